What follows belongs to an exercise in optimizing a design on an open flow for small area; a production flow would make more cautious choices. Where RTL was checked, it was by simulation tests only, not by an equivalence proof against the original. Runs are listed by start time; runs that overlapped did not see each other's results, and the first one shown may already differ from the original design. Some runs may be left out. An edit can pass the tests and still lose a function that they never use. The RTL of run 11 was laid out without a check of its function. No driver is modelled on the clock port, so clocking that relies on it looks cheaper here than on a real chip. Power is estimated from default activity; no workload was simulated.

## design/flow/config.mk

```make
export PLATFORM = sky130hd
export DESIGN_NAME = mipsCore
export DESIGN_NICKNAME = mipsCore
export VERILOG_FILES = /design/flow/design.v
export SDC_FILE = /design/flow/constraint.sdc
export NUM_CORES = 4
export LEC_CHECK = 0
export CAP_MARGIN = 20
export CORE_MARGIN = 2
export CORE_UTILIZATION = 40
export SLEW_MARGIN = 20
```

## design/flow/constraint.sdc

```tcl
create_clock -name core_clock -period 10.0 [get_ports {clk}]
set_input_delay 2.0000 -clock core_clock [delete_from_list [all_inputs] [get_ports {clk}]]
set_output_delay 2.0000 -clock core_clock [all_outputs]
set_load 0.01 [all_outputs]
```

## design/flow/design.v

```verilog
`default_nettype none
package mipsPkg;
	localparam int DataWidth = 32;
	localparam int RegAddrWidth = 5;
	localparam int RegCount = 32;
	localparam int ShamtWidth = 5;
	localparam int OpcodeMsb = 31;
	localparam int OpcodeLsb = 26;
	localparam int RsMsb = 25;
	localparam int RsLsb = 21;
	localparam int RtMsb = 20;
	localparam int RtLsb = 16;
	localparam int RdMsb = 15;
	localparam int RdLsb = 11;
	localparam int ShamtMsb = 10;
	localparam int ShamtLsb = 6;
	localparam int FunctMsb = 5;
	localparam int FunctLsb = 0;
	localparam int ImmMsb = 15;
	localparam int ImmLsb = 0;
	typedef logic [DataWidth-1:0] word_t;
	typedef logic [RegAddrWidth-1:0] regAddr_t;
	typedef enum logic [5:0] {
		OpRType = 6'b000000,
		OpAddi  = 6'b001000
	} opcode_e;
	typedef enum logic [5:0] {
		FnSll = 6'b000000,
		FnSrl = 6'b000010,
		FnSra = 6'b000011,
		FnAdd = 6'b100000,
		FnSub = 6'b100010,
		FnAnd = 6'b100100
	} funct_e;
	typedef enum logic [1:0] {AluAdd, AluSub, AluAnd} aluOp_e;
	typedef enum logic [1:0] {ShiftLeft, ShiftRightLogic, ShiftRightArith} shiftOp_e;
	typedef enum logic [2:0] {
		FetchWait, FetchAck, Decode, Execute, ShiftRun, WriteBack
	} state_e;
endpackage
`default_nettype wire
`timescale 1ns/1ps
`default_nettype none
module regFile (
	input logic clk,
	input logic reset,
	input mipsPkg::regAddr_t rdAddrA,
	input mipsPkg::regAddr_t rdAddrB,
	output mipsPkg::word_t rdDataA,
	output mipsPkg::word_t rdDataB,
	input logic wrEn,
	input mipsPkg::regAddr_t wrAddr,
	input mipsPkg::word_t wrData
);
	mipsPkg::word_t regs [0:mipsPkg::RegCount-1];
	always_ff @(posedge clk) begin
		if (reset) begin
			for (int i = 0; i < mipsPkg::RegCount; i++)
				regs[i] <= '0;
		end else if (wrEn && (wrAddr != '0)) begin
			regs[wrAddr] <= wrData;
		end
	end
	assign rdDataA = (rdAddrA == '0) ? '0 : regs[rdAddrA];
	assign rdDataB = (rdAddrB == '0) ? '0 : regs[rdAddrB];
endmodule
`default_nettype wire
`timescale 1ns/1ps
`default_nettype none
module aluUnit (
	input logic clk,
	input logic reset,
	input logic start,
	input mipsPkg::aluOp_e op,
	input mipsPkg::word_t a,
	input mipsPkg::word_t b,
	output mipsPkg::word_t result
);
	always_ff @(posedge clk) begin
		if (reset) begin
			result <= '0;
		end else if (start) begin
			case (op)
				mipsPkg::AluAdd: result <= a + b;  
				mipsPkg::AluSub: result <= a - b;
				mipsPkg::AluAnd: result <= a & b;
				default: result <= a + b;
			endcase
		end
	end
endmodule
`default_nettype wire
`timescale 1ns/1ps
`default_nettype none
module shiftUnit (
	input logic clk,
	input logic reset,
	input logic start,
	input mipsPkg::shiftOp_e op,
	input mipsPkg::word_t value,
	input logic [mipsPkg::ShamtWidth-1:0] amount,
	output mipsPkg::word_t result,
	output logic done
);
	mipsPkg::word_t data;
	logic [mipsPkg::ShamtWidth-1:0] count;  
	logic busy;
	assign done = busy && (count <= mipsPkg::ShamtWidth'(1));
	assign result = data;
	always_ff @(posedge clk) begin
		if (reset) begin
			busy <= 1'b0;
			count <= '0;
		end else if (start) begin
			busy <= 1'b1;
			count <= amount;
		end else if (busy) begin
			if (count != '0)
				count <= count - 1'b1;
			if (done)
				busy <= 1'b0;
		end
	end
	always_ff @(posedge clk) begin
		if (start) begin
			data <= value;
		end else if (busy && (count != '0)) begin
			case (op)
				mipsPkg::ShiftLeft: data <= data << 1;
				mipsPkg::ShiftRightLogic: data <= data >> 1;
				mipsPkg::ShiftRightArith: data <= {data[mipsPkg::DataWidth-1], data[mipsPkg::DataWidth-1:1]};  
				default: data <= data;
			endcase
		end
	end
endmodule
`default_nettype wire
`timescale 1ns/1ps
`default_nettype none
module datapath (
	input logic clk,
	input logic reset,
	input mipsPkg::word_t instr,
	input logic irLoad,
	input logic operandLoad,
	input logic aluStart,
	input logic shiftStart,
	input logic writeFromShift,
	input logic destIsRt,
	input logic regWrite,
	input mipsPkg::aluOp_e aluOp,
	input mipsPkg::shiftOp_e shiftOp,
	output mipsPkg::opcode_e opcode,
	output mipsPkg::funct_e funct,
	output logic shiftDone,
	output mipsPkg::regAddr_t regWrAddr,
	output mipsPkg::word_t regWrData
);
	mipsPkg::word_t ir;
	mipsPkg::word_t regA;
	mipsPkg::word_t regB;
	mipsPkg::word_t rdDataA;
	mipsPkg::word_t rdDataB;
	mipsPkg::word_t immExt;
	mipsPkg::word_t aluB;
	mipsPkg::word_t aluResult;
	mipsPkg::word_t shiftResult;
	always_ff @(posedge clk) begin
		if (irLoad)
			ir <= instr;
		if (operandLoad) begin
			regA <= rdDataA;
			regB <= rdDataB;
		end
	end
	assign opcode = mipsPkg::opcode_e'(ir[mipsPkg::OpcodeMsb:mipsPkg::OpcodeLsb]);
	assign funct = mipsPkg::funct_e'(ir[mipsPkg::FunctMsb:mipsPkg::FunctLsb]);
	assign immExt = {{(mipsPkg::DataWidth - mipsPkg::ImmMsb - 1){ir[mipsPkg::ImmMsb]}}, ir[mipsPkg::ImmMsb:mipsPkg::ImmLsb]};
	assign aluB = destIsRt ? immExt : regB;  
	assign regWrAddr = destIsRt ? ir[mipsPkg::RtMsb:mipsPkg::RtLsb] : ir[mipsPkg::RdMsb:mipsPkg::RdLsb];
	assign regWrData = writeFromShift ? shiftResult : aluResult;
	regFile u_regFile (
		.clk(clk),
		.reset(reset),
		.rdAddrA(ir[mipsPkg::RsMsb:mipsPkg::RsLsb]),
		.rdAddrB(ir[mipsPkg::RtMsb:mipsPkg::RtLsb]),
		.rdDataA(rdDataA),
		.rdDataB(rdDataB),
		.wrEn(regWrite),
		.wrAddr(regWrAddr),
		.wrData(regWrData)
	);
	aluUnit u_aluUnit (
		.clk(clk),
		.reset(reset),
		.start(aluStart),
		.op(aluOp),
		.a(regA),
		.b(aluB),
		.result(aluResult)
	);
	shiftUnit u_shiftUnit (
		.clk(clk),
		.reset(reset),
		.start(shiftStart),
		.op(shiftOp),
		.value(regB),  
		.amount(ir[mipsPkg::ShamtMsb:mipsPkg::ShamtLsb]),
		.result(shiftResult),
		.done(shiftDone)
	);
endmodule
`default_nettype wire
`timescale 1ns/1ps
`default_nettype none
module controlFsm (
	input logic clk,
	input logic reset,
	input logic instrReq,
	output logic instrAck,
	input mipsPkg::opcode_e opcode,
	input mipsPkg::funct_e funct,
	input logic shiftDone,
	output logic irLoad,
	output logic operandLoad,
	output logic aluStart,
	output logic shiftStart,
	output logic writeFromShift,
	output logic destIsRt,
	output logic regWrite,
	output mipsPkg::aluOp_e aluOp,
	output mipsPkg::shiftOp_e shiftOp
);
	mipsPkg::state_e state;
	mipsPkg::state_e nextState;
	logic opValid;  
	logic decValid;
	logic decShift;
	logic decRt;
	mipsPkg::aluOp_e decAluOp;
	mipsPkg::shiftOp_e decShiftOp;
	always_comb begin
		decValid = 1'b1;
		decShift = 1'b0;
		decRt = 1'b0;
		decAluOp = mipsPkg::AluAdd;
		decShiftOp = mipsPkg::ShiftLeft;
		case (opcode)
			mipsPkg::OpRType: begin
				case (funct)
					mipsPkg::FnAdd: decAluOp = mipsPkg::AluAdd;
					mipsPkg::FnSub: decAluOp = mipsPkg::AluSub;
					mipsPkg::FnAnd: decAluOp = mipsPkg::AluAnd;
					mipsPkg::FnSll: begin
						decShift = 1'b1;
						decShiftOp = mipsPkg::ShiftLeft;
					end
					mipsPkg::FnSrl: begin
						decShift = 1'b1;
						decShiftOp = mipsPkg::ShiftRightLogic;
					end
					mipsPkg::FnSra: begin
						decShift = 1'b1;
						decShiftOp = mipsPkg::ShiftRightArith;
					end
					default: decValid = 1'b0;  
				endcase
			end
			mipsPkg::OpAddi: decRt = 1'b1;  
			default: decValid = 1'b0;
		endcase
	end
	always_comb begin
		nextState = state;
		case (state)
			mipsPkg::FetchWait: begin
				if (instrReq)
					nextState = mipsPkg::FetchAck;
			end
			mipsPkg::FetchAck: begin
				if (!instrReq)
					nextState = mipsPkg::Decode;
			end
			mipsPkg::Decode: nextState = mipsPkg::Execute;
			mipsPkg::Execute: begin
				if (!opValid)
					nextState = mipsPkg::FetchWait;  
				else if (writeFromShift)
					nextState = mipsPkg::ShiftRun;
				else
					nextState = mipsPkg::WriteBack;
			end
			mipsPkg::ShiftRun: begin
				if (shiftDone)
					nextState = mipsPkg::WriteBack;
			end
			mipsPkg::WriteBack: nextState = mipsPkg::FetchWait;
			default: nextState = mipsPkg::FetchWait;
		endcase
	end
	always_ff @(posedge clk) begin
		if (reset) begin
			state <= mipsPkg::FetchWait;
			opValid <= 1'b0;
			writeFromShift <= 1'b0;
			destIsRt <= 1'b0;
			aluOp <= mipsPkg::AluAdd;
			shiftOp <= mipsPkg::ShiftLeft;
		end else begin
			state <= nextState;
			if (state == mipsPkg::Decode) begin  
				opValid <= decValid;
				writeFromShift <= decShift;
				destIsRt <= decRt;
				aluOp <= decAluOp;
				shiftOp <= decShiftOp;
			end
		end
	end
	assign irLoad = (state == mipsPkg::FetchWait) && instrReq;
	assign instrAck = (state == mipsPkg::FetchAck);
	assign operandLoad = (state == mipsPkg::Decode);
	assign aluStart = (state == mipsPkg::Execute) && opValid && !writeFromShift;
	assign shiftStart = (state == mipsPkg::Execute) && opValid && writeFromShift;
	assign regWrite = (state == mipsPkg::WriteBack);
endmodule
`default_nettype wire
`timescale 1ns/1ps
`default_nettype none
module mipsCore (
	input logic clk,
	input logic reset,
	input logic instrReq,
	input mipsPkg::word_t instr,
	output logic instrAck,
	output logic regWrite,
	output mipsPkg::regAddr_t regWrAddr,
	output mipsPkg::word_t regWrData
);
	mipsPkg::opcode_e opcode;
	mipsPkg::funct_e funct;
	mipsPkg::aluOp_e aluOp;
	mipsPkg::shiftOp_e shiftOp;
	logic shiftDone;
	logic irLoad;
	logic operandLoad;
	logic aluStart;
	logic shiftStart;
	logic writeFromShift;
	logic destIsRt;
	controlFsm u_controlFsm (
		.clk(clk),
		.reset(reset),
		.instrReq(instrReq),
		.instrAck(instrAck),
		.opcode(opcode),
		.funct(funct),
		.shiftDone(shiftDone),
		.irLoad(irLoad),
		.operandLoad(operandLoad),
		.aluStart(aluStart),
		.shiftStart(shiftStart),
		.writeFromShift(writeFromShift),
		.destIsRt(destIsRt),
		.regWrite(regWrite),
		.aluOp(aluOp),
		.shiftOp(shiftOp)
	);
	datapath u_datapath (
		.clk(clk),
		.reset(reset),
		.instr(instr),
		.irLoad(irLoad),
		.operandLoad(operandLoad),
		.aluStart(aluStart),
		.shiftStart(shiftStart),
		.writeFromShift(writeFromShift),
		.destIsRt(destIsRt),
		.regWrite(regWrite),
		.aluOp(aluOp),
		.shiftOp(shiftOp),
		.opcode(opcode),
		.funct(funct),
		.shiftDone(shiftDone),
		.regWrAddr(regWrAddr),
		.regWrData(regWrData)
	);
endmodule
`default_nettype wire
```

## design/flow/run.sh

```bash
#!/bin/bash
# synth_recipe.tcl (not shown) runs the flow's synth.tcl, then flattens the netlist and writes it again
# the make line also repeats each setting of config.mk as NAME=value (left out here)
make -C /OpenROAD-flow-scripts/flow DESIGN_CONFIG=/design/flow/config.mk WORK_HOME=/design/flow/orfs CLKGATE_MAP_FILE= SYNTH_SCRIPT=/design/flow/synth_recipe.tcl finish
```

==> flow_summary.yaml, run 1 <==
synthesis:
  ys_async_sr_fraction_pct: 0
  yosysWarnings: 5
  synth.area.mux_share_pct: 25.2
  ys.flop_type: "edfxtp_1"
  synth_comb_area_leader: "multiplexers"
  synth.top_cell.area_share_pct: 55.9
  synth_adder_area_share_pct: 0.821
  synthCells: 4303
  avgSynthCellArea_um2: 14.4
  synth_top_cell_by_area: "edfxtp_1"
  synth-edff-count: 1152
  synth_compound_area_share_pct: 3.10
  synth_xor_area_share_pct: 0.821
  synth_area_leaders: "edfxtp_1, mux4_2, nor2_1"
  ys_seq_elements: 1200
  syn-cell-area_um2: 61900
  synth_cell_types: 79
  synth-simple-area-share_pct: 9.64
  yosysSeqAreaShare_pct: 57.4
critical_path:
  reg2reg_to: "u_datapath.u_aluUnit.result[27]"
  arrival_ps: 6720
  crit_buf_inv: 1
  r2r_setup_slack_ps: 3920
  crit_path_start: "u_controlFsm.destIsRt"
  cp.depth: 18
  reg2reg_from: "u_controlFsm.destIsRt"
  crit_chain: "buf_4 -> mux2i_1 -> ha_1 -> o211ai_1 -> nor4_2 -> nand2_1 -> a21oi_2 -> a31oi_1 -> xnor2_1 -> o21ai_0 -> ha_1 -> a21o_1 -> a2111oi_0 -> o22ai_1 -> a21oi_1 -> o21ai_1 -> xnor2_1 -> a2111oi_0"
  worstRegToRegCells: 18
  critPathKind: "register to register"
  path_max_fanout: 41
  critPathRequiredTime_ps: 10650
  crit_end: "u_datapath.u_aluUnit.result[27]"
  critPathLaunchType: "register"
  cpMaxStageDelayCell: "dfxtp_2"
  cp_top_family: "compound AO/OA/AOI/OAI gates"
  worst_setup_path_end_kind: "register"
  cpPeakStageDelay_ps: 860
clock_network:
  holdBufCountCts: 0
  tritoncts: "built"
  post_cts_resized: 0
  cts_max_path_buffers: 3
  cts.clk_slew.worst_paths_ps: 60
  cts_buffers: 135
  clock_sinks: 1200
  cts_setup_buffers: 0
  cts_root_buf: "clkbuf_16"
  cts-htree-levels: 4
  insertion_delay_ps: 780
placed_design:
  dp_worst_setup_slack_ps: 4010
  port_buffers: 73
  gp_congestion: 0.928
  hpwl_um: 127000
status:
  status: "timing/DRC/antenna clean"
cells_and_area:
  multiInputGateArea_um2: 25300
  syn_to_final_growth_pct: 12.5
  final-seq-area_um2: 35600
  layout-drive-gt1-share_pct: 24.9
  fin_nets: 4342
  fillCellCount: 13500
timing:
  max_freq_mhz: 165
  fin_tns_setup_ps: 0
  setup_slack_ps: 3920
  setup_viol_count_final: 0
  tightestPinTransition_ps: 1120
  finalHoldViolCount: 0
  maxSlewHeadroom_pct: 25.2
  report.final.slew_viol_count: 0
  fin_crit_sh_pct: 60.8
  fin_crit_ps: 6080
  finalClockSkew_ps: 38.7
  rsz0062_at_grt: "no"
die:
  io_pins: 74
  num_rows: 144
  dieHeight_um: 397
  initial_utilization_pct: 40.2
  coreArea_um2: 154000
  fp.dieW_um: 397
  dieArea_um2: 158000
run:
  cap_violations: 0
detailed_routing:
  dr_total_vias: 40800
  drc: 0
  first_iter_violations: 5702
  routed_via_density: 6.35
  dr.pass1.iters: 8
  wl_per_cell_um: 32.8
  drt_wl_total_um: 211000
  antenna_left: 0
power_and_ir_drop:
  p_per_area_nw_per_um2: 170
  vdd_drop_max_mv: 0.159
  leakagePower_nw: 22.8
global_route:
  grt-ovfl-total: 0
  antenna_found_initial: 6
  grt_usage_pct: 26.7
  grt_pass1_wl_um: 298000
  grt_pass1_vias: 39900
  grt_max_degree: 118
min_path:
  worstHoldPathType: "register to register"
-- flip-flops by register name, summed over array words and instances (netlist names) --
| signal | count |
|---|---|
| u_controlFsm.writeFromShift | 1 |
| u_datapath.u_shiftUnit.busy | 1 |
| u_controlFsm.shiftOp | 2 |
| u_controlFsm.destIsRt | 1 |
| u_datapath.u_regFile.regs | 1024 |
| u_datapath.regB | 32 |
| u_controlFsm.opValid | 1 |
| u_controlFsm.state | 3 |
| u_controlFsm.aluOp | 2 |
| u_datapath.regA | 32 |
| u_datapath.u_shiftUnit.data | 32 |
| u_datapath.u_aluUnit.result | 32 |
| u_datapath.u_shiftUnit.count | 5 |
| u_datapath.ir | 32 |
-- cell usage after synthesis (all sizes together) (12+ instances only) --
library cell,instances
clkbuf,341
a31oi,12
nand2,103
mux2i,113
buf,69
a211oi,13
nor2,1169
xnor2,35
nand3,24
edfxtp,1152
a21oi,122
nor3,29
o21ai,61
nor2b,36
a21o,24
mux4,640
nand2b,44
xor2,23
inv,70
ha,39
dfxtp,48
-- cells in the final DEF, fill, tap and decap left out, types with 28 or more instances in the layout --
| cell | netlist | routed |
|---|---|---|
| dfxtp_1 | 48 | 46 |
| ha_1 | 39 | 39 |
| clkinv_1 | 0 | 29 |
| clkbuf_1 | 341 | 28 |
| nor2b_1 | 36 | 34 |
| nand2_1 | 103 | 72 |
| clkbuf_16 | 0 | 137 |
| a21oi_1 | 121 | 121 |
| mux2i_1 | 112 | 80 |
| clkdlybuf4s50_1 | 0 | 72 |
| o21ai_0 | 52 | 51 |
| buf_4 | 0 | 124 |
| nand2_2 | 0 | 31 |
| nor2_1 | 1169 | 1166 |
| mux4_2 | 640 | 640 |
| xnor2_1 | 35 | 35 |
| inv_1 | 70 | 69 |
| mux2i_4 | 1 | 33 |
| nand2b_2 | 0 | 30 |
| edfxtp_1 | 1152 | 1152 |
| conb_1 | 1 | 32 |
-- worst reg2reg max path, delay by kind of cell, from the launching register on --
kind                       cells  cell delay, ps
xor gates and xnor gates       2             330
and+or+nand+nor                2             790
muxes                          1             350
DFF                            1             860
adders and majority gates      2             650
buffers and inverters          1             520
AOI/OAI and AO/OA             10            2470
-- through the flow --
| stage | instances | instance area [um^2] | util, % | power, mW | hold WS (ps) |
|---|---|---|---|---|---|
| 2_1_floorplan | 4334 | 62000 | - | 6.64 | 431 |
| 3_3_place_gp | 6173 | 65500 | 42.5 | 7.10 | 478 |
| 3_5_place_dp | 6173 | 65500 | 42.5 | 7.11 | 484 |
| 4_1_cts | 6415 | 69600 | 45.2 | 11.9 | 492 |
| 5_1_grt | 6416 | 69600 | 45.3 | 12.1 | 517 |
| 6_report | 6418 | 69600 | 45.3 | 11.8 | 494 |
-- report_power, final --
group	leakage [nW]	switching, mW	internal, mW	total (mW)
Combinational	8.65	0.705	0.544	1.25
Sequential	12.1	0.0953	5.68	5.77
Clock	2.02	2.10	2.70	4.80
-- layout make-up --
class	instances	area share, %
clock inverter	77	0.895
timing repair buffer	206	2.66
clock buffer	165	5.07
inverter	70	0.377
multi-input combinational	2654	36.3
tap	2044	3.67
antenna	2	0.00719
sequential	1200	51.1
-- layer usage --
layer	global-route usage [%]	up-vias	part of all wire, %
li1	-	16300	-
met3	5.87	426	12
met1	37.5	21300	39
met5	0	-	0.014
met4	11.3	4	4.6
met2	40.1	2690	45
-- worst min-delay path by stage --
stage	startpoint	endpoint	cells past startpoint
floorplan	u_datapath.u_aluUnit.result[23]	u_datapath.u_aluUnit.result[23]	2
CTS	u_datapath.u_aluUnit.result[0]	u_datapath.u_aluUnit.result[0]	2
global placement	u_datapath.u_aluUnit.result[0]	u_datapath.u_aluUnit.result[0]	2
finish	u_datapath.u_aluUnit.result[0]	u_datapath.u_aluUnit.result[0]	2
detailed placement	u_datapath.u_aluUnit.result[0]	u_datapath.u_aluUnit.result[0]	2
global route	u_datapath.u_aluUnit.result[16]	u_datapath.u_aluUnit.result[16]	2
-- cells by family (layout without fill, tap and decap cells) --
| group | after synthesis | count (layout) |
|---|---|---|
| AO/OA/AOI/OAI | 307 | 307 |
| XOR/XNOR | 58 | 58 |
| adder cells (fa/ha/maj) | 40 | 40 |
| buffers and inverters | 480 | 518 |
| flip-flops | 1200 | 1200 |
| multiplexers | 759 | 759 |
| other | 1 | 34 |
| AND/OR/NAND/NOR | 1458 | 1458 |
==> inputs of run 2 (changes only) <==
==> design/flow/design.v (replaced) <==
`default_nettype none
package mipsPkg;
	localparam int DataWidth = 32;
	localparam int RegAddrWidth = 5;
	localparam int RegCount = 32;
	typedef logic [DataWidth-1:0] word_t;
	typedef logic [RegAddrWidth-1:0] regAddr_t;
endpackage
`default_nettype wire
`timescale 1ns/1ps
`default_nettype none
module mipsCore (
	input logic clk,
	input logic reset,
	input logic instrReq,
	input mipsPkg::word_t instr,
	output logic instrAck,
	output logic regWrite,
	output mipsPkg::regAddr_t regWrAddr,
	output mipsPkg::word_t regWrData
);
	logic [5:0] opc, fn;
	logic [4:0] rsF, rtF, rdF, sa;
	logic isAddi, isR, isShift, isAlu, valid, isLeft, isSra, isSub, isAnd;
	assign opc = instr[31:26];
	assign fn = instr[5:0];
	assign rsF = instr[25:21];
	assign rtF = instr[20:16];
	assign rdF = instr[15:11];
	assign sa = instr[10:6];
	assign isAddi = (opc == 6'b001000);
	assign isR = (opc == 6'b000000);
	assign isShift = isR && (fn[5:2] == 4'b0000) && (fn[1:0] != 2'b01);
	assign isAlu = isR && (fn[5:3] == 3'b100) && (fn[0] == 1'b0) && (fn[2:1] != 2'b11);
	assign valid = isAddi || isShift || isAlu;
	assign isLeft = !fn[1];
	assign isSra = fn[0];
	assign isSub = !isAddi && fn[1];
	assign isAnd = !isAddi && fn[2];
	logic [4:0] ph;
	logic run, cpy, ack, wr, clr;
	logic [3:0] q;
	logic c, d0, d1;
	logic [31:0] o;
	logic [31:0] rbits;
	logic [4:0] dest, raddr;
	logic rbit, wbit, last, wen;
	logic [31:0] rf [1:31];
	assign dest = isAddi ? rtF : rdF;
	assign raddr = cpy ? rtF : rsF;
	assign rbits[0] = 1'b0;
	assign rbit = rbits[raddr];
	genvar gi;
	generate
		for (gi = 1; gi < 32; gi++) begin : g_reg
			logic [31:0] ring;
			always_ff @(posedge clk)
				ring <= {(clr || (wen && dest == gi)) ? wbit : ring[0], ring[31:1]};
			assign rbits[gi] = ring[0];
		end
	endgenerate
	logic immBit, srcB, cin, bb, sum, cout, alu, lres, rres, res, onext;
	assign immBit = ph[4] ? instr[15] : instr[ph[3:0]];
	assign srcB = isAddi ? immBit : rbit;
	assign cin = (ph == 5'd0) ? isSub : c;
	assign bb = o[0] ^ isSub;
	assign sum = rbit ^ bb ^ cin;
	assign cout = (rbit & bb) | (cin & (rbit ^ bb));
	assign alu = isAnd ? (rbit & o[0]) : sum;
	logic k1, k2;
	assign k1 = (q == 4'd0) && sa[0];
	assign k2 = (q != 4'd0);
	always_comb begin
		if (k2)
			lres = (ph[4:1] == 4'd0) ? 1'b0 : d1;
		else if (k1)
			lres = (ph == 5'd0) ? 1'b0 : d0;
		else
			lres = o[0];
		if (k2)
			rres = (ph == 5'd31) ? (isSra & o[0]) : (ph == 5'd30) ? (isSra & o[1]) : o[2];
		else if (k1)
			rres = (ph == 5'd31) ? (isSra & o[0]) : o[1];
		else
			rres = o[0];
	end
	assign res = isShift ? (isLeft ? lres : rres) : alu;
	assign onext = cpy ? srcB : res;
	assign last = isShift ? (q == sa[4:1]) : 1'b1;
	assign wen = run && !cpy && last;
	assign wbit = res && !clr;
	always_ff @(posedge clk) begin
		o <= {onext, o[31:1]};
		d0 <= o[0];
		d1 <= d0;
		c <= cout;
		if (reset) begin
			ph <= '0;
			run <= 1'b0;
			ack <= 1'b0;
			wr <= 1'b0;
			clr <= 1'b1;
		end else begin
			ph <= ph + 5'd1;
			wr <= 1'b0;
			if (ph == 5'd31)
				clr <= 1'b0;
			if (ack && !instrReq)
				ack <= 1'b0;
			if (!run && !ack && instrReq) begin
				if (!valid) begin
					ack <= 1'b1;  
				end else if (ph == 5'd31) begin
					run <= 1'b1;
					cpy <= 1'b1;
					q <= '0;
				end
			end
			if (run && ph == 5'd31) begin
				if (cpy) begin
					cpy <= 1'b0;
				end else if (last) begin
					run <= 1'b0;
					ack <= 1'b1;
					wr <= 1'b1;
				end else begin
					q <= q + 4'd1;
				end
			end
		end
	end
	assign instrAck = ack;
	assign regWrite = wr;
	assign regWrAddr = dest;
	assign regWrData = o;
endmodule
`default_nettype wire
==> run 2 against run 1 <==
Against the previous run: power fell by 34%; fmax is 11% lower; largest cell class unchanged; critical path depth is 12 lower; register-to-register slack improved by 1700 ps; sequential share of layout area up 24 points; via count is 77% lower; core utilization up 3.0 points; global-route usage is 16 points lower; cell count shrank 63%; non-clock buffer count shrank 132; clock power down 29%; first-iteration DRC count fell by 93%.
==> flow_summary.yaml, run 2 <==
cells_and_area:
  largest_reg_flops: 992
  final_common_cell: "dfxtp_1"
  layout-drive-gt1-share_pct: 10.1
  fin_nets: 1564
  utilization_pct: 48.3
  fillCellCount: 4757
  top_register: "g.ring"
  reg_top3: "g.ring x992, o x32, ph x5"
  final_cell_mix: "dfxtp_1, clkbuf_16, clkdlybuf4s50_1, nor2_1, nand2b_1"
  final_cell_area_um2: 27700
  syn_to_final_growth_pct: 20.1
die:
  initial_utilization_pct: 40.2
  fp.dieW_um: 244
  dieHeight_um: 244
  io_pins: 74
  num_rows: 88
  coreArea_um2: 57400
  dieArea_um2: 59600
min_path:
  hold-path-endpoint: "g_reg[29].ring[22]"
  worstHoldPathType: "register to register"
  worstHoldStart: "g_reg[29].ring[23]"
  hold_depth: 0
clock_network:
  insertion_delay_ps: 630
  cts_setup_buffers: 0
  post_cts_resized: 0
  cts_max_path_buffers: 3
  cts_root_buf: "clkbuf_16"
  cts.clk_slew.worst_paths_ps: 60
  cts-htree-levels: 3
  clock_sinks: 1041
  holdBufCountCts: 0
  cts_buffers: 87
  tritoncts: "built"
critical_path:
  critPathRequiredTime_ps: 8000
  worst_setup_path_end_kind: "primary output"
  arrival_ps: 4820
  critPathLaunchType: "primary input"
  path_max_fanout: 8
  reg2reg_to: "g_reg[21].ring[31]"
  critPathKind: "primary input to primary output"
  r2r_setup_slack_ps: 5670
  worstRegToRegCells: 12
  reg2reg_from: "cpy"
synthesis:
  synth.most_common_cell: "dfxtp_1"
  ys.flop_type: "dfxtp_1"
  netlist_top_cells_count: "dfxtp_1, nor2_1, nand2b_1, o21ai_0"
  ys_seq_elements: 1041
  synth.top_cell.area_share_pct: 89.9
  synth_area_leaders: "dfxtp_1, nor2_1, a311oi_1"
  synth-edff-count: 5
  ys_async_sr_fraction_pct: 0
  syn-cell-area_um2: 23100
  yosysWarnings: 1
  synthCells: 1378
  synth_top_cell_by_area: "dfxtp_1"
  avgSynthCellArea_um2: 16.7
  synth_cell_types: 60
  yosysSeqAreaShare_pct: 90.6
power_and_ir_drop:
  power.switching_mw: 1.52
  p_clk_share_pct: 43.6
  p_int_mw: 6.27
  p_comb_share_pct: 2.4
  pwr-share-seq_pct: 54.0
  power_switching_share_pct: 19.5
  vdd_drop_max_mv: 0.170
  leakagePower_nw: 10.8
  p_per_area_nw_per_um2: 281
global_route:
  grt_pass1_vias: 9333
  grt_max_degree: 33
  grt_pass1_wl_um: 49400
  antenna_found_initial: 3
  grt_usage_pct: 10.6
  grt-ovfl-total: 0
detailed_routing:
  antenna_left: 0
  dr_total_vias: 9562
  dr.pass1.iters: 5
  drc: 0
  routed_via_density: 4.05
  first_iter_violations: 395
  drt_wl_total_um: 30900
  wl_per_cell_um: 13.1
timing:
  fin_crit_ps: 6820
  finalClockSkew_ps: 20.6
  fin_tns_setup_ps: 0
  max_freq_mhz: 147
  fin_crit_sh_pct: 68.2
  report.final.slew_viol_count: 0
  maxSlewHeadroom_pct: 39.9
  setup_viol_count_final: 0
  finalHoldViolCount: 0
  rsz0062_at_grt: "no"
  tightestPinTransition_ps: 900
placed_design:
  gp_congestion: 0.864
  port_buffers: 73
  hpwl_um: 18500
  dpl-instance-area_um2: 24700
status:
  status: "timing/DRC/antenna clean"
run:
  cap_violations: 0
run 2: cell count changes in the layout (fill, tap and decap cells not counted), moves of 47 or more:
cell and delta:
mux2i_1 -72, a21oi_1 -108, buf_4 -124, mux4_2 -634, nor2_1 -1106, inv_1 -47, nand2_1 -56, dfxtp_1 +990
edfxtp_1 -1147
run 2: logic make-up after synthesis:
kind of cell               share of synthesized area (%)
muxes                                               1.10
and+or+nand+nor                                     3.46
adders and majority gates                          0.412
DFF                                                 90.6
xor gates and xnor gates                           0.304
AOI/OAI and AO/OA                                   3.36
buffers and inverters                              0.787
run 2: layer usage:
metal  global-route usage [%]  vias to the layer above  part of all wire [%]
li1                         -                     4796                     -
met1                     14.9                     4524                    50
met2                     14.7                      163                    41
met3                     3.59                       75                   5.6
met4                     5.00                        4                   3.0
met5                        0                        -                 0.081
run 2: how the worst max path moves through the flow:
stage / start / endpoint / slack [ps]
floorplan: instr[30] / regWrAddr[0] / 4640
global placement: instr[30] / regWrAddr[0] / 3280
detailed placement: instr[30] / regWrAddr[0] / 3180
CTS: instr[30] / regWrAddr[0] / 3190
global route: instr[30] / regWrAddr[0] / 2970
finish: instr[30] / regWrAddr[0] / 3180
run 2: power by group through the flow:
stage	logic [mW]	registers (mW)	clock network [mW]
after CTS	0.176	4.21	3.50
after detailed placement	0.176	4.30	0
final	0.184	4.21	3.40
after global placement	0.174	4.30	0
after global routing	0.196	4.21	3.67
after floorplan	0.0655	4.31	0
run 2: final cells by class:
class	instances	area, um^2	area share [%]
inverter	22	82.6	0.298
clock buffer	127	2600	9.40
sequential	1041	20900	75.4
clock inverter	33	413	1.49
antenna	1	2.50	0.00903
multi-input combinational	296	1990	7.19
timing repair buffer	74	758	2.74
tap	765	957	3.46
run 2: stage by stage:
step / power [mW] / cells / hold slack, ps / worst slack (ps)
4_1_cts: 7.88 / 2357 / 313 / 3190
5_1_grt: 8.07 / 2358 / 317 / 2970
6_report: 7.79 / 2359 / 311 / 3180
3_5_place_dp: 4.48 / 2197 / 312 / 3180
2_1_floorplan: 4.37 / 1378 / 310 / 4640
3_3_place_gp: 4.47 / 2197 / 310 / 3280
run 2: worst max-delay path, cell delays in order:
cell and delay (ps):
clkdlybuf4s50_1 440, nor4_4 440, and3_1 480, mux2i_1 610, inv_1 230, clkdlybuf4s50_1 620
==> inputs of run 3 (changes only) <==
--- a/design/flow/config.mk
+++ b/design/flow/config.mk
@@ -8,4 +8,5 @@
 export CAP_MARGIN = 20
 export CORE_MARGIN = 2
 export CORE_UTILIZATION = 40
+export CTS_BUF_LIST = sky130_fd_sc_hd__clkbuf_4
 export SLEW_MARGIN = 20
==> run 3 against run 2 <==
Against the previous run: still clean; first-iteration DRC count rose by 19%; routed wire length rose by 3.1%; combinational power fell by 5%; fmax fell by 0.13%; register-to-register slack got worse by 290 ps; critical path depth did not move; global-route usage rose by 0.53 points; core utilization fell by 0.47 points.
==> flow_summary.yaml, run 3 <==
critical_path:
  critPathRequiredTime_ps: 8000
  crit_chain: "clkdlybuf4s50_1 -> nor4_4 -> and3_1 -> mux2i_1 -> inv_1 -> clkdlybuf4s50_1"
  critPathLaunchType: "primary input"
  cpMaxStageDelayCell: "clkdlybuf4s50_1"
  arrival_ps: 4830
  critPathKind: "primary input to primary output"
  cpPeakStageDelay_ps: 620
  reg2reg_to: "g_reg[21].ring[31]"
  worstRegToRegCells: 11
  path_common_cell: "clkdlybuf4s50_1"
  worst_setup_path_end_kind: "primary output"
  r2r_setup_slack_ps: 5380
  path_max_fanout: 8
  reg2reg_from: "cpy"
timing:
  setup_slack_ps: 3170
  tightestPinTransition_ps: 1070
  setup_viol_count_final: 0
  maxSlewHeadroom_pct: 28.9
  max_freq_mhz: 146
  report.final.slew_viol_count: 0
  fin_tns_setup_ps: 0
  rsz0062_at_grt: "no"
  finalHoldViolCount: 0
  finalClockSkew_ps: 49.2
  fin_crit_sh_pct: 68.3
  fin_crit_ps: 6830
synthesis:
  ys_async_sr_fraction_pct: 0
  synth.top_cell.area_share_pct: 89.9
  synth-edff-count: 5
  synth_area_leaders: "dfxtp_1, nor2_1, a311oi_1"
  synth_cell_types: 60
  yosysWarnings: 1
  synth_comb_area_leader: "simple AND/OR/NAND/NOR gates"
  synth_xor_area_share_pct: 0.304
  synth-simple-area-share_pct: 3.46
  synth.most_common_cell: "dfxtp_1"
  synthCells: 1378
  ys.flop_type: "dfxtp_1"
  ys_seq_elements: 1041
  syn-cell-area_um2: 23100
  avgSynthCellArea_um2: 16.7
  synth_top_cell_by_area: "dfxtp_1"
  synth.area.mux_share_pct: 1.10
  netlist_top_cells_count: "dfxtp_1, nor2_1, nand2b_1, o21ai_0"
  yosysSeqAreaShare_pct: 90.6
  synth_adder_area_share_pct: 0.412
  synth_compound_area_share_pct: 3.36
detailed_routing:
  dr_total_vias: 10300
  dr.pass1.iters: 4
  routed_via_density: 4.00
  drc: 0
  wl_per_cell_um: 12.4
  antenna_left: 0
  drt_wl_total_um: 31800
  first_iter_violations: 470
die:
  fp.dieW_um: 244
  initial_utilization_pct: 40.2
  coreArea_um2: 57400
  io_pins: 74
  dieHeight_um: 244
  num_rows: 88
  dieArea_um2: 59600
clock_network:
  cts_root_buf: "clkbuf_4"
  cts.clk_slew.worst_paths_ps: 70
  insertion_delay_ps: 920
  cts_buffers: 216
  cts_max_path_buffers: 3
  cts-htree-levels: 4
  clock_sinks: 1041
  cts_setup_buffers: 0
  holdBufCountCts: 0
  tritoncts: "built"
  post_cts_resized: 0
global_route:
  antenna_found_initial: 5
  grt_pass1_vias: 10700
  grt-ovfl-total: 0
  grt_pass1_wl_um: 52100
  grt_usage_pct: 11.1
  grt_max_degree: 33
power_and_ir_drop:
  leakagePower_nw: 11.0
  vdd_drop_max_mv: 0.174
  p_per_area_nw_per_um2: 269
min_path:
  hold-path-endpoint: "g_reg[27].ring[20]"
  worstHoldPathType: "register to register"
  worstHoldStart: "g_reg[27].ring[21]"
  hold_depth: 0
run:
  cap_violations: 0
cells_and_area:
  final_cell_mix: "dfxtp_1, clkbuf_4, clkdlybuf4s50_1, nor2_1, clkinv_1"
  reg_top3: "g.ring x992, o x32, ph x5"
  layout-drive-gt1-share_pct: 20.1
  largest_reg_flops: 992
  final_common_cell: "dfxtp_1"
  top_register: "g.ring"
  fin_nets: 1692
  final_cell_area_um2: 27400
  syn_to_final_growth_pct: 18.9
placed_design:
  gp_congestion: 0.864
  dpl-instance-area_um2: 24700
  dp_worst_setup_slack_ps: 3180
  port_buffers: 73
  hpwl_um: 18500
status:
  status: "timing/DRC/antenna clean"
## run 3: changes by cell type in the layout (fill, tap and decap cells not counted), moves of 17 or more
cell,previous run,this run
clkbuf_1,17,0
clkbuf_16,91,0
clkbuf_8,19,0
clkinv_1,0,27
clkbuf_4,0,324
## run 3: worst max-delay path by stage
stage / start / cells past startpoint / slack [ps] / endpoint
after detailed placement: instr[30] / 6 / 3180 / regWrAddr[0]
after global placement: instr[30] / 6 / 3280 / regWrAddr[0]
after global routing: instr[30] / 6 / 2980 / regWrAddr[0]
after floorplan: instr[30] / 5 / 4640 / regWrAddr[0]
after CTS: instr[30] / 6 / 3190 / regWrAddr[0]
final: instr[30] / 6 / 3170 / regWrAddr[0]
## run 3: where the power goes
part           total, mW  internal [mW]  switching (mW)
clock network       2.99           1.58            1.41
registers           4.21           4.18          0.0223
logic              0.175         0.0906          0.0842
total               7.37           5.85            1.52
## run 3: kinds of logic (layout without fill, tap and decap cells)
group                      Yosys count  in the layout
other                                0              7
buffers and inverters               41            467
AOI/OAI and AO/OA                  110            110
adders and majority gates            7              7
xor gates and xnor gates             8              8
and+or+nand+nor                    154            154
DFF                               1041           1041
muxes                               17             17
## run 3: stage by stage
| stage | utilization (%) | std cells | hold WS (ps) | total power [mW] |
|---|---|---|---|---|
| 6_report | 47.8 | 2576 | 287 | 7.37 |
| 5_1_grt | 47.8 | 2575 | 288 | 7.75 |
| 4_1_cts | 47.8 | 2569 | 279 | 7.51 |
| 3_5_place_dp | 43.0 | 2197 | 312 | 4.48 |
| 3_3_place_gp | 43.0 | 2197 | 310 | 4.47 |
| 2_1_floorplan | - | 1378 | 310 | 4.37 |
## run 3: per-layer routing
layer | global-route usage [%] | part of all wire [%] | vias to the layer above | wire length [um]
met5 | 0 | 0.072 | - | 23
met4 | 6.24 | 2.7 | 4 | 860
met3 | 5.00 | 6.1 | 73 | 1940
met2 | 15.4 | 42 | 219 | 13500
met1 | 14.5 | 49 | 4837 | 15500
li1 | - | - | 5181 | -
## run 3: area by class of cell
| class | count | area (um^2) |
|---|---|---|
| fillers | 4931 | 29900 |
| repair buffers | 73 | 731 |
| clock inverters | 48 | 328 |
| flip-flops and latches | 1041 | 20900 |
| diodes | 7 | 17.5 |
| inverters | 22 | 82.6 |
| multi-input cells | 296 | 1990 |
| well taps | 765 | 957 |
| clock buffers | 324 | 2430 |
## run 3: critical path: cells and delay by family
kind | cells | cell delay [ps]
multiplexers | 1 | 610
AND/OR/NAND/NOR | 2 | 920
buffers and inverters | 3 | 1290
==> inputs of run 4 (changes only) <==
--- a/design/flow/config.mk
+++ b/design/flow/config.mk
@@ -8,5 +8,5 @@
 export CAP_MARGIN = 20
 export CORE_MARGIN = 2
 export CORE_UTILIZATION = 40
-export CTS_BUF_LIST = sky130_fd_sc_hd__clkbuf_4
+export CTS_BUF_LIST = sky130_fd_sc_hd__clkbuf_8
 export SLEW_MARGIN = 20
==> run 4 against run 3 <==
Against the previous run: global-route usage is 0.26 points lower; power is 0.64% higher; still clean on timing, DRC and antenna; area after synthesis did not move; critical path depth unchanged; setup slack better by 30 ps; register-to-register slack gained 310 ps; clock-buffer cell count fell by 157; routed wire length decreased by 1.3%.
==> flow_summary.yaml, run 4 <==
critical_path:
  worstRegToRegCells: 12
  crit_chain: "clkdlybuf4s50_1 -> nor4_4 -> and3_1 -> mux2i_1 -> inv_1 -> clkdlybuf4s50_1"
  critPathLaunchType: "primary input"
  cpMaxStageDelayCell: "clkdlybuf4s50_1"
  path_common_cell: "clkdlybuf4s50_1"
  cpPeakStageDelay_ps: 610
  worst_setup_path_end_kind: "primary output"
  arrival_ps: 4800
  crit_path_start: "instr[30]"
  path_max_fanout: 8
  reg2reg_to: "g_reg[21].ring[31]"
  cp_top_family: "buffers and inverters"
  reg2reg_from: "cpy"
  critPathKind: "primary input to primary output"
  critPathRequiredTime_ps: 8000
  crit_buf_inv: 3
  r2r_setup_slack_ps: 5690
detailed_routing:
  routed_via_density: 4.05
  first_iter_violations: 430
  wl_per_cell_um: 12.9
  dr.pass1.iters: 4
  drc: 0
  antenna_left: 0
  dr_total_vias: 9881
  drt_wl_total_um: 31400
timing:
  maxSlewHeadroom_pct: 39.6
  finalHoldViolCount: 0
  setup_viol_count_final: 0
  max_freq_mhz: 147
  rsz0062_at_grt: "no"
  fin_crit_ps: 6800
  finalClockSkew_ps: 20.0
  tightestPinTransition_ps: 904
  fin_crit_sh_pct: 68.0
  fin_tns_setup_ps: 0
  report.final.slew_viol_count: 0
die:
  coreArea_um2: 57400
  initial_utilization_pct: 40.2
  io_pins: 74
  fp.dieW_um: 244
  num_rows: 88
  dieHeight_um: 244
  dieArea_um2: 59600
synthesis:
  synth_top_cell_by_area: "dfxtp_1"
  avgSynthCellArea_um2: 16.7
  synth.top_cell.area_share_pct: 89.9
  synthCells: 1378
  netlist_top_cells_count: "dfxtp_1, nor2_1, nand2b_1, o21ai_0"
  ys.flop_type: "dfxtp_1"
  synth-edff-count: 5
  synth.most_common_cell: "dfxtp_1"
  yosysWarnings: 1
  yosysSeqAreaShare_pct: 90.6
  synth_area_leaders: "dfxtp_1, nor2_1, a311oi_1"
  ys_async_sr_fraction_pct: 0
  synth_cell_types: 60
  ys_seq_elements: 1041
  syn-cell-area_um2: 23100
global_route:
  grt.met2_usage_pct: 15.0
  grtUsageMet1_pct: 14.5
  grtUsageMet3_pct: 4.66
  gr-max-usage-layer: "met2"
  grt_usage_pct: 10.9
  antenna_found_initial: 2
  grt_pass1_vias: 10000
  grt-ovfl-total: 0
  grt_pass1_wl_um: 50700
  grt_max_degree: 33
placed_design:
  port_buffers: 73
  hpwl_um: 18500
  gp_congestion: 0.864
cells_and_area:
  largest_reg_flops: 992
  final_common_cell: "dfxtp_1"
  reg_top3: "g.ring x992, o x32, ph x5"
  layout-drive-gt1-share_pct: 12.5
  final_cell_mix: "dfxtp_1, clkbuf_8, clkdlybuf4s50_1, inv_1, nor2_1"
  syn_to_final_growth_pct: 19.0
  top_register: "g.ring"
  utilization_pct: 47.8
  fillCellCount: 4836
  fin_nets: 1618
clock_network:
  clock_sinks: 1041
  cts.clk_slew.worst_paths_ps: 70
  insertion_delay_ps: 710
  post_cts_resized: 0
  cts_max_path_buffers: 3
  cts-htree-levels: 4
  cts_buffers: 141
  cts_setup_buffers: 0
  holdBufCountCts: 0
  cts_root_buf: "clkbuf_8"
  tritoncts: "built"
min_path:
  worstHoldStart: "g_reg[2].ring[17]"
  hold_depth: 0
  worstHoldPathType: "register to register"
  hold-path-endpoint: "g_reg[2].ring[16]"
power_and_ir_drop:
  p_int_mw: 5.91
  power_switching_share_pct: 20.4
  p_comb_share_pct: 2.5
  power.switching_mw: 1.51
  leakagePower_nw: 10.9
  p_per_area_nw_per_um2: 270
  vdd_drop_max_mv: 0.154
  pwr-share-seq_pct: 56.7
  p_clk_share_pct: 40.8
status:
  status: "timing/DRC/antenna clean"
run:
  cap_violations: 0
[run 4: worst max-delay path by stage]
stage                   end  slack (ps)  cells past startpoint
2_1_floorplan  regWrAddr[0]        4640                      5
3_3_place_gp   regWrAddr[0]        3280                      6
3_5_place_dp   regWrAddr[0]        3180                      6
4_1_cts        regWrAddr[0]        3190                      6
5_1_grt        regWrAddr[0]        2980                      6
6_report       regWrAddr[0]        3200                      6
[run 4: per-stage QoR]
step / std cells / power, mW / worst slack (ps) / area (um^2) / hold slack (ps)
2_1_floorplan: 1378 / 4.37 / 4640 / 23100 / 310
3_3_place_gp: 2197 / 4.47 / 3280 / 24700 / 310
3_5_place_dp: 2197 / 4.48 / 3180 / 24700 / 312
4_1_cts: 2437 / 7.53 / 3190 / 27400 / 315
5_1_grt: 2438 / 7.74 / 2980 / 27400 / 315
6_report: 2440 / 7.42 / 3200 / 27400 / 316
[run 4: cell families (layout without fill, tap and decap cells)]
group / Yosys count / count (layout) / share of synthesized area, %
DFF: 1041 / 1041 / 90.6
and+or+nand+nor: 154 / 154 / 3.46
AOI/OAI and AO/OA: 110 / 110 / 3.36
buffers and inverters: 41 / 336 / 0.787
muxes: 17 / 17 / 1.10
xor gates and xnor gates: 8 / 8 / 0.304
adders and majority gates: 7 / 7 / 0.412
other: 0 / 2 / 0
[run 4: power by group through the flow]
| stage | combinational, mW | sequential, mW | clock [mW] |
|---|---|---|---|
| 2_1_floorplan | 0.0655 | 4.31 | 0 |
| 3_3_place_gp | 0.174 | 4.30 | 0 |
| 3_5_place_dp | 0.176 | 4.30 | 0 |
| 4_1_cts | 0.177 | 4.21 | 3.14 |
| 5_1_grt | 0.197 | 4.21 | 3.33 |
| 6_report | 0.184 | 4.21 | 3.02 |
[run 4: worst reg2reg max path, cell delays in order (launching register included)]
cell and delay [ps]:
edfxtp_1 820, mux2_4 360, mux4_2 510, nor2b_1 140, or4_4 510, and2_1 200, fa_1 560, inv_1 50
a21oi_1 140, a32o_1 140, inv_1 210, buf_16 250, a311oi_1 310
[run 4: layout make-up]
cell class              instances  area (um^2)  area share (%)
repair buffers                 74          758            2.76
clock buffers                 167         2300            8.38
inverters                      22         82.6           0.301
diodes                          2         5.00          0.0182
well taps                     765          957            3.49
clock inverters                73          454            1.66
multi-input cells             296         1990            7.26
flip-flops and latches       1041        20900            76.1
[run 4: routing by layer]
| metal | share of wire (%) | wire [um] |
|---|---|---|
| met1 | 49 | 15300 |
| met2 | 42 | 13100 |
| met3 | 6.8 | 2130 |
| met4 | 2.5 | 785 |
| met5 | 0.076 | 24 |
==> inputs of run 5 (changes only) <==
--- a/design/flow/config.mk
+++ b/design/flow/config.mk
@@ -9,4 +9,6 @@
 export CORE_MARGIN = 2
 export CORE_UTILIZATION = 40
 export CTS_BUF_LIST = sky130_fd_sc_hd__clkbuf_8
+export CTS_CLUSTER_DIAMETER = 50
+export CTS_CLUSTER_SIZE = 20
 export SLEW_MARGIN = 20
==> run 5 against run 4 <==
Against the previous run: via count fell by 6.6%; synthesized cell count did not move; non-clock buffer count fell by 1; clock power fell by 44%; global-route usage fell by 0.85 points; area after synthesis did not move; register-to-register slack got worse by 320 ps; worst hold slack improved by 0.84 ps; clock skew rose by 12 ps; flip-flop and latch count did not move; largest cell class unchanged.
==> flow_summary.yaml, run 5 <==
clock_network:
  cts_setup_buffers: 0
  post_cts_resized: 0
  cts_max_path_buffers: 3
  holdBufCountCts: 0
  tritoncts: "built"
  clock_sinks: 1041
  cts-htree-levels: 2
  insertion_delay_ps: 690
  cts_buffers: 60
  cts.clk_slew.worst_paths_ps: 110
  cts_root_buf: "clkbuf_8"
critical_path:
  reg2reg_from: "cpy"
  critPathRequiredTime_ps: 8000
  r2r_setup_slack_ps: 5370
  crit_chain: "clkdlybuf4s50_1 -> nor4_4 -> and3_1 -> mux2i_1 -> inv_1 -> clkdlybuf4s50_1"
  critPathLaunchType: "primary input"
  cp_top_family: "buffers and inverters"
  critPathKind: "primary input to primary output"
  worstRegToRegCells: 11
  cpMaxStageDelayCell: "clkdlybuf4s50_1"
  worst_setup_path_end_kind: "primary output"
  path_common_cell: "clkdlybuf4s50_1"
  cpPeakStageDelay_ps: 650
  crit_buf_inv: 3
  path_max_fanout: 8
  reg2reg_to: "g_reg[21].ring[31]"
  arrival_ps: 4850
power_and_ir_drop:
  vdd_drop_max_mv: 0.154
  leakagePower_nw: 9.84
  finalPower_mw: 6.07
  p_per_area_nw_per_um2: 237
timing:
  setup_viol_count_final: 0
  maxSlewHeadroom_pct: 27.0
  report.final.slew_viol_count: 0
  rsz0062_at_grt: "no"
  fin_tns_setup_ps: 0
  tightestPinTransition_ps: 1090
  fin_crit_ps: 6850
  finalClockSkew_ps: 31.7
  finalHoldViolCount: 0
  max_freq_mhz: 146
  fin_crit_sh_pct: 68.5
cells_and_area:
  final_cell_mix: "dfxtp_1, clkdlybuf4s50_1, nor2_1, clkbuf_8, nand2b_1"
  fin_nets: 1536
  syn_to_final_growth_pct: 11.0
  final_cells: 2271
  top_register: "g.ring"
  layout-drive-gt1-share_pct: 5.78
  final_common_cell: "dfxtp_1"
  largest_reg_flops: 992
  reg_top3: "g.ring x992, o x32, ph x5"
synthesis:
  synth_area_leaders: "dfxtp_1, nor2_1, a311oi_1"
  avgSynthCellArea_um2: 16.7
  synth.top_cell.area_share_pct: 89.9
  netlist_top_cells_count: "dfxtp_1, nor2_1, nand2b_1, o21ai_0"
  ys_seq_elements: 1041
  synth-edff-count: 5
  ys_async_sr_fraction_pct: 0
  synthCells: 1378
  synth_top_cell_by_area: "dfxtp_1"
  ys.flop_type: "dfxtp_1"
  yosysSeqAreaShare_pct: 90.6
  syn-cell-area_um2: 23100
  synth_cell_types: 60
  yosysWarnings: 1
  synth.most_common_cell: "dfxtp_1"
die:
  coreArea_um2: 57400
  dieHeight_um: 244
  fp.dieW_um: 244
  num_rows: 88
  io_pins: 74
  dieArea_um2: 59600
  initial_utilization_pct: 40.2
global_route:
  antenna_found_initial: 3
  grt_pass1_wl_um: 47400
  grt_pass1_vias: 9032
  grt_usage_pct: 10.0
  grt_max_degree: 33
  grt-ovfl-total: 0
detailed_routing:
  routed_via_density: 4.06
  dr.pass1.iters: 4
  drc: 0
  dr_total_vias: 9231
  antenna_left: 0
  first_iter_violations: 402
  drt_wl_total_um: 29700
  wl_per_cell_um: 13.1
placed_design:
  hpwl_um: 18500
  gp_congestion: 0.864
  dp_cells: 2197
  port_buffers: 73
run:
  cap_violations: 0
min_path:
  hold_depth: 0
  worstHoldStart: "g_reg[21].ring[1]"
  worstHoldPathType: "register to register"
  hold-path-endpoint: "g_reg[21].ring[0]"
status:
  status: "timing/DRC/antenna clean"
## run 5: changes by cell type in the layout (fill, tap and decap cells not counted), sizes merged
| cell | previous run | this run |
|---|---|---|
| clkbuf | 167 | 60 |
| inv | 79 | 27 |
| clkinvlp | 5 | 0 |
| bufinv | 4 | 0 |
| buf | 1 | 0 |
## run 5: logic make-up (layout without fill, tap and decap cells)
kind of cell	after synthesis	after routing	synth area share [%]
xor+xnor	8	8	0.304
mux	17	17	1.10
compound gates	110	110	3.36
simple gates	154	154	3.46
other cells	0	2	0
fa+ha+maj	7	7	0.412
flops	1041	1041	90.6
buf+inv	41	167	0.787
## run 5: metrics by stage
step | instance area, um^2 | setup slack, ps | utilization [%] | hold slack (ps)
5_1_grt | 25600 | 2980 | 44.6 | 317
6_report | 25600 | 3150 | 44.6 | 317
4_1_cts | 25600 | 3190 | 44.6 | 301
3_3_place_gp | 24700 | 3280 | 43.0 | 310
3_5_place_dp | 24700 | 3180 | 43.0 | 312
2_1_floorplan | 23100 | 4640 | - | 310
## run 5: where the power goes
part / internal, mW / switching [mW]
clock network: 0.565 / 1.13
logic: 0.0906 / 0.0849
registers: 4.18 / 0.0223
## run 5: routing by layer
| metal | part of all wire [%] | up-vias | GRT usage [%] |
|---|---|---|---|
| met5 | 0.077 | - | 0 |
| met4 | 3.4 | 4 | 4.16 |
| met1 | 51 | 4361 | 14.4 |
| met2 | 40 | 125 | 14.2 |
| met3 | 4.9 | 80 | 2.83 |
| li1 | - | 4661 | - |
## run 5: worst max path at each step
stage | startpoint | end | slack (ps) | cells after the start
after floorplan | instr[30] | regWrAddr[0] | 4640 | 5
final | instr[30] | regWrAddr[0] | 3150 | 6
after CTS | instr[30] | regWrAddr[0] | 3190 | 6
after detailed placement | instr[30] | regWrAddr[0] | 3180 | 6
after global placement | instr[30] | regWrAddr[0] | 3280 | 6
after global routing | instr[30] | regWrAddr[0] | 2980 | 6
## run 5: area by class of cell
| class | instances | area (um^2) |
|---|---|---|
| Antenna cell | 2 | 5.00 |
| Clock buffer | 60 | 826 |
| Clock inverter | 12 | 124 |
| Fill cell | 5001 | 31800 |
| Inverter | 22 | 82.6 |
| Multi-Input combinational cell | 296 | 1990 |
| Sequential cell | 1041 | 20900 |
| Tap cell | 765 | 957 |
| Timing Repair Buffer | 73 | 731 |
==> inputs of run 6 (changes only) <==
--- a/design/flow/config.mk
+++ b/design/flow/config.mk
@@ -7,7 +7,7 @@
 export LEC_CHECK = 0
 export CAP_MARGIN = 20
 export CORE_MARGIN = 2
-export CORE_UTILIZATION = 40
+export CORE_UTILIZATION = 65
 export CTS_BUF_LIST = sky130_fd_sc_hd__clkbuf_8
 export CTS_CLUSTER_DIAMETER = 50
 export CTS_CLUSTER_SIZE = 20
==> run 6 against run 5 <==
Against the previous run: die area shrank 38%; clock-buffer cell count increased by 2; via count fell by 0.17%; largest power group unchanged; core utilization is 28 points higher; power up 0.98%; routed wire length up 7.6%.
==> flow_summary.yaml, run 6 <==
status:
  status: "timing/DRC/antenna clean"
critical_path:
  reg2reg_to: "g_reg[29].ring[31]"
  worst_setup_path_end_kind: "primary output"
  path_max_fanout: 8
  arrival_ps: 4830
  r2r_setup_slack_ps: 5090
  crit_path_start: "instr[30]"
  crit_chain: "clkdlybuf4s50_1 -> nor4_4 -> and3_1 -> mux2i_1 -> inv_1 -> clkdlybuf4s50_1"
  worstRegToRegCells: 11
  cpPeakStageDelay_ps: 670
  crit_end: "regWrAddr[0]"
  path_common_cell: "clkdlybuf4s50_1"
  critPathRequiredTime_ps: 8000
  reg2reg_from: "cpy"
  critPathLaunchType: "primary input"
  critPathKind: "primary input to primary output"
  cpMaxStageDelayCell: "mux2i_1"
timing:
  setup_slack_ps: 3170
  rsz0062_at_grt: "no"
  finalClockSkew_ps: 36.3
  fin_tns_setup_ps: 0
  fin_crit_ps: 6830
  tightestPinTransition_ps: 1050
  max_freq_mhz: 146
  report.final.slew_viol_count: 0
  setup_viol_count_final: 0
  finalHoldViolCount: 0
  fin_crit_sh_pct: 68.3
  holdWs_ps: 312
  maxSlewHeadroom_pct: 29.9
placed_design:
  hpwl_um: 19700
  gp_congestion: 0.872
  dpl-instance-area_um2: 24300
  port_buffers: 73
  dp_worst_setup_slack_ps: 3180
  dp_cells: 1887
clock_network:
  cts.clk_slew.worst_paths_ps: 110
  holdBufCountCts: 0
  clock_sinks: 1041
  cts_root_buf: "clkbuf_8"
  cts-htree-levels: 2
  cts_max_path_buffers: 3
  insertion_delay_ps: 680
  cts_setup_buffers: 0
  cts_buffers: 60
  tritoncts: "built"
  post_cts_resized: 0
power_and_ir_drop:
  pwr-share-seq_pct: 68.6
  power_switching_share_pct: 20.1
  p_int_mw: 4.90
  p_per_area_nw_per_um2: 243
  leakagePower_nw: 9.87
  finalPower_mw: 6.13
  p_clk_share_pct: 28.5
  power.switching_mw: 1.23
  p_comb_share_pct: 2.9
  vdd_drop_max_mv: 0.205
detailed_routing:
  drt_wl_total_um: 32000
  wl_per_cell_um: 16.3
  dr_total_vias: 9215
  routed_via_density: 4.69
  antenna_left: 0
  drc: 0
  dr.pass1.iters: 5
  first_iter_violations: 466
run:
  cap_violations: 0
cells_and_area:
  syn_to_final_growth_pct: 9.56
  top_register: "g.ring"
  utilization_pct: 72.8
  largest_reg_flops: 992
  reg_top3: "g.ring x992, o x32, ph x5"
  final_cell_area_um2: 25300
  final_cells: 1964
  fin_nets: 1536
  final_common_cell: "dfxtp_1"
  final_cell_mix: "dfxtp_1, clkdlybuf4s50_1, clkbuf_8, nor2_1"
  layout-drive-gt1-share_pct: 5.84
die:
  dieHeight_um: 192
  initial_utilization_pct: 66.4
  io_pins: 74
  dieArea_um2: 37000
  coreArea_um2: 34700
  fp.dieW_um: 192
  num_rows: 68
global_route:
  grt_max_degree: 33
  grt.met2_usage_pct: 27.1
  grt_usage_pct: 17.8
  grt_pass1_vias: 9181
  gr-max-usage-layer: "met2"
  grt_pass1_wl_um: 49600
  grtUsageMet1_pct: 25.3
  antenna_found_initial: 1
  grt-ovfl-total: 0
  grtUsageMet3_pct: 4.64
synthesis:
  synth.top_cell.area_share_pct: 89.9
  syn-cell-area_um2: 23100
  synthCells: 1378
  ys.flop_type: "dfxtp_1"
  ys_async_sr_fraction_pct: 0
  synth_top_cell_by_area: "dfxtp_1"
  synth-edff-count: 5
  avgSynthCellArea_um2: 16.7
  ys_seq_elements: 1041
  synth_area_leaders: "dfxtp_1, nor2_1, a311oi_1"
  yosysWarnings: 1
  synth_cell_types: 60
  netlist_top_cells_count: "dfxtp_1, nor2_1, nand2b_1, o21ai_0"
  yosysSeqAreaShare_pct: 90.6
  synth.most_common_cell: "dfxtp_1"
min_path:
  worstHoldPathType: "register to register"
-- run 6: kinds of logic after synthesis --
family / after synthesis / share of synthesized area, %
compound gates: 110 / 3.36
xor+xnor: 8 / 0.304
fa+ha+maj: 7 / 0.412
buf+inv: 41 / 0.787
flops: 1041 / 90.6
mux: 17 / 1.10
simple gates: 154 / 3.46
-- run 6: power by group through the flow --
stage,combinational (mW),clock [mW],sequential (mW)
floorplan,0.0655,0,4.31
global placement,0.177,0,4.30
detailed placement,0.178,0,4.30
CTS,0.179,1.81,4.21
global route,0.192,1.94,4.21
finish,0.178,1.75,4.21
-- run 6: worst min path at each step --
stage,slack (ps),startpoint,endpoint,cells after the start
6_report,310,g_reg[19].ring[24],g_reg[19].ring[23],0
5_1_grt,320,g_reg[10].ring[24],g_reg[10].ring[23],0
4_1_cts,310,g_reg[19].ring[24],g_reg[19].ring[23],0
3_5_place_dp,310,g_reg[12].ring[4],g_reg[12].ring[3],0
3_3_place_gp,310,g_reg[13].ring[28],g_reg[13].ring[27],0
2_1_floorplan,310,g_reg[10].ring[1],g_reg[10].ring[0],0
-- run 6: layout make-up --
class,instances,area (um^2)
inverter,22,82.6
antenna,1,2.50
multi-input combinational,296,1990
timing repair buffer,73,731
fill,2097,9450
clock buffer,62,853
clock inverter,14,148
tap,455,569
sequential,1041,20900
-- run 6: routing by layer --
| layer | part of all wire (%) | wire (um) | vias up |
|---|---|---|---|
| li1 | - | - | 4668 |
| met1 | 49 | 15600 | 4358 |
| met2 | 45 | 14300 | 147 |
| met3 | 4.8 | 1530 | 42 |
| met4 | 1.8 | 567 | 0 |
| met5 | 0 | 0 | - |
-- run 6: critical path: cells and delay by family --
family | cells | cell delay, ps
buf+inv | 3 | 1250
mux | 1 | 670
simple gates | 2 | 900
==> inputs of run 7 (changes only) <==
--- a/design/flow/design.v
+++ b/design/flow/design.v
@@ -6,6 +6,79 @@
 	typedef logic [DataWidth-1:0] word_t;
 	typedef logic [RegAddrWidth-1:0] regAddr_t;
 endpackage
+`default_nettype wire
+`timescale 1ns/1ps
+`default_nettype none
+module mux2c (
+	input logic a,
+	input logic b,
+	input logic s,
+	output logic q
+);
+	assign q = s ? b : a;
+endmodule
+module mux4c (
+	input logic [3:0] d,
+	input logic [1:0] s,
+	output logic q
+);
+	assign q = s[1] ? (s[0] ? d[3] : d[2]) : (s[0] ? d[1] : d[0]);
+endmodule
+module nand2c (
+	input logic a,
+	input logic b,
+	output logic q
+);
+	assign q = !(a && b);
+endmodule
+module regWritePredec (
+	input logic [4:0] dest,
+	input logic wen,
+	input logic clr,
+	output logic [3:0] hi,
+	output logic [7:0] lo
+);
+	always_comb begin
+		for (int j = 0; j < 4; j++)
+			hi[j] = clr || (wen && dest[4:3] == j[1:0]);
+		for (int j = 0; j < 8; j++)
+			lo[j] = clr || (dest[2:0] == j[2:0]);
+	end
+endmodule
+module regReadMux (
+	input logic [31:0] bits,
+	input logic [4:0] addr,
+	output logic q
+);
+	logic [7:0] l1;
+	logic [1:0] l2;
+	genvar i;
+	generate
+		for (i = 0; i < 8; i++) begin : g_l1
+			mux4c u_m (.d(bits[4*i+3:4*i]), .s(addr[1:0]), .q(l1[i]));
+		end
+		for (i = 0; i < 2; i++) begin : g_l2
+			mux4c u_m (.d(l1[4*i+3:4*i]), .s(addr[3:2]), .q(l2[i]));
+		end
+	endgenerate
+	mux2c u_m3 (.a(l2[0]), .b(l2[1]), .s(addr[4]), .q(q));
+endmodule
+module immMux (
+	input logic [15:0] imm,
+	input logic [4:0] ph,
+	output logic q
+);
+	logic [3:0] l1;
+	logic l2;
+	genvar i;
+	generate
+		for (i = 0; i < 4; i++) begin : g_l1
+			mux4c u_m (.d(imm[4*i+3:4*i]), .s(ph[1:0]), .q(l1[i]));
+		end
+	endgenerate
+	mux4c u_m2 (.d(l1), .s(ph[3:2]), .q(l2));
+	mux2c u_m3 (.a(l2), .b(imm[15]), .s(ph[4]), .q(q));
+endmodule
 `default_nettype wire
 `timescale 1ns/1ps
 `default_nettype none
@@ -49,18 +122,24 @@
 	assign dest = isAddi ? rtF : rdF;
 	assign raddr = cpy ? rtF : rsF;
 	assign rbits[0] = 1'b0;
-	assign rbit = rbits[raddr];
+	regReadMux u_rd (.bits(rbits), .addr(raddr), .q(rbit));
+	logic [3:0] selHi;
+	logic [7:0] selLo;
+	regWritePredec u_dec (.dest(dest), .wen(wen), .clr(clr), .hi(selHi), .lo(selLo));
 	genvar gi;
 	generate
 		for (gi = 1; gi < 32; gi++) begin : g_reg
 			logic [31:0] ring;
+			logic ins, selN;
+			nand2c u_sel (.a(selHi[gi / 8]), .b(selLo[gi % 8]), .q(selN));
+			mux2c u_ins (.a(wbit), .b(ring[0]), .s(selN), .q(ins));
 			always_ff @(posedge clk)
-				ring <= {(clr || (wen && dest == gi)) ? wbit : ring[0], ring[31:1]};
+				ring <= {ins, ring[31:1]};
 			assign rbits[gi] = ring[0];
 		end
 	endgenerate
 	logic immBit, srcB, cin, bb, sum, cout, alu, lres, rres, res, onext;
-	assign immBit = ph[4] ? instr[15] : instr[ph[3:0]];
+	immMux u_imm (.imm(instr[15:0]), .ph(ph), .q(immBit));
 	assign srcB = isAddi ? immBit : rbit;
 	assign cin = (ph == 5'd0) ? isSub : c;
 	assign bb = o[0] ^ isSub;
--- a/design/flow/config.mk
+++ b/design/flow/config.mk
@@ -7,8 +7,10 @@
 export LEC_CHECK = 0
 export CAP_MARGIN = 20
 export CORE_MARGIN = 2
-export CORE_UTILIZATION = 65
+export CORE_UTILIZATION = 40
 export CTS_BUF_LIST = sky130_fd_sc_hd__clkbuf_8
 export CTS_CLUSTER_DIAMETER = 50
 export CTS_CLUSTER_SIZE = 20
 export SLEW_MARGIN = 20
+export SYNTH_HIERARCHICAL = 1
+export SYNTH_MINIMUM_KEEP_SIZE = 0
==> run 7 against run 6 <==
Against the previous run: still clean on timing, DRC and antenna; sequential share of layout area down 1.8 points; register-to-register slack better by 710 ps; clock power rose by 15%; largest power group unchanged; highest routed layer unchanged.
==> flow_summary.yaml, run 7 <==
cells_and_area:
  layout-drive-gt1-share_pct: 12.1
  multiInputGateArea_um2: 1840
  syn_to_final_growth_pct: 13.3
  final_common_cell: "dfxtp_1"
  final_cell_mix: "dfxtp_1, clkbuf_8, clkdlybuf4s50_1, nand2_1, mux2_4"
  final-seq-area_um2: 20900
  top_register: "g.ring"
  largest_reg_flops: 992
  fillCellCount: 4823
  fin_nets: 1441
  reg_top3: "g.ring x992, o x32, ph x5"
  utilization_pct: 45.8
global_route:
  grt_max_degree: 32
  gr-max-usage-layer: "met2"
  grt_pass1_vias: 8696
  grt_pass1_wl_um: 45900
  grt.met2_usage_pct: 14.3
  grt-ovfl-total: 0
  antenna_found_initial: 1
  grtUsageMet1_pct: 13.8
  grt_usage_pct: 9.94
  grtUsageMet3_pct: 3.28
critical_path:
  cpMaxStageDelayCell: "clkdlybuf4s50_1"
  cp_top_family: "buffers and inverters"
  cp.depth: 6
  reg2reg_to: "g_reg[24].ring[31]"
  worst_setup_path_end_kind: "primary output"
  crit_chain: "clkdlybuf4s50_1 -> nor3_1 -> and2_2 -> nand2_2 -> mux2_2 -> clkdlybuf4s50_1"
  r2r_setup_slack_ps: 5800
  critPathLaunchType: "primary input"
  path_common_cell: "clkdlybuf4s50_1"
  cpPeakStageDelay_ps: 560
  critPathKind: "primary input to primary output"
  arrival_ps: 4000
  worstRegToRegCells: 10
  critPathRequiredTime_ps: 8000
  crit_buf_inv: 2
  path_max_fanout: 7
  reg2reg_from: "cpy"
clock_network:
  cts_root_buf: "clkbuf_8"
  insertion_delay_ps: 670
  holdBufCountCts: 0
  cts_max_path_buffers: 3
  cts_buffers: 70
  clock_sinks: 1041
  post_cts_resized: 0
  tritoncts: "built"
  cts.clk_slew.worst_paths_ps: 110
  cts_setup_buffers: 0
  cts-htree-levels: 3
placed_design:
  gp_congestion: 0.820
  port_buffers: 73
  hpwl_um: 17300
  dp_worst_setup_slack_ps: 3590
synthesis:
  syn-cell-area_um2: 22800
  ys_seq_elements: 1041
  synth_cell_types: 49
  synth_area_leaders: "dfxtp_1, mux2_4, mux4_2"
  ys_async_sr_fraction_pct: 0
  synth.most_common_cell: "dfxtp_1"
  synth-edff-count: 5
  yosysWarnings: 8
  netlist_top_cells_count: "dfxtp_1, nand2_1, mux2_4, inv_1, mux4_2"
  yosysSeqAreaShare_pct: 91.6
  synth_top_cell_by_area: "dfxtp_1"
  avgSynthCellArea_um2: 18.2
  synth.top_cell.area_share_pct: 90.9
  ys.flop_type: "dfxtp_1"
  synthCells: 1256
power_and_ir_drop:
  p_per_area_nw_per_um2: 243
  leakagePower_nw: 10.3
  vdd_drop_max_mv: 0.118
  finalPower_mw: 6.29
timing:
  fin_crit_ps: 6000
  maxSlewHeadroom_pct: 39.5
  setup_slack_ps: 4000
  holdWs_ps: 308
  tightestPinTransition_ps: 906
  fin_crit_sh_pct: 60.0
  rsz0062_at_grt: "no"
  fin_tns_setup_ps: 0
  report.final.slew_viol_count: 0
  setup_viol_count_final: 0
  finalHoldViolCount: 0
  finalClockSkew_ps: 28.8
  max_freq_mhz: 167
detailed_routing:
  first_iter_violations: 371
  drc: 0
  dr_total_vias: 8568
  dr.pass1.iters: 4
  drt_wl_total_um: 28400
  routed_via_density: 3.90
  wl_per_cell_um: 12.9
  antenna_left: 0
die:
  io_pins: 74
  dieArea_um2: 58900
  fp.dieW_um: 243
  dieHeight_um: 243
  coreArea_um2: 56400
  num_rows: 87
  initial_utilization_pct: 40.4
min_path:
  worstHoldPathType: "register to register"
  hold_depth: 0
  worstHoldStart: "g_reg[8].ring[17]"
  hold-path-endpoint: "g_reg[8].ring[16]"
run:
  cap_violations: 0
status:
  status: "timing/DRC/antenna clean"
==> run 7: kinds of logic (layout without fill, tap and decap cells) <==
logic type	count (synthesis)	in the layout	share of synthesized area, %
flops	1041	1041	91.6
other cells	1	5	0.0164
simple gates	81	81	1.68
mux	63	63	4.37
compound gates	36	36	1.26
xor+xnor	8	8	0.307
fa+ha+maj	7	7	0.417
buf+inv	19	198	0.351
==> run 7: modules after synthesis (local to each module, per instance), excerpt <==
module	cells	flip-flops and latches	copies in the design
nand2c	1	0	31
mux2c	1	0	33
mipsCore	1155	1041	1
mux4c	1	0	15
regWritePredec	22	0	1
==> run 7: layout make-up <==
cell class	count	share of cell area, %
Multi-Input combinational cell	196	7.13
Antenna cell	4	0.0387
Sequential cell	1041	80.9
Clock buffer	73	3.89
Timing Repair Buffer	73	2.83
Tap cell	756	3.66
Inverter	17	0.247
Clock inverter	35	1.35
==> run 7: metal layers <==
layer,up-vias,part of all wire [%]
met5,-,0
met4,0,2.5
met3,61,5.3
met2,173,40
met1,4056,52
li1,4278,-
==> run 7: stage by stage <==
| stage | cell area [um^2] | std cells |
|---|---|---|
| 2_1_floorplan | 22800 | 1256 |
| 3_3_place_gp | 24500 | 2083 |
| 3_5_place_dp | 24500 | 2083 |
| 4_1_cts | 25800 | 2191 |
| 5_1_grt | 25800 | 2191 |
| 6_report | 25800 | 2195 |
==> run 7: how the worst max path moves through the flow <==
stage / startpoint / endpoint / slack [ps]
2_1_floorplan: instr[16] / g_reg[10].ring[31] / 4310
3_3_place_gp: instr[16] / g_reg[21].ring[31] / 3760
3_5_place_dp: instr[16] / g_reg[19].ring[31] / 3590
4_1_cts: instr[28] / regWrAddr[1] / 4000
5_1_grt: instr[28] / regWrAddr[0] / 3880
6_report: instr[28] / regWrAddr[1] / 4000
==> run 7: power by group <==
group          switching, mW  leakage (nW)  internal [mW]
registers             0.0140          8.40           4.16
logic                 0.0384          1.23         0.0568
clock network           1.24         0.695          0.773
==> inputs of run 8 (changes only) <==
==> design/flow/flow/run.sh (new file) <==
#!/bin/bash
# Own layout flow: the standard flow (standard.sh, unchanged synthesis),
# with three layout changes:
#  - port buffers use the smallest buffer cell (buf_1);
#  - after floorplan, combinational cells are swapped for the smallest cell of
#    the same function (later repair steps upsize where timing needs it);
#  - clock tree synthesis without dummy loads and with larger sink clusters.
set -euo pipefail
here=$(pwd)
export BUFFER_PORTS_ARGS="-buffer_cell sky130_fd_sc_hd__buf_1"
export POST_FLOORPLAN_TCL="$here/flow/downsize.tcl"
export CTS_ARGS="-sink_clustering_enable -repair_clock_nets -dont_use_dummy_load -buf_list sky130_fd_sc_hd__clkbuf_8 -sink_clustering_size 20 -sink_clustering_max_diameter 50"
bash standard.sh > "$here/standard.log" 2>&1
==> design/flow/flow/downsize.tcl (new file) <==
sta::make_equiv_cells [get_libs *]
# Swap every combinational cell for the smallest cell of the same function
# (same footprint pins); flip-flops and physical cells are left alone.
set n 0; set saved 0.0
foreach inst [get_cells *] {
  set lc [get_lib_cell -of_objects $inst]
  if {$lc == ""} continue
  set name [get_name $lc]
  if {[string match *df* $name] || [string match *tap* $name] || [string match *fill* $name] || [string match *conb* $name]} continue
  set equivs [sta::find_equiv_cells $lc]
  if {[llength $equivs] < 2} continue
  set best $lc; set barea [get_property $lc area]
  foreach e $equivs {
    set en [get_name $e]; if {[string match *lpflow* $en] || [string match *probe* $en]} continue
    set a [get_property $e area]
    if {$a < $barea} { set best $e; set barea $a }
  }
  if {[get_name $best] ne $name} {
    set saved [expr {$saved + [get_property $lc area] - $barea}]
    replace_cell $inst [get_name $best]
    incr n
  }
}
puts "downsize: replaced $n cells, saved [format %.1f $saved] um2"
==> design/flow/standard.sh (new file) <==
#!/bin/bash
# synth_recipe.tcl (not shown) runs the flow's synth.tcl, then flattens the netlist and writes it again
# the make line also repeats each setting of config.mk as NAME=value (left out here)
make -C /OpenROAD-flow-scripts/flow DESIGN_CONFIG=/design/flow/config.mk WORK_HOME=/design/flow/orfs CLKGATE_MAP_FILE= SYNTH_SCRIPT=/design/flow/synth_recipe.tcl "${@:-finish}"
removed: design/flow/run.sh
==> run 8 against run 7 <==
Against the previous run: largest power group unchanged; clock-buffer cell count down 2; critical path depth unchanged; area after synthesis unchanged; register-to-register slack better by 220 ps; largest cell class unchanged.
==> flow_summary.yaml, run 8 <==
placed_design:
  hpwl_um: 17800
  port_buffers: 73
  gp_congestion: 0.835
  dp_cells: 2084
cells_and_area:
  fin_nets: 1443
  final_cell_mix: "dfxtp_1, buf_1, clkbuf_8, nand2_1, mux2_1"
  final_cells: 2157
  largest_reg_flops: 992
  final_common_cell: "dfxtp_1"
  syn_to_final_growth_pct: 8.93
  reg_top3: "g.ring x992, o x32, ph x5"
  layout-drive-gt1-share_pct: 7.22
  top_register: "g.ring"
detailed_routing:
  dr_total_vias: 8459
  first_iter_violations: 397
  drc: 0
  antenna_left: 0
  dr.pass1.iters: 4
  drt_wl_total_um: 28400
  routed_via_density: 3.92
  wl_per_cell_um: 13.2
critical_path:
  r2r_setup_slack_ps: 6020
  arrival_ps: 3500
  critPathRequiredTime_ps: 8000
  critPathLaunchType: "primary input"
  worst_setup_path_end_kind: "primary output"
  critPathKind: "primary input to primary output"
  path_max_fanout: 7
die:
  dieHeight_um: 243
  dieArea_um2: 58900
  num_rows: 87
  fp.dieW_um: 243
  coreArea_um2: 56400
  initial_utilization_pct: 40.4
  io_pins: 74
global_route:
  grt-ovfl-total: 0
  grt_pass1_vias: 8372
  antenna_found_initial: 2
  grt_max_degree: 32
  grt_usage_pct: 9.88
  grt_pass1_wl_um: 45100
synthesis:
  synthCells: 1256
  synth_cell_types: 49
  synth_top_cell_by_area: "dfxtp_1"
  synth-edff-count: 5
  synth.top_cell.area_share_pct: 90.9
  yosysSeqAreaShare_pct: 91.6
  synth.most_common_cell: "dfxtp_1"
  ys_seq_elements: 1041
  synth_area_leaders: "dfxtp_1, mux2_4, mux4_2"
  ys_async_sr_fraction_pct: 0
  netlist_top_cells_count: "dfxtp_1, nand2_1, mux2_4, inv_1, mux4_2"
  avgSynthCellArea_um2: 18.2
  syn-cell-area_um2: 22800
  ys.flop_type: "dfxtp_1"
  yosysWarnings: 8
power_and_ir_drop:
  leakagePower_nw: 9.95
  p_per_area_nw_per_um2: 241
  vdd_drop_max_mv: 0.131
clock_network:
  cts_root_buf: "clkbuf_8"
  cts_buffers: 71
  clock_sinks: 1041
  post_cts_resized: 0
  cts_setup_buffers: 0
  holdBufCountCts: 0
  cts_max_path_buffers: 3
  cts-htree-levels: 3
  cts.clk_slew.worst_paths_ps: 110
  insertion_delay_ps: 640
  tritoncts: "built"
run:
  cap_violations: 0
timing:
  rsz0062_at_grt: "no"
  tightestPinTransition_ps: 858
  max_freq_mhz: 182
  holdWs_ps: 256
  fin_crit_sh_pct: 55.0
  fin_crit_ps: 5500
  report.final.slew_viol_count: 0
  setup_viol_count_final: 0
  maxSlewHeadroom_pct: 42.7
  fin_tns_setup_ps: 0
  finalHoldViolCount: 0
  finalClockSkew_ps: 71.2
status:
  status: "timing/DRC/antenna clean"
min_path:
  worstHoldPathType: "register to register"
run 8: kinds of logic after synthesis:
| family | count (synthesis) | synth area share (%) |
|---|---|---|
| adder cells (fa/ha/maj) | 7 | 0.417 |
| buffers and inverters | 19 | 0.351 |
| XOR/XNOR | 8 | 0.307 |
| AO/OA/AOI/OAI | 36 | 1.26 |
| AND/OR/NAND/NOR | 81 | 1.68 |
| multiplexers | 63 | 4.37 |
| flip-flops | 1041 | 91.6 |
| other | 1 | 0.0164 |
run 8: critical path: stages:
cell and delay, ps:
buf_1 70, nor3_1 300, and2_0 310, nand2_1 270, mux2_2 410, buf_1 150
run 8: power by group:
part	total, mW	switching (mW)	internal [mW]
sequential	4.18	0.0158	4.16
clock	1.74	1.10	0.640
combinational	0.0652	0.0373	0.0278
run 8: stage by stage:
stage          util [%]  area, um^2  setup slack (ps)  total power [mW]
5_1_grt            44.0       24800              4290              6.26
4_1_cts            44.0       24800              4490              6.09
2_1_floorplan         -       22800              4310              4.31
6_report           44.1       24800              4500              5.99
3_3_place_gp       42.3       23900              4550              4.34
3_5_place_dp       42.3       23900              4490              4.34
run 8: final cells by class:
cell class,count,area [um^2]
clock buffer,71,977
tap,756,946
antenna,2,5.00
fill,4952,31500
sequential,1041,20900
timing repair buffer,74,282
inverter,17,63.8
multi-input combinational,196,1680
run 8: routing by layer:
layer | share of wire, % | vias up | track usage, %
li1 | - | 4237 | -
met1 | 51 | 3948 | 13.7
met2 | 39 | 202 | 13.9
met3 | 6.4 | 72 | 3.41
met4 | 3.5 | 0 | 4.55
met5 | 0 | - | 0
run 8: modules after synthesis, one instance, submodules excluded, a selection:
| module | times used | flip-flops and latches | area, um^2 |
|---|---|---|---|
| mux2c | 33 | 0 | 15.0 |
| regWritePredec | 1 | 0 | 136 |
| mux4c | 15 | 0 | 22.5 |
| mipsCore | 1 | 1041 | 21700 |
| nand2c | 31 | 0 | 3.75 |
run 8: path summary, 6_finish.rpt:
check | startpoint | to | cells past startpoint
setup reg to reg | cpy | g_reg[6].ring[31] | 11
hold / removal | g_reg[11].ring[27] | g_reg[11].ring[26] | 0
setup / recovery | instr[28] | regWrAddr[0] | 6
hold reg to reg | g_reg[11].ring[27] | g_reg[11].ring[26] | 0
==> inputs of run 9 (changes only) <==
==> design/flow/config.mk (replaced) <==
export PLATFORM = sky130hd
export DESIGN_NAME = mipsCore
export DESIGN_NICKNAME = mipsCore
export VERILOG_FILES = /design/flow/design.v
export SDC_FILE = /design/flow/constraint.sdc
export NUM_CORES = 4
export LEC_CHECK = 0
export CAP_MARGIN = 20
export CORE_MARGIN = 2
export CORE_UTILIZATION = 70
export PLACE_DENSITY = 0.9
export SLEW_MARGIN = 20
export SYNTH_HIERARCHICAL = 1
export SYNTH_MINIMUM_KEEP_SIZE = 0
==> run 9 against run 8 <==
Against the previous run: setup slack better by 20 ps; worst hold slack worse by 9.6 ps; clock skew fell by 6.4 ps; area after synthesis unchanged; first-iteration DRC count grew 11%; synthesized cell count is the same; power down 2.0%; cell count decreased by 15%; routed wire length increased by 17%.
==> flow_summary.yaml, run 9 <==
synthesis:
  yosysSeqAreaShare_pct: 91.6
  synth-simple-area-share_pct: 1.68
  ys.flop_type: "dfxtp_1"
  synth_top_cell_by_area: "dfxtp_1"
  synth_adder_area_share_pct: 0.417
  synth_compound_area_share_pct: 1.26
  synth.top_cell.area_share_pct: 90.9
  ys_async_sr_fraction_pct: 0
  synth_cell_types: 49
  avgSynthCellArea_um2: 18.2
  synth.most_common_cell: "dfxtp_1"
  synth_comb_area_leader: "multiplexers"
  synth-edff-count: 5
  yosysWarnings: 8
  ys_seq_elements: 1041
  synth.area.mux_share_pct: 4.37
  synth_area_leaders: "dfxtp_1, mux2_4, mux4_2"
  synthCells: 1256
  synth_xor_area_share_pct: 0.307
  syn-cell-area_um2: 22800
  netlist_top_cells_count: "dfxtp_1, nand2_1, mux2_4, inv_1, mux4_2"
detailed_routing:
  antenna_left: 0
  wl_per_cell_um: 18.1
  drt_wl_total_um: 33100
  dr.pass1.iters: 5
  drc: 0
  dr_total_vias: 8687
  first_iter_violations: 441
  routed_via_density: 4.75
global_route:
  grtUsageMet1_pct: 24.5
  grt_pass1_vias: 9295
  gr-max-usage-layer: "met2"
  grt_usage_pct: 19.9
  grtUsageMet3_pct: 3.75
  antenna_found_initial: 5
  grt_pass1_wl_um: 50100
  grt_max_degree: 32
  grt-ovfl-total: 0
  grt.met2_usage_pct: 34.4
critical_path:
  path_common_cell: "buf_1"
  r2r_setup_slack_ps: 5390
  critPathKind: "primary input to primary output"
  cp_top_family: "simple AND/OR/NAND/NOR gates"
  worst_setup_path_end_kind: "primary output"
  cpMaxStageDelayCell: "mux2_2"
  crit_end: "regWrAddr[0]"
  reg2reg_from: "cpy"
  critPathLaunchType: "primary input"
  reg2reg_to: "g_reg[6].ring[31]"
  path_max_fanout: 7
  worstRegToRegCells: 10
  cp.depth: 6
  crit_buf_inv: 2
  crit_path_start: "instr[28]"
  crit_chain: "buf_1 -> nor3_1 -> and2_0 -> nand2_1 -> mux2_2 -> buf_1"
  cpPeakStageDelay_ps: 410
  critPathRequiredTime_ps: 8000
  arrival_ps: 3480
timing:
  finalHoldViolCount: 0
  max_freq_mhz: 182
  setup_viol_count_final: 0
  tightestPinTransition_ps: 1060
  report.final.slew_viol_count: 0
  finalClockSkew_ps: 64.8
  rsz0062_at_grt: "no"
  fin_tns_setup_ps: 0
  holdWs_ps: 246
  fin_crit_ps: 5480
  fin_crit_sh_pct: 54.8
  maxSlewHeadroom_pct: 29.1
die:
  fp.dieW_um: 184
  initial_utilization_pct: 70.6
  io_pins: 74
  coreArea_um2: 32300
  dieHeight_um: 184
  num_rows: 66
  dieArea_um2: 34000
cells_and_area:
  top_register: "g.ring"
  fin_nets: 1431
  syn_to_final_growth_pct: 6.50
  largest_reg_flops: 992
  final_common_cell: "dfxtp_1"
  reg_top3: "g.ring x992, o x32, ph x5"
  final_cell_mix: "dfxtp_1, buf_1, clkbuf_8, nand2_1, mux2_1"
  n_antenna_cell: 0
  layout-drive-gt1-share_pct: 6.49
power_and_ir_drop:
  vdd_drop_max_mv: 0.161
  p_comb_share_pct: 1.1
  p_per_area_nw_per_um2: 242
  p_int_mw: 4.73
  pwr-share-seq_pct: 71.2
  p_clk_share_pct: 27.6
  power.switching_mw: 1.14
  leakagePower_nw: 9.86
  power_switching_share_pct: 19.4
clock_network:
  cts_setup_buffers: 0
  tritoncts: "built"
  cts_root_buf: "clkbuf_8"
  insertion_delay_ps: 620
  cts.clk_slew.worst_paths_ps: 100
  clock_sinks: 1041
  cts-htree-levels: 2
  cts_max_path_buffers: 3
  post_cts_resized: 0
  holdBufCountCts: 0
  cts_buffers: 60
placed_design:
  gp_congestion: 0.898
  port_buffers: 73
  hpwl_um: 22100
status:
  status: "timing/DRC/antenna clean"
run:
  cap_violations: 0
min_path:
  worstHoldPathType: "register to register"
[run 9: cell count changes in the layout (fill, tap and decap cells not counted), sizes merged]
| cell | previous run | this run |
|---|---|---|
| clkbuf | 71 | 60 |
| buf | 74 | 73 |
| diode | 2 | 0 |
[run 9: power by group through the flow]
stage	clock network [mW]	logic [mW]	registers (mW)
floorplan	0	0.0325	4.28
global placement	0	0.0626	4.27
detailed placement	0	0.0651	4.28
CTS	1.65	0.0659	4.18
global route	1.79	0.0729	4.18
finish	1.62	0.0666	4.18
[run 9: cells by family (layout without fill, tap and decap cells)]
group | after synthesis | in the layout
and+or+nand+nor | 81 | 81
buffers and inverters | 19 | 150
DFF | 1041 | 1041
muxes | 63 | 63
xor gates and xnor gates | 8 | 8
AOI/OAI and AO/OA | 36 | 36
adders and majority gates | 7 | 7
other | 1 | 1
[run 9: per-stage QoR]
step           area, um^2  total power [mW]  cells  util [%]  worst slack [ps]
2_1_floorplan       22800              4.31   1256         -              4310
3_3_place_gp        23500              4.34   1769      72.7              3990
3_5_place_dp        23500              4.34   1769      72.7              4150
4_1_cts             24300              5.90   1829      75.2              4540
5_1_grt             24300              6.05   1829      75.2              4350
6_report            24300              5.87   1829      75.2              4520
[run 9: area by class of cell]
type                       instances  area (um^2)
clock buffer                      60          826
multi-input combinational        196         1680
tap                              442          553
sequential                      1041        20900
inverter                          17         63.8
timing repair buffer              73          274
fill                            1660         8000
[run 9: how the worst min path moves through the flow]
stage	startpoint	slack (ps)	to	cells past startpoint
2_1_floorplan	g_reg[10].ring[1]	310	g_reg[10].ring[0]	0
3_3_place_gp	g_reg[31].ring[27]	310	g_reg[31].ring[26]	0
3_5_place_dp	g_reg[17].ring[16]	310	g_reg[17].ring[15]	0
4_1_cts	g_reg[23].ring[29]	250	g_reg[23].ring[28]	0
5_1_grt	g_reg[23].ring[29]	240	g_reg[23].ring[28]	0
6_report	g_reg[23].ring[29]	250	g_reg[23].ring[28]	0
[run 9: per-module statistics from Yosys (local to each module, per instance), a selection]
module,times used,cell area (um^2),flip-flops and latches,cells
nand2c,31,3.75,0,1
mux2c,33,15.0,0,1
mux4c,15,22.5,0,1
mipsCore,1,21700,1041,1155
regWritePredec,1,136,0,22
[run 9: per-layer routing]
layer,routed length (um),share of wire [%]
met5,0,0
met1,14100,42
met3,1800,5.4
met4,1340,4.0
met2,15900,48
==> inputs of run 10 (changes only) <==
--- a/design/flow/design.v
+++ b/design/flow/design.v
@@ -146,9 +146,10 @@
 	assign sum = rbit ^ bb ^ cin;
 	assign cout = (rbit & bb) | (cin & (rbit ^ bb));
 	assign alu = isAnd ? (rbit & o[0]) : sum;
-	logic k1, k2;
-	assign k1 = (q == 4'd0) && sa[0];
-	assign k2 = (q != 4'd0);
+	logic k1, k2, qz;
+	assign qz = (q == 4'd0);
+	assign k1 = qz && sa[0];
+	assign k2 = !qz;
 	always_comb begin
 		if (k2)
 			lres = (ph[4:1] == 4'd0) ? 1'b0 : d1;
@@ -165,7 +166,7 @@
 	end
 	assign res = isShift ? (isLeft ? lres : rres) : alu;
 	assign onext = cpy ? srcB : res;
-	assign last = isShift ? (q == sa[4:1]) : 1'b1;
+	assign last = qz || !isShift;
 	assign wen = run && !cpy && last;
 	assign wbit = res && !clr;
 	always_ff @(posedge clk) begin
@@ -192,7 +193,7 @@
 				end else if (ph == 5'd31) begin
 					run <= 1'b1;
 					cpy <= 1'b1;
-					q <= '0;
+					q <= sa[4:1];
 				end
 			end
 			if (run && ph == 5'd31) begin
@@ -203,7 +204,7 @@
 					ack <= 1'b1;
 					wr <= 1'b1;
 				end else begin
-					q <= q + 4'd1;
+					q <= q - 4'd1;
 				end
 			end
 		end
==> run 10 against run 9 <==
Against the previous run: combinational power down 6.8%; setup slack worse by 280 ps; largest power group unchanged; synthesized cell count up 0.16%; fmax down 4.9%; routed wire length up 0.81%; power down 0.37%; register-to-register slack better by 450 ps; core utilization down 0.21 points; critical path depth down 1; still clean on timing, DRC and antenna; sequential share of layout area up 0.24 points.
==> flow_summary.yaml, run 10 <==
status:
  status: "timing/DRC/antenna clean"
cells_and_area:
  reg_top3: "g.ring x992, o x32, ph x5"
  fin_nets: 1427
  final_cell_mix: "dfxtp_1, buf_1, clkbuf_8, nand2_1, mux2_1"
  fillCellCount: 1684
  layout-drive-gt1-share_pct: 6.29
  top_register: "g.ring"
  syn_to_final_growth_pct: 6.42
  largest_reg_flops: 992
  final_cell_area_um2: 24200
  final_common_cell: "dfxtp_1"
clock_network:
  post_cts_resized: 0
  clock_sinks: 1041
  insertion_delay_ps: 660
  tritoncts: "built"
  holdBufCountCts: 0
  cts.clk_slew.worst_paths_ps: 110
  cts_max_path_buffers: 3
  cts_setup_buffers: 0
  cts-htree-levels: 2
  cts_root_buf: "clkbuf_8"
  cts_buffers: 58
synthesis:
  netlist_top_cells_count: "dfxtp_1, nand2_1, mux2_4, mux4_2, inv_1"
  yosysWarnings: 8
  synth.most_common_cell: "dfxtp_1"
  ys_async_sr_fraction_pct: 0
  ys.flop_type: "dfxtp_1"
  synth_area_leaders: "dfxtp_1, mux2_4, mux4_2"
  synth.top_cell.area_share_pct: 91.1
  synth_top_cell_by_area: "dfxtp_1"
  ys_seq_elements: 1041
  avgSynthCellArea_um2: 18.1
  yosysSeqAreaShare_pct: 91.8
  synth_cell_types: 45
  syn-cell-area_um2: 22800
  synth-edff-count: 5
  synthCells: 1258
global_route:
  grt-ovfl-total: 0
  grt_pass1_wl_um: 50100
  grt_usage_pct: 20.0
  grt_max_degree: 32
  antenna_found_initial: 4
  grt_pass1_vias: 9050
timing:
  max_freq_mhz: 173
  rsz0062_at_grt: "no"
  tightestPinTransition_ps: 931
  setup_viol_count_final: 0
  finalClockSkew_ps: 75.7
  finalHoldViolCount: 0
  fin_crit_sh_pct: 57.6
  maxSlewHeadroom_pct: 37.8
  fin_crit_ps: 5760
  report.final.slew_viol_count: 0
  fin_tns_setup_ps: 0
detailed_routing:
  drt_wl_total_um: 33400
  dr.pass1.iters: 5
  routed_via_density: 4.80
  first_iter_violations: 478
  antenna_left: 0
  wl_per_cell_um: 18.3
  dr_total_vias: 8767
  drc: 0
critical_path:
  crit_path_start: "instr[31]"
  crit_chain: "buf_1 -> or4_1 -> or3b_1 -> mux2_2 -> buf_1"
  cp_top_family: "simple AND/OR/NAND/NOR gates"
  cpPeakStageDelay_ps: 570
  reg2reg_to: "g_reg[1].ring[31]"
  crit_buf_inv: 2
  crit_end: "regWrAddr[1]"
  path_max_fanout: 9
  critPathLaunchType: "primary input"
  path_common_cell: "buf_1"
  worstRegToRegCells: 11
  cpMaxStageDelayCell: "or3b_1"
  critPathRequiredTime_ps: 8000
  r2r_setup_slack_ps: 5840
  reg2reg_from: "cpy"
  critPathKind: "primary input to primary output"
  cp.depth: 5
  arrival_ps: 3760
  worst_setup_path_end_kind: "primary output"
die:
  io_pins: 74
  coreArea_um2: 32300
  fp.dieW_um: 184
  num_rows: 66
  dieArea_um2: 34000
  dieHeight_um: 184
  initial_utilization_pct: 70.5
power_and_ir_drop:
  p_per_area_nw_per_um2: 241
  leakagePower_nw: 9.80
  vdd_drop_max_mv: 0.173
placed_design:
  hpwl_um: 22000
  gp_congestion: 0.866
  dpl-instance-area_um2: 23400
  port_buffers: 73
min_path:
  worstHoldPathType: "register to register"
run:
  cap_violations: 0
[run 10: cell count changes after synthesis, sizes merged, moves of 3 or more]
cell,previous run,this run
xnor2,7,2
inv,17,13
nor2,9,13
o21ai,4,8
clkbuf,0,3
nor3,2,5
[run 10: worst reg2reg max path, cell delays in order (launching register included)]
cell	delay, ps
edfxtp_1	600
mux2_2	510
mux4_2	560
mux4_2	480
mux2_1	360
fa_1	490
a21oi_1	140
o21ai_1	80
o21ai_1	110
nor2_1	60
buf_4	250
mux2_1	330
[run 10: power breakdown]
group          internal (mW)  switching (mW)
clock network          0.523            1.08
registers               4.16          0.0145
logic                 0.0265          0.0355
[run 10: per-stage QoR]
step | utilization [%] | instances | hold slack, ps | setup WS, ps | total power [mW]
global route | 75.0 | 1826 | 306 | 4200 | 6.03
detailed placement | 72.5 | 1768 | 312 | 4260 | 4.33
floorplan | - | 1258 | 310 | 4360 | 4.30
CTS | 75.0 | 1826 | 307 | 4250 | 5.88
global placement | 72.5 | 1768 | 310 | 4280 | 4.33
finish | 75.0 | 1827 | 298 | 4240 | 5.85
[run 10: per-module statistics from Yosys, one instance, submodules excluded, a selection]
module,area (um^2),cells inside,flops+latches,times used
mipsCore,21700,1157,1041,1
mux4c,22.5,1,0,15
regWritePredec,136,22,0,1
nand2c,3.75,1,0,31
mux2c,15.0,1,0,33
[run 10: how the worst min path moves through the flow]
stage	start	endpoint	slack [ps]	depth (start not counted)
after floorplan	g_reg[10].ring[1]	g_reg[10].ring[0]	310	0
after global placement	g_reg[11].ring[1]	g_reg[11].ring[0]	310	0
after detailed placement	g_reg[2].ring[16]	g_reg[2].ring[15]	310	0
after CTS	g_reg[15].ring[1]	g_reg[15].ring[0]	310	0
after global routing	g_reg[15].ring[1]	g_reg[15].ring[0]	310	0
final	g_reg[27].ring[7]	g_reg[27].ring[6]	300	0
[run 10: cell type report]
type                    instances  area [um^2]  area share, %
well taps                     442          553           2.28
inverters                      13         48.8          0.201
clock buffers                  58          798           3.30
flip-flops and latches       1041        20900           86.2
repair buffers                 74          282           1.16
diodes                          1         2.50         0.0103
multi-input cells             198         1650           6.80
[run 10: kinds of logic after synthesis]
logic type	Yosys count	synth area share, %
xor+xnor	3	0.115
flops	1041	91.8
fa+ha+maj	6	0.363
compound gates	40	1.23
buf+inv	19	0.357
simple gates	85	1.74
mux	63	4.39
other cells	1	0.0165
[run 10: metal layers]
| layer | part of all wire [%] | wire length, um | GRT usage (%) | vias to the layer above |
|---|---|---|---|---|
| li1 | - | - | - | 4200 |
| met1 | 42 | 14200 | 25.4 | 4130 |
| met2 | 48 | 15900 | 33.7 | 338 |
| met3 | 5.9 | 1990 | 4.03 | 99 |
| met4 | 3.9 | 1300 | 8.93 | 0 |
| met5 | 0 | 0 | 0 | - |
==> inputs of run 11 (changes only) <==
--- a/design/flow/design.v
+++ b/design/flow/design.v
@@ -24,44 +24,34 @@
 );
 	assign q = s[1] ? (s[0] ? d[3] : d[2]) : (s[0] ? d[1] : d[0]);
 endmodule
-module nand2c (
-	input logic a,
-	input logic b,
-	output logic q
-);
-	assign q = !(a && b);
-endmodule
-module regWritePredec (
+module regWriteSel (
 	input logic [4:0] dest,
 	input logic wen,
 	input logic clr,
-	output logic [3:0] hi,
-	output logic [7:0] lo
+	output logic selAN,
+	output logic selBN,
+	output logic [7:1] selCN
 );
 	always_comb begin
-		for (int j = 0; j < 4; j++)
-			hi[j] = clr || (wen && dest[4:3] == j[1:0]);
-		for (int j = 0; j < 8; j++)
-			lo[j] = clr || (dest[2:0] == j[2:0]);
+		selAN = !(clr || (wen && dest == 5'd1));
+		selBN = !(clr || (wen && dest[4:1] == 4'd1));
+		for (int j = 1; j < 8; j++)
+			selCN[j] = !(clr || (wen && dest[4:2] == j[2:0]));
 	end
 endmodule
 module regReadMux (
-	input logic [31:0] bits,
+	input logic a,
+	input logic b,
+	input logic [7:1] c,
 	input logic [4:0] addr,
 	output logic q
 );
-	logic [7:0] l1;
-	logic [1:0] l2;
-	genvar i;
-	generate
-		for (i = 0; i < 8; i++) begin : g_l1
-			mux4c u_m (.d(bits[4*i+3:4*i]), .s(addr[1:0]), .q(l1[i]));
-		end
-		for (i = 0; i < 2; i++) begin : g_l2
-			mux4c u_m (.d(l1[4*i+3:4*i]), .s(addr[3:2]), .q(l2[i]));
-		end
-	endgenerate
-	mux2c u_m3 (.a(l2[0]), .b(l2[1]), .s(addr[4]), .q(q));
+	logic low;
+	logic [1:0] l1;
+	assign low = addr[1] ? b : (addr[0] & a);
+	mux4c u_m0 (.d({c[3:1], low}), .s(addr[3:2]), .q(l1[0]));
+	mux4c u_m1 (.d(c[7:4]), .s(addr[3:2]), .q(l1[1]));
+	mux2c u_m2 (.a(l1[0]), .b(l1[1]), .s(addr[4]), .q(q));
 endmodule
 module immMux (
 	input logic [15:0] imm,
@@ -110,35 +100,51 @@
 	assign isSra = fn[0];
 	assign isSub = !isAddi && fn[1];
 	assign isAnd = !isAddi && fn[2];
+	logic sCopy, sComp, sShift, sWrite;
 	logic [4:0] ph;
-	logic run, cpy, ack, wr, clr;
+	logic [1:0] win;
+	logic ack, wr, clr;
 	logic [3:0] q;
 	logic c, d0, d1;
 	logic [31:0] o;
-	logic [31:0] rbits;
 	logic [4:0] dest, raddr;
-	logic rbit, wbit, last, wen;
-	logic [31:0] rf [1:31];
+	logic [1:0] pslot;
+	logic inWin, act;
 	assign dest = isAddi ? rtF : rdF;
-	assign raddr = cpy ? rtF : rsF;
-	assign rbits[0] = 1'b0;
-	regReadMux u_rd (.bits(rbits), .addr(raddr), .q(rbit));
-	logic [3:0] selHi;
-	logic [7:0] selLo;
-	regWritePredec u_dec (.dest(dest), .wen(wen), .clr(clr), .hi(selHi), .lo(selLo));
+	assign raddr = sCopy ? rtF : rsF;
+	assign pslot = sWrite ? dest[1:0] : raddr[1:0];
+	assign inWin = (win == pslot);
+	assign act = sShift || (sCopy && isAddi) || inWin;
+	logic wen, wbit, rbit;
+	logic [7:0] selN;  
+	logic [7:1] selCN;
+	logic selAN, selBN;
+	assign wen = sWrite && inWin;
+	assign wbit = o[0] && !clr;
+	regWriteSel u_sel (.dest(dest), .wen(wen), .clr(clr), .selAN(selAN), .selBN(selBN), .selCN(selCN));
+	logic [31:0] ringA;
+	logic [63:0] ringB;
+	logic insA, insB;
+	mux2c u_insA (.a(wbit), .b(ringA[0]), .s(selAN), .q(insA));
+	mux2c u_insB (.a(wbit), .b(ringB[0]), .s(selBN), .q(insB));
+	always_ff @(posedge clk) begin
+		ringA <= {insA, ringA[31:1]};
+		ringB <= {insB, ringB[63:1]};
+	end
+	logic [7:1] rbC;
 	genvar gi;
 	generate
-		for (gi = 1; gi < 32; gi++) begin : g_reg
-			logic [31:0] ring;
-			logic ins, selN;
-			nand2c u_sel (.a(selHi[gi / 8]), .b(selLo[gi % 8]), .q(selN));
-			mux2c u_ins (.a(wbit), .b(ring[0]), .s(selN), .q(ins));
+		for (gi = 1; gi < 8; gi++) begin : g_c
+			logic [127:0] ring;
+			logic ins;
+			mux2c u_ins (.a(wbit), .b(ring[0]), .s(selCN[gi]), .q(ins));
 			always_ff @(posedge clk)
-				ring <= {ins, ring[31:1]};
-			assign rbits[gi] = ring[0];
+				ring <= {ins, ring[127:1]};
+			assign rbC[gi] = ring[0];
 		end
 	endgenerate
-	logic immBit, srcB, cin, bb, sum, cout, alu, lres, rres, res, onext;
+	regReadMux u_rd (.a(ringA[0]), .b(ringB[0]), .c(rbC), .addr(raddr), .q(rbit));
+	logic immBit, srcB, cin, bb, sum, cout, alu, lres, rres, shres, onext;
 	immMux u_imm (.imm(instr[15:0]), .ph(ph), .q(immBit));
 	assign srcB = isAddi ? immBit : rbit;
 	assign cin = (ph == 5'd0) ? isSub : c;
@@ -164,11 +170,18 @@
 		else
 			rres = o[0];
 	end
-	assign res = isShift ? (isLeft ? lres : rres) : alu;
-	assign onext = cpy ? srcB : res;
-	assign last = qz || !isShift;
-	assign wen = run && !cpy && last;
-	assign wbit = res && !clr;
+	assign shres = isLeft ? lres : rres;
+	always_comb begin
+		onext = o[0];
+		if (act) begin
+			if (sCopy)
+				onext = srcB;
+			else if (sComp)
+				onext = alu;
+			else if (sShift)
+				onext = shres;
+		end
+	end
 	always_ff @(posedge clk) begin
 		o <= {onext, o[31:1]};
 		d0 <= o[0];
@@ -176,35 +189,50 @@
 		c <= cout;
 		if (reset) begin
 			ph <= '0;
-			run <= 1'b0;
+			win <= '0;
+			sCopy <= 1'b0;
+			sComp <= 1'b0;
+			sShift <= 1'b0;
+			sWrite <= 1'b0;
 			ack <= 1'b0;
 			wr <= 1'b0;
 			clr <= 1'b1;
 		end else begin
-			ph <= ph + 5'd1;
+			{win, ph} <= {win, ph} + 7'd1;
 			wr <= 1'b0;
-			if (ph == 5'd31)
+			if (ph == 5'd31 && win == 2'd3)
 				clr <= 1'b0;
 			if (ack && !instrReq)
 				ack <= 1'b0;
-			if (!run && !ack && instrReq) begin
-				if (!valid) begin
-					ack <= 1'b1;  
-				end else if (ph == 5'd31) begin
-					run <= 1'b1;
-					cpy <= 1'b1;
+			if (!sCopy && !sComp && !sShift && !sWrite && !ack && instrReq && !valid)
+				ack <= 1'b1;  
+			if (ph == 5'd31) begin
+				if (!sCopy && !sComp && !sShift && !sWrite && !ack && instrReq && valid &&
+						(!clr || win == 2'd3)) begin
+					sCopy <= 1'b1;
 					q <= sa[4:1];
 				end
-			end
-			if (run && ph == 5'd31) begin
-				if (cpy) begin
-					cpy <= 1'b0;
-				end else if (last) begin
-					run <= 1'b0;
+				if (sCopy && act) begin
+					sCopy <= 1'b0;
+					sShift <= isShift;
+					sComp <= !isShift;
+				end
+				if (sComp && act) begin
+					sComp <= 1'b0;
+					sWrite <= 1'b1;
+				end
+				if (sShift) begin
+					if (qz) begin
+						sShift <= 1'b0;
+						sWrite <= 1'b1;
+					end else begin
+						q <= q - 4'd1;
+					end
+				end
+				if (sWrite && act) begin
+					sWrite <= 1'b0;
 					ack <= 1'b1;
 					wr <= 1'b1;
-				end else begin
-					q <= q - 4'd1;
 				end
 			end
 		end
==> design/flow/flow/run.sh (replaced) <==
#!/bin/bash
# Own layout flow: the standard flow (standard.sh, unchanged synthesis),
# with three layout changes:
#  - port buffers use the smallest buffer cell (buf_1);
#  - after floorplan, combinational cells are swapped for the smallest cell of
#    the same function (later repair steps upsize where timing needs it);
#  - clock tree synthesis without dummy loads and with larger sink clusters;
#    afterwards the clock buffers of sinks with a high clock slew are upsized.
set -euo pipefail
here=$(pwd)
export BUFFER_PORTS_ARGS="-buffer_cell sky130_fd_sc_hd__buf_1"
export POST_FLOORPLAN_TCL="$here/flow/downsize.tcl"
export POST_CTS_TCL="$here/flow/postcts.tcl"
export CTS_ARGS="-sink_clustering_enable -repair_clock_nets -dont_use_dummy_load -buf_list sky130_fd_sc_hd__clkbuf_8 -sink_clustering_size 20 -sink_clustering_max_diameter 50"
bash standard.sh > "$here/standard.log" 2>&1
==> design/flow/flow/fixslew.tcl (new file) <==
# Upsize clock buffers whose sinks see a slew above the target, one size step
# at a time, until every flip-flop clock pin is below it.
proc clk_fix_slew {target} {
  set sizes {sky130_fd_sc_hd__clkbuf_1 sky130_fd_sc_hd__clkbuf_2 sky130_fd_sc_hd__clkbuf_4 sky130_fd_sc_hd__clkbuf_8 sky130_fd_sc_hd__clkbuf_16}
  for {set iter 0} {$iter < 6} {incr iter} {
    estimate_parasitics -placement
    set bad {}
    foreach pin [get_pins -hierarchical */CLK] {
      if {[get_property $pin slew_max] > $target} {
        set net [get_nets -of_objects $pin]
        foreach d [get_pins -of_objects $net -filter "direction == output"] {
          set inst [get_cells -of_objects $d]
          dict set bad [get_full_name $inst] 1
        }
      }
    }
    if {[dict size $bad] == 0} break
    set n 0
    foreach iname [dict keys $bad] {
      set inst [get_cells $iname]
      set cur [get_name [get_lib_cell -of_objects $inst]]
      set i [lsearch $sizes $cur]
      if {$i >= 0 && $i < [llength $sizes] - 1} {
        replace_cell $inst [lindex $sizes [expr {$i + 1}]]
        incr n
      }
    }
    puts "clk_fix_slew: pass $iter upsized $n buffers"
    if {$n == 0} break
  }
}
==> design/flow/flow/postcts.tcl (new file) <==
# After clock tree synthesis: upsize the clock buffers whose flip-flops see a
# clock slew above the target (estimated from placement), then legalize.
source [file join [file dirname [info script]] fixslew.tcl]
clk_fix_slew 0.116
detailed_placement
check_placement -verbose
--- a/design/flow/config.mk
+++ b/design/flow/config.mk
@@ -7,8 +7,8 @@
 export LEC_CHECK = 0
 export CAP_MARGIN = 20
 export CORE_MARGIN = 2
-export CORE_UTILIZATION = 70
-export PLACE_DENSITY = 0.9
+export CORE_UTILIZATION = 80
+export PLACE_DENSITY = 0.95
 export SLEW_MARGIN = 20
 export SYNTH_HIERARCHICAL = 1
 export SYNTH_MINIMUM_KEEP_SIZE = 0
==> run 11 against run 10 <==
Against the previous run: the flow now stops in 4_1_cts; synthesized cell count shrank 0.95%; area after synthesis decreased by 1.5%.
==> flow_summary.yaml, run 11 <==
synthesis:
  syn-cell-area_um2: 22400
  yosysWarnings: 8
  yosysSeqAreaShare_pct: 93.5
  synth_cell_types: 51
  synth-edff-count: 4
  avgSynthCellArea_um2: 18.0
  ys_seq_elements: 1045
  synth_top_cell_by_area: "dfxtp_1"
  synth_area_leaders: "dfxtp_1, mux2_4, mux4_2"
  netlist_top_cells_count: "dfxtp_1, nand2_1, nor2_1, inv_1, mux2_4"
  synth.most_common_cell: "dfxtp_1"
  ys_async_sr_fraction_pct: 0
  ys.flop_type: "dfxtp_1"
  synth.top_cell.area_share_pct: 92.9
  synthCells: 1246
placed_design:
  port_buffers: 73
  gp_congestion: 0.858
  dpl-instance-area_um2: 23100
  hpwl_um: 26400
die:
  fp.dieW_um: 171
  io_pins: 74
  num_rows: 61
  initial_utilization_pct: 80.9
  dieHeight_um: 171
clock_network:
  clock_sinks: 1045
status:
  status: "stopped before the end"
  haltStage: "4_1_cts"
  firstError: "[ERROR DPL-0033] detailed placement checks failed during check placement."
run 11: logic make-up after synthesis:
kind of cell	count (synthesis)	share of synthesized area, %
buffers and inverters	26	0.435
adders and majority gates	7	0.424
AOI/OAI and AO/OA	50	1.56
muxes	30	2.04
xor gates and xnor gates	5	0.195
and+or+nand+nor	83	1.87
DFF	1045	93.5
run 11: how the worst max path moves through the flow:
stage | endpoint | from
floorplan | regWrAddr[2] | instr[27]
global placement | regWrAddr[4] | instr[27]
detailed placement | regWrAddr[4] | instr[27]
run 11: Yosys stat by module (local to each module, per instance), a selection:
| module | cells inside | times used |
|---|---|---|
| mipsCore | 1209 | 1 |
| mux4c | 1 | 7 |
| regWriteSel | 16 | 1 |
| mux2c | 1 | 11 |
| regReadMux | 3 | 1 |
run 11: stage by stage:
| stage | worst slack (ps) | std cells | hold slack, ps | util (%) |
|---|---|---|---|---|
| global placement | 4460 | 1690 | 311 | 83.3 |
| floorplan | 4920 | 1246 | 310 | - |
| detailed placement | 4010 | 1690 | 312 | 83.3 |
run 11: power by group through the flow:
stage / Sequential [mW] / Clock (mW) / Combinational [mW]
global placement: 4.26 / 0 / 0.0369
floorplan: 4.26 / 0 / 0.0214
detailed placement: 4.26 / 0 / 0.0431

-- re-timing with driven ports --
The flow's constraints put no driver on any port. The routed layouts listed below were extracted and timed again, unchanged, in two steps.
Step 1: set_driving_cell puts a clkbuf_16 on clk and a buf_2 on each other input, an assumption about the parent block.
Step 2 adds t to the input delays and takes it off the output delays; t is the mean of the earliest and latest rising clock arrival at the registers after step 1. Input paths then give back, and output paths get back, about the clock's delay inside the block.
a / b / c = no drivers / after step 1 / after step 2; a / b = the first two.
| run | shift t [ns] | setup WS [ns] | latest minus earliest clock arrival (ns) |
|---|---|---|---|
| run 1 | 0.845 | 3.924 / 3.924 / 3.924 | 0.040 / 0.040 |
| run 2 | 0.667 | 3.181 / 3.158 / 3.158 | 0.025 / 0.025 |
| run 3 | 0.938 | 3.172 / 3.149 / 3.149 | 0.055 / 0.054 |
| run 4 | 0.748 | 3.202 / 3.179 / 3.179 | 0.029 / 0.029 |
| run 5 | 0.714 | 3.146 / 3.123 / 3.123 | 0.046 / 0.046 |
| run 6 | 0.708 | 3.171 / 3.150 / 3.150 | 0.041 / 0.040 |
| run 7 | 0.689 | 4.000 / 3.975 / 3.975 | 0.045 / 0.046 |
| run 8 | 0.650 | 4.497 / 4.477 / 4.477 | 0.088 / 0.088 |
| run 9 | 0.639 | 4.517 / 4.496 / 4.075 | 0.086 / 0.087 |
| run 10 | 0.663 | 4.235 / 4.202 / 4.202 | 0.076 / 0.076 |
After both steps every run listed still meets setup and hold. For run 9, which loses most, drivers alone change the setup slack by -0.021 ns; drivers and shift together by -0.442 ns.
